This is an optimization exercise on Yosys and OpenROAD, whose aim is small area, not a production implementation. Function was checked by simulation only, so behaviour that the tests miss may differ from the original. Order is by start time. A run may have started before the one above it ended, and the first run may already hold edits. Not every run is shown, and edits may drop behaviour that the tests do not exercise. Power figures rest on the tool's default switching activity, not on a simulated workload.

File: config.mk
export PLATFORM = sky130hd
export DESIGN_NAME = eda_fifos
export DESIGN_NICKNAME = eda_fifos
export VERILOG_FILES = /design/flow/design.v
export SDC_FILE = /design/flow/constraint.sdc
export NUM_CORES = 4
export LEC_CHECK = 0
export CAP_MARGIN = 20
export CORE_MARGIN = 2
export CORE_UTILIZATION = 40
export SETUP_SLACK_MARGIN = 0.2
export SLEW_MARGIN = 20
File: constraint.sdc
create_clock -name core_clock -period 8.0 [get_ports {i_clk}]
set_input_delay 1.6000 -clock core_clock [delete_from_list [all_inputs] [get_ports {i_clk}]]
set_output_delay 1.6000 -clock core_clock [all_outputs]
set_load 0.01 [all_outputs]
File: design.v
package eda_pkg;
  localparam int WINDOW_W      = 3;                       
  localparam int NUM_NEIGHBORS = WINDOW_W * WINDOW_W - 1;  
  localparam int ADDR_W     = 12;                  
  localparam int FIFO_DEPTH = 8;                   
  localparam int PTR_W      = $clog2(FIFO_DEPTH);  
  typedef logic [ADDR_W-1:0] pixel_addr_t;  
  typedef enum logic [2:0] {
    NBR_DOWNRIGHT = 3'd0,  
    NBR_DOWN      = 3'd1,
    NBR_DOWNLEFT  = 3'd2,
    NBR_RIGHT     = 3'd3,
    NBR_LEFT      = 3'd4,
    NBR_UPRIGHT   = 3'd5,
    NBR_UP        = 3'd6,
    NBR_UPLEFT    = 3'd7   
  } neighbor_e;
  typedef struct packed {
    logic upleft;     
    logic up;         
    logic upright;    
    logic left;       
    logic right;      
    logic downleft;   
    logic down;       
    logic downright;  
  } nbr_mask_t;
  typedef struct packed {
    pixel_addr_t upleft;     
    pixel_addr_t up;         
    pixel_addr_t upright;    
    pixel_addr_t left;       
    pixel_addr_t right;      
    pixel_addr_t downleft;   
    pixel_addr_t down;       
    pixel_addr_t downright;  
  } nbr_addr_t;
endpackage
`timescale 1ns/1ps
module neighbor_fifo (
  input  logic                 i_clk,    
  input  logic                 i_rst_n,  
  input  logic                 i_push,   
  input  logic                 i_read,   
  input  eda_pkg::pixel_addr_t i_addr,   
  output logic                 o_empty,  
  output eda_pkg::pixel_addr_t o_head    
);
  localparam int CNT_W = eda_pkg::PTR_W + 1;  
  eda_pkg::pixel_addr_t           mem [eda_pkg::FIFO_DEPTH];  
  logic [eda_pkg::PTR_W-1:0]      wr_ptr;                     
  logic [eda_pkg::PTR_W-1:0]      rd_ptr;                     
  logic [CNT_W-1:0]               count;                      
  logic                           full;                       
  logic                           empty;                      
  logic                           wr_en;                      
  logic                           rd_en;                      
  assign full  = (count == CNT_W'(eda_pkg::FIFO_DEPTH));  
  assign empty = (count == '0);                           
  assign rd_en = i_read && !empty;
  assign wr_en = i_push && (!full || i_read);
  always_ff @(posedge i_clk) begin
    if (wr_en) begin
      mem[wr_ptr] <= i_addr;  
    end
  end
  always_ff @(posedge i_clk) begin
    if (!i_rst_n) begin
      wr_ptr <= '0;
      rd_ptr <= '0;
      count  <= '0;
    end
    else begin
      if (wr_en) begin
        wr_ptr <= wr_ptr + 1'b1;  
      end
      if (rd_en) begin
        rd_ptr <= rd_ptr + 1'b1;  
      end
      case ({wr_en, rd_en})
        2'b10:   count <= count + 1'b1;  
        2'b01:   count <= count - 1'b1;  
        default: count <= count;         
      endcase
    end
  end
  assign o_head  = mem[rd_ptr];
  assign o_empty = empty;  
endmodule
`timescale 1ns/1ps
module neighbor_select (
  input  eda_pkg::nbr_addr_t   i_heads,    
  input  eda_pkg::nbr_mask_t   i_empty,    
  input  eda_pkg::nbr_mask_t   i_push,     
  input  eda_pkg::nbr_addr_t   i_addrs,    
  output eda_pkg::pixel_addr_t o_data_out  
);
  logic                 [eda_pkg::NUM_NEIGHBORS-1:0] empty_v;  
  logic                 [eda_pkg::NUM_NEIGHBORS-1:0] push_v;   
  eda_pkg::pixel_addr_t [eda_pkg::NUM_NEIGHBORS-1:0] heads_v;  
  eda_pkg::pixel_addr_t [eda_pkg::NUM_NEIGHBORS-1:0] addrs_v;  
  logic                 head_hit;  
  eda_pkg::pixel_addr_t head_sel;  
  eda_pkg::pixel_addr_t push_sel;  
  assign empty_v = i_empty;
  assign push_v  = i_push;
  assign heads_v = i_heads;
  assign addrs_v = i_addrs;
  always_comb begin : proc_head_chain
    eda_pkg::neighbor_e nbr;
    nbr      = eda_pkg::NBR_UPLEFT;
    head_hit = 1'b0;
    head_sel = '0;
    for (int i = eda_pkg::NUM_NEIGHBORS - 1; i >= 0; i--) begin
      nbr = eda_pkg::neighbor_e'(i);
      if (!empty_v[nbr]) begin
        head_hit = 1'b1;          
        head_sel = heads_v[nbr];  
      end
    end
  end
  always_comb begin : proc_push_chain
    eda_pkg::neighbor_e nbr;
    nbr      = eda_pkg::NBR_UPLEFT;
    push_sel = '0;  
    for (int i = eda_pkg::NUM_NEIGHBORS - 1; i >= 0; i--) begin
      nbr = eda_pkg::neighbor_e'(i);
      if (push_v[nbr]) begin
        push_sel = addrs_v[nbr];  
      end
    end
  end
  assign o_data_out = head_hit ? head_sel : push_sel;
endmodule
`timescale 1ns/1ps
module eda_fifos (
  input  logic                 i_clk,         
  input  logic                 i_rst_n,       
  input  eda_pkg::nbr_mask_t   i_push,        
  input  eda_pkg::nbr_mask_t   i_read_en,     
  input  eda_pkg::nbr_addr_t   i_addrs,       
  output eda_pkg::nbr_mask_t   o_fifo_empty,  
  output eda_pkg::pixel_addr_t o_data_out     
);
  logic                 [eda_pkg::NUM_NEIGHBORS-1:0] push_v;   
  logic                 [eda_pkg::NUM_NEIGHBORS-1:0] read_v;   
  eda_pkg::pixel_addr_t [eda_pkg::NUM_NEIGHBORS-1:0] addr_v;   
  logic                 [eda_pkg::NUM_NEIGHBORS-1:0] empty_v;  
  eda_pkg::pixel_addr_t [eda_pkg::NUM_NEIGHBORS-1:0] head_v;   
  eda_pkg::nbr_addr_t heads;  
  eda_pkg::nbr_mask_t empty;  
  assign push_v = i_push;
  assign read_v = i_read_en;
  assign addr_v = i_addrs;
  for (genvar g = 0; g < eda_pkg::NUM_NEIGHBORS; g++) begin : gen_nbr
    localparam int NBR = g;  
    neighbor_fifo u_fifo (
      .i_clk   (i_clk),         
      .i_rst_n (i_rst_n),
      .i_push  (push_v[NBR]),
      .i_read  (read_v[NBR]),
      .i_addr  (addr_v[NBR]),
      .o_empty (empty_v[NBR]),
      .o_head  (head_v[NBR])
    );
  end
  assign heads = head_v;
  assign empty = empty_v;
  neighbor_select u_select (
    .i_heads    (heads),
    .i_empty    (empty),
    .i_push     (i_push),      
    .i_addrs    (i_addrs),
    .o_data_out (o_data_out)   
  );
  assign o_fifo_empty = empty;  
endmodule
File: run.sh
#!/bin/bash
# synth_recipe.tcl (not shown) runs the flow's synth.tcl, then flattens the netlist and writes it again
# the make line also repeats each setting of config.mk as NAME=value (left out here)
make -C /OpenROAD-flow-scripts/flow DESIGN_CONFIG=/design/flow/config.mk WORK_HOME=/design/flow/orfs CLKGATE_MAP_FILE= SYNTH_SCRIPT=/design/flow/synth_recipe.tcl finish
==> flow_metrics.py, run 1 <==
metrics = {
    "run": {
        "max_cap_violations": 0,
    },
    "timing": {
        "grt_setup_unrepaired": "no",
        "finalCritPeriodShare_pct": 90.35,
        "tightest_slew_ns": 0.9715,
        "tns_ns": 0,
        "finClkSkew_ns": 0.02164,
        "fmax_mhz": 138.4,
        "setup_violations": 0,
        "finalHoldViolations": 0,
        "holdWs_ns": 0.5005,
        "drv_slew": 0,
        "period_minus_slack_ns": 7.228,
        "relSlewSlack_pct": 35.23,
    },
    "drt": {
        "route.detailed.drc": 0,
        "via_per_inst": 5.547,
        "ant_nets": 0,
        "vias": 18922,
        "drt-initial-drc-count": 1855,
        "wire_per_inst_um": 25.33,
        "wirelength_mm": 86.39,
        "dr.pass1.iters": 6,
    },
    "global_route": {
        "track_usage_pct": 19.12,
        "antenna_found_initial": 19,
        "grt_pass1_wl_mm": 126.7,
        "grt_pass1_vias": 19000,
        "grt_max_degree": 89,
        "grt_overflow": 0,
    },
    "yosys": {
        "syn-cell-area_mm2": 0.03540,
        "synth_cell_types": 58,
        "async_reset_ff_share_pct": 0,
        "syn_inst": 1962,
        "yosys.area.top_type": "edfxtp_1",
        "yosysSeqAreaShare_pct": 71.02,
        "syn_nets": 2124,
        "syn_avg_cell_area_um2": 18.04,
        "ys_ff_latch": 872,
        "synth_warnings": 2,
        "synth_edf_count": 768,
        "synth_top_area_share_pct": 65.14,
        "synth_ff_type": "edfxtp_1",
        "synth_area_leaders": "edfxtp_1, mux4_2, dfxtp_1, mux2i_1, ha_1",
    },
    "pwr": {
        "p_sw_share_pct": 30.30,
        "clkPwrFrac_pct": 32.5,
        "p_int_mw": 9.133,
        "power_mw": 13.10,
        "power_frac_seq_pct": 41.0,
        "power.switching_mw": 3.971,
        "leakagePower_nw": 13.22,
        "power_density_mw_per_mm2": 316.3,
        "p_comb_share_pct": 26.5,
        "ir_worst_vdd_mv": 0.3775,
    },
    "clock_network": {
        "cts_hold_buf": 0,
        "cts_setup_buffers": 0,
        "cts_buffers": 92,
        "cts_buffer_depth": 3,
        "htree_num_levels": 3,
        "cts_tree": "built",
        "clkSinkCount": 872,
        "clkTransAtPathRegs_ns": 0.06,
        "cts-root-buf": "clkbuf_16",
        "cts.repair.resized": 0,
        "clock_latency_ns": 0.65,
    },
    "worst_setup_path": {
        "rrSetupSlack_ns": 4.89,
        "end_kind": "primary output",
        "arrival_ns": 5.63,
        "crit_path_start_kind": "input port",
        "path_class": "in2out",
        "critPathMaxFanout": 15,
        "crit_required_ns": 6.40,
    },
    "floorplanning": {
        "die_y_um": 301.5,
        "coreArea_mm2": 0.08810,
        "die-width_um": 301.5,
        "rows": 109,
        "top_level_ports": 134,
        "dieArea_mm2": 0.09091,
        "initial_core_util_pct": 40.19,
    },
    "placement": {
        "place_hpwl_mm": 59.18,
        "place.gp.congestion": 0.9383,
        "port_buffers": 133,
    },
    "final_layout": {
        "drive_above_1_share_pct": 20.58,
        "layout_common_cells": "edfxtp_1, mux4_2, clkdlybuf4s50_1",
        "area.growth.synth_to_final_pct": 17.01,
        "layout_commonest_cell": "edfxtp_1",
        "nets": 2331,
    },
    "hold_path": {
        "worstHoldPathType": "reg2reg",
    },
    "status": {
        "outcome": "timing/DRC/antenna clean",
    },
}
## routing by layer
| layer | vias to the layer above | track usage (%) | part of all wire [%] |
|---|---|---|---|
| li1 | 8269 | - | - |
| met1 | 9774 | 24.60 | 40 |
| met2 | 685 | 31.71 | 49 |
| met3 | 166 | 5.806 | 8.9 |
| met4 | 28 | 4.785 | 2.4 |
| met5 | - | 0 | 0.18 |
## sequential cells by signal, indices dropped and copies added, names as in the netlist, named ones only
register / cells
gen_nbr.u_fifo.rd_ptr: 24
gen_nbr.u_fifo.wr_ptr: 24
gen_nbr.u_fifo.mem: 768
gen_nbr.u_fifo.count: 32
## through the flow
stage / util [%] / std cells / worst slack, ns / area [µm²]
3_5_place_dp: 43.57 / 3240 / 1.144 / 38390
3_3_place_gp: 43.56 / 3240 / 1.165 / 38380
2_1_floorplan: - / 1962 / 3.690 / 35400
6_report: 47.02 / 3411 / 0.7722 / 41430
4_1_cts: 47.00 / 3405 / 1.118 / 41410
5_1_grt: 47.01 / 3406 / 0.8483 / 41410
## cell type report
type                       instances  area (µm²)
sequential                       872       25150
timing repair buffer             216        1949
multi-input combinational        939        9652
fill                            7397       46670
tap                             1165        1458
clock inverter                    37       425.4
antenna                            6       15.01
inverter                          48       181.4
clock buffer                     128        2601
## worst max-delay path, stage by stage
cell             delay (ns)
clkdlybuf4s50_1        0.75
nor2b_1                0.85
a221oi_1               0.24
nor3_1                 0.57
o221ai_1               0.29
a31oi_1                0.26
a2bb2oi_1              0.42
clkdlybuf4s50_1        0.62
## power by group through the flow
stage               registers (mW)  clock network (mW)  logic (mW)
floorplan                     5.37                   0        2.20
global placement              5.45                   0        3.37
detailed placement            5.47                   0        3.42
CTS                           5.37                4.34        3.43
global route                  5.40                4.50        3.68
finish                        5.37                4.26        3.48
## synth_stat cells (all sizes together), types with 3 or more instances
master	count
a21boi	31
a21o	9
a21oi	46
a221o	11
a221oi	23
a22oi	22
a31o	20
a31oi	3
and2	57
buf	50
clkbuf	53
dfxtp	104
edfxtp	768
fa	8
ha	40
inv	47
mux2i	63
mux4	190
nand2	99
nand2b	20
nand3	11
nor2	66
nor2b	19
nor3	29
nor4	4
o211ai	11
o21ai	34
o221ai	21
o22ai	11
or2	8
or3	8
or4	7
or4b	6
xnor2	40
xor2	8
## cell families (layout without fill, tap and decap cells)
logic type	count (synthesis)	count (layout)	synth area share (%)
buffers and inverters	151	429	1.891
flip-flops	872	872	71.02
adder cells (fa/ha/maj)	48	48	1.866
multiplexers	255	255	13.93
AND/OR/NAND/NOR	338	338	4.838
AO/OA/AOI/OAI	250	250	5.266
other	0	6	0
XOR/XNOR	48	48	1.187
## worst paths after layout
check,start,end,depth (start not counted)
worst min register to register,gen_nbr[0].u_fifo.rd_ptr[1],gen_nbr[0].u_fifo.rd_ptr[1],2
worst max register to register,gen_nbr[5].u_fifo.count[0],gen_nbr[5].u_fifo.count[3],9
worst min-delay path,gen_nbr[0].u_fifo.rd_ptr[1],gen_nbr[0].u_fifo.rd_ptr[1],2
worst max-delay path,i_push[6],o_data_out[9],8
==> run 2: changes to the inputs <==
==> design.v (replaced) <==
package eda_pkg;
  localparam int WINDOW_W      = 3;                       
  localparam int NUM_NEIGHBORS = WINDOW_W * WINDOW_W - 1;  
  localparam int ADDR_W     = 12;                  
  localparam int FIFO_DEPTH = 8;                   
  localparam int PTR_W      = $clog2(FIFO_DEPTH);  
  typedef logic [ADDR_W-1:0] pixel_addr_t;  
  typedef enum logic [2:0] {
    NBR_DOWNRIGHT = 3'd0,  
    NBR_DOWN      = 3'd1,
    NBR_DOWNLEFT  = 3'd2,
    NBR_RIGHT     = 3'd3,
    NBR_LEFT      = 3'd4,
    NBR_UPRIGHT   = 3'd5,
    NBR_UP        = 3'd6,
    NBR_UPLEFT    = 3'd7   
  } neighbor_e;
  typedef struct packed {
    logic upleft;     
    logic up;         
    logic upright;    
    logic left;       
    logic right;      
    logic downleft;   
    logic down;       
    logic downright;  
  } nbr_mask_t;
  typedef struct packed {
    pixel_addr_t upleft;     
    pixel_addr_t up;         
    pixel_addr_t upright;    
    pixel_addr_t left;       
    pixel_addr_t right;      
    pixel_addr_t downleft;   
    pixel_addr_t down;       
    pixel_addr_t downright;  
  } nbr_addr_t;
endpackage
`timescale 1ns/1ps
`timescale 1ns/1ps
module neighbor_select (
  input  logic [71:0] i_sel,   
  input  logic [71:0] i_data,  
  output logic        o_bit    
);
  logic [23:0] grp_n;  
  logic [5:0]  quad;   
  logic [2:0]  pair_n;
  for (genvar g = 0; g < 24; g++) begin : gen_grp
    sel_aoi222 u_aoi (
      .a1 (i_sel[3*g]),   .a2 (i_data[3*g]),
      .b1 (i_sel[3*g+1]), .b2 (i_data[3*g+1]),
      .c1 (i_sel[3*g+2]), .c2 (i_data[3*g+2]),
      .y  (grp_n[g])
    );
  end
  for (genvar g = 0; g < 6; g++) begin : gen_quad
    sel_nand4 u_nand (
      .a (grp_n[4*g]), .b (grp_n[4*g+1]), .c (grp_n[4*g+2]), .d (grp_n[4*g+3]),
      .y (quad[g])
    );
  end
  for (genvar g = 0; g < 3; g++) begin : gen_pair
    sel_nor2 u_nor (.a (quad[2*g]), .b (quad[2*g+1]), .y (pair_n[g]));
  end
  sel_nand3 u_out (.a (pair_n[0]), .b (pair_n[1]), .c (pair_n[2]), .y (o_bit));
endmodule
module sel_aoi222 (
  input  logic a1, a2, b1, b2, c1, c2,
  output logic y
);
  assign y = ~((a1 & a2) | (b1 & b2) | (c1 & c2));
endmodule
module sel_nand4 (
  input  logic a, b, c, d,
  output logic y
);
  assign y = ~(a & b & c & d);
endmodule
module sel_nor2 (
  input  logic a, b,
  output logic y
);
  assign y = ~(a | b);
endmodule
module sel_nand3 (
  input  logic a, b, c,
  output logic y
);
  assign y = ~(a & b & c);
endmodule
`timescale 1ns/1ps
module eda_fifos (
  input  logic                 i_clk,         
  input  logic                 i_rst_n,       
  input  eda_pkg::nbr_mask_t   i_push,        
  input  eda_pkg::nbr_mask_t   i_read_en,     
  input  eda_pkg::nbr_addr_t   i_addrs,       
  output eda_pkg::nbr_mask_t   o_fifo_empty,  
  output eda_pkg::pixel_addr_t o_data_out     
);
  localparam int N  = eda_pkg::NUM_NEIGHBORS;
  localparam int D  = eda_pkg::FIFO_DEPTH;
  localparam int AW = eda_pkg::ADDR_W;
  logic [N-1:0]         push_v;
  logic [N-1:0]         read_v;
  logic [N-1:0][AW-1:0] addr_v;
  logic [N-1:0]         empty_v;
  logic [N-1:0]         first_v;    
  logic [N-1:0]         bypass_v;   
  logic [AW-1:0] mem  [N][D];       
  logic [3:0]    last [N];          
  logic [N*D+N-1:0] sel;            
  assign push_v = i_push;
  assign read_v = i_read_en;
  assign addr_v = i_addrs;
  for (genvar q = 0; q < N; q++) begin : gen_q
    logic full, rd_en, wr_en;
    assign empty_v[q] = last[q][3];
    assign full       = (last[q] == 4'd7);
    assign rd_en      = read_v[q] && !empty_v[q];
    assign wr_en      = push_v[q] && (!full || read_v[q]);
    always_ff @(posedge i_clk) begin
      if (wr_en) begin
        mem[q][0] <= addr_v[q];
        for (int k = 1; k < D; k++) mem[q][k] <= mem[q][k-1];
      end
    end
    always_ff @(posedge i_clk) begin
      if (!i_rst_n)             last[q] <= 4'hF;
      else if (wr_en && !rd_en) last[q] <= last[q] + 4'd1;
      else if (rd_en && !wr_en) last[q] <= last[q] - 4'd1;
    end
  end
  always_comb begin
    logic seen_q, seen_p;
    seen_q = 1'b0;
    seen_p = 1'b0;
    for (int q = 0; q < N; q++) begin
      first_v[q]  = !empty_v[q] && !seen_q;
      seen_q      = seen_q || !empty_v[q];
      bypass_v[q] = push_v[q] && !seen_p;
      seen_p      = seen_p || push_v[q];
    end
    if (seen_q) bypass_v = '0;
  end
  always_comb begin
    for (int q = 0; q < N; q++) begin
      for (int k = 0; k < D; k++) begin
        sel[q*D+k] = first_v[q] && (last[q][2:0] == 3'(k));
      end
      sel[N*D+q] = bypass_v[q];
    end
  end
  for (genvar b = 0; b < AW; b++) begin : gen_bit
    logic [N*D+N-1:0] col;
    always_comb begin
      for (int q = 0; q < N; q++) begin
        for (int k = 0; k < D; k++) col[q*D+k] = mem[q][k][b];
        col[N*D+q] = addr_v[q][b];
      end
    end
    neighbor_select u_bit (
      .i_sel  (sel),
      .i_data (col),
      .o_bit  (o_data_out[b])
    );
  end
  assign o_fifo_empty = empty_v;
endmodule
--- a/config.mk
+++ b/config.mk
@@ -11,2 +11,4 @@
 export SETUP_SLACK_MARGIN = 0.2
 export SLEW_MARGIN = 20
+export SYNTH_HIERARCHICAL = 1
+export SYNTH_MINIMUM_KEEP_SIZE = 0
==> run 2 against run 1 <==
Against the previous run: synthesized cell count is 21% lower; utilization rose by 0.70 points; die area down 17%; sequential power is 9.1% higher; setup slack improved by 1.1 ns.
==> flow_metrics.py, run 2 <==
metrics = {
    "status": {
        "outcome": "timing/DRC/antenna clean",
    },
    "drt": {
        "dr.pass1.iters": 14,
        "via_per_inst": 6.233,
        "wire_per_inst_um": 27.69,
        "wirelength_mm": 76.95,
        "vias": 17321,
        "ant_nets": 0,
        "drt-initial-drc-count": 3460,
        "route.detailed.drc": 0,
    },
    "placement": {
        "place_hpwl_mm": 54.21,
        "port_buffers": 133,
        "place.gp.congestion": 0.8807,
    },
    "timing": {
        "period_minus_slack_ns": 6.130,
        "setup_violations": 0,
        "finalCritPeriodShare_pct": 76.62,
        "finClkSkew_ns": 0.03412,
        "relSlewSlack_pct": 21.00,
        "tns_ns": 0,
        "grt_setup_unrepaired": "no",
        "finalHoldViolations": 0,
        "tightest_slew_ns": 1.181,
        "fmax_mhz": 163.1,
        "drv_slew": 0,
    },
    "global_route": {
        "antenna_found_initial": 0,
        "grt_overflow": 0,
        "grt_max_degree": 87,
        "grt_pass1_wl_mm": 111.2,
        "track_usage_pct": 19.89,
        "grt_pass1_vias": 16604,
    },
    "final_layout": {
        "fillers": 6059,
        "layout_commonest_cell": "edfxtp_1",
        "largest_register_ffs": 768,
        "multiInputGateArea_mm2": 0.005688,
        "top_register": "mem",
        "n_antenna_cell": 0,
        "area.growth.synth_to_final_pct": 18.16,
        "nets": 1900,
        "drive_above_1_share_pct": 10.16,
        "fin_util_pct": 47.73,
        "regArea_mm2": 0.02370,
        "layout_common_cells": "edfxtp_1, a222oi_1, clkdlybuf4s50_1",
        "reg_top3": "mem (768), last (32)",
    },
    "yosys": {
        "synth_edf_count": 768,
        "synth_top_area_share_pct": 78.26,
        "yosys.area.top_type": "edfxtp_1",
        "synth_ff_type": "edfxtp_1",
        "syn_inst": 1543,
        "synth_cell_types": 41,
        "async_reset_ff_share_pct": 0,
        "ys_ff_latch": 800,
        "synth_area_leaders": "edfxtp_1, a222oi_1, dfxtp_1, nand4_1, nor2_1",
        "syn_avg_cell_area_um2": 19.10,
        "yosysMostFrequentCell": "edfxtp_1",
        "syn_nets": 1689,
        "yosysSeqAreaShare_pct": 80.43,
        "syn-cell-area_mm2": 0.02947,
        "synth_warnings": 9,
        "ys_top_cells_by_count": "edfxtp_1, a222oi_1, nor2_1",
    },
    "worst_setup_path": {
        "crit_path_start_kind": "input port",
        "arrival_ns": 4.53,
        "regToRegStartpoint": "last[0][3]",
        "rr_endpoint": "last[0][3]",
        "path_class": "in2out",
        "crit_start": "i_push[1]",
        "rr_worst_depth": 12,
        "critPathMaxFanout": 12,
        "end_kind": "primary output",
        "crit_required_ns": 6.40,
        "rrSetupSlack_ns": 4.48,
    },
    "clock_network": {
        "cts_buffers": 80,
        "cts.repair.resized": 0,
        "clkSinkCount": 800,
        "clock_latency_ns": 0.64,
        "clkTransAtPathRegs_ns": 0.06,
        "cts_buffer_depth": 3,
        "cts_hold_buf": 0,
        "cts_tree": "built",
        "cts-root-buf": "clkbuf_16",
        "cts_setup_buffers": 0,
        "htree_num_levels": 3,
    },
    "floorplanning": {
        "initial_core_util_pct": 40.39,
        "top_level_ports": 134,
        "dieArea_mm2": 0.07586,
        "coreArea_mm2": 0.07296,
        "die_y_um": 275.4,
        "die-width_um": 275.4,
        "rows": 99,
    },
    "pwr": {
        "leakagePower_nw": 11.44,
        "power_density_mw_per_mm2": 346.9,
        "ir_worst_vdd_mv": 0.1624,
    },
    "hold_path": {
        "worstHoldPathType": "reg2reg",
        "hold_depth": 0,
        "hp-start": "mem[26][11]",
        "min_to": "mem[27][11]",
    },
    "run": {
        "max_cap_violations": 0,
    },
}
-- run 2: cell count changes in the layout (fill, tap and decap cells not counted), sizes merged, moves of 29 or more --
| cell | before | now |
|---|---|---|
| a222oi | 0 | 288 |
| mux4 | 190 | 0 |
| dfxtp | 104 | 32 |
| nand4 | 2 | 73 |
| buf | 84 | 22 |
| nand2 | 99 | 42 |
| and2 | 57 | 1 |
| mux2i | 63 | 16 |
| xnor2 | 40 | 0 |
| a21oi | 46 | 8 |
| inv | 50 | 15 |
| o21ai | 34 | 0 |
| a21boi | 31 | 0 |
| nor2 | 66 | 95 |
-- run 2: routing by layer --
layer / routed length, µm / global-route usage, %
met1: 33010 / 29.45
met2: 33910 / 29.06
met3: 7519 / 3.723
met4: 2499 / 7.895
met5: 0 / 0
-- run 2: modules after synthesis (local to each module, per instance), excerpt --
module | flops+latches | copies in the design
eda_fifos | 800 | 1
sel_aoi222 | 0 | 288
sel_nand3 | 0 | 12
sel_nand4 | 0 | 72
sel_nor2 | 0 | 36
-- run 2: worst max path at each step --
| stage | to | slack [ns] | depth (start not counted) |
|---|---|---|---|
| after floorplan | last[0][3] | 0.41 | 9 |
| after global placement | o_data_out[4] | 1.81 | 7 |
| after detailed placement | o_data_out[4] | 1.80 | 7 |
| after CTS | o_data_out[4] | 1.79 | 7 |
| after global routing | o_data_out[1] | 1.73 | 8 |
| final | o_data_out[4] | 1.87 | 8 |
-- run 2: area by class of cell --
class,count,area share [%]
Multi-Input combinational cell,705,16.34
Inverter,13,0.1401
Tap cell,959,3.446
Sequential cell,800,68.07
Clock buffer,105,6.403
Clock inverter,43,1.340
Timing Repair Buffer,154,4.262
-- run 2: cell families after synthesis --
| family | Yosys count | synth area share (%) |
|---|---|---|
| multiplexers | 24 | 0.8492 |
| adder cells (fa/ha/maj) | 32 | 1.562 |
| XOR/XNOR | 16 | 0.4755 |
| buffers and inverters | 38 | 0.6241 |
| flip-flops | 800 | 80.43 |
| AO/OA/AOI/OAI | 319 | 10.53 |
| AND/OR/NAND/NOR | 314 | 5.528 |
-- run 2: power breakdown --
group / switching [mW] / internal [mW]
clock network: 1.59 / 2.24
logic: 1.49 / 0.897
registers: 0.445 / 5.42
total: 3.53 / 8.55
-- run 2: worst max-delay path: stages --
cell	delay, ns
clkdlybuf4s50_1	0.62
nor4_4	0.46
and4b_1	0.63
a222oi_1	0.18
nand4_1	0.14
nor2_1	0.10
nand3_1	0.20
clkdlybuf4s50_1	0.59
-- run 2: stage by stage --
step,hold slack [ns],cells,total power [mW],cell area [µm²],setup WS (ns)
after floorplan,0.4252,1543,7.110,29470,0.4058
after detailed placement,0.4312,2631,8.295,32110,1.802
final,0.4248,2779,12.08,34820,1.870
after CTS,0.4304,2779,12.14,34810,1.793
after global routing,0.4386,2779,12.55,34820,1.726
after global placement,0.4284,2631,8.187,32090,1.809
==> run 3: changes to the inputs <==
--- a/config.mk
+++ b/config.mk
@@ -8,5 +8,6 @@
 export CAP_MARGIN = 20
 export CORE_MARGIN = 2
-export CORE_UTILIZATION = 40
+export CORE_UTILIZATION = 70
+export CTS_BUF_LIST = sky130_fd_sc_hd__clkbuf_4 sky130_fd_sc_hd__clkbuf_8
 export SETUP_SLACK_MARGIN = 0.2
 export SLEW_MARGIN = 20
==> run 3 against run 2 <==
Against the previous run: count of clock-buffer cells in the layout increased by 68; first-iteration DRC count increased by 11%; final cell count decreased by 12%; register-to-register slack got worse by 0.13 ns; largest power group unchanged.
==> flow_metrics.py, run 3 <==
metrics = {
    "floorplanning": {
        "rows": 75,
        "top_level_ports": 134,
        "die-width_um": 209.2,
        "initial_core_util_pct": 70.57,
        "coreArea_mm2": 0.04176,
        "dieArea_mm2": 0.04375,
        "die_y_um": 209.2,
    },
    "yosys": {
        "ys_top_cells_by_count": "edfxtp_1, a222oi_1, nor2_1",
        "synth_edf_count": 768,
        "synth_ff_type": "edfxtp_1",
        "yosysSeqAreaShare_pct": 80.43,
        "ys_ff_latch": 800,
        "syn-cell-area_mm2": 0.02947,
        "async_reset_ff_share_pct": 0,
        "synth_warnings": 9,
        "syn_avg_cell_area_um2": 19.10,
        "syn_inst": 1543,
        "yosys.area.top_type": "edfxtp_1",
        "synth_top_area_share_pct": 78.26,
        "synth_cell_types": 41,
        "syn_nets": 1689,
        "yosysMostFrequentCell": "edfxtp_1",
        "synth_area_leaders": "edfxtp_1, a222oi_1, dfxtp_1, nand4_1, nor2_1",
    },
    "pwr": {
        "ir_worst_vdd_mv": 0.4341,
        "power_density_mw_per_mm2": 341.3,
        "power_mw": 11.63,
        "leakagePower_nw": 11.42,
    },
    "timing": {
        "finClkSkew_ns": 0.02291,
        "finalHoldViolations": 0,
        "relSlewSlack_pct": 19.71,
        "drv_slew": 0,
        "tns_ns": 0,
        "finalWorstSetupSlack_ns": 1.674,
        "fmax_mhz": 158.1,
        "period_minus_slack_ns": 6.326,
        "tightest_slew_ns": 1.200,
        "finalCritPeriodShare_pct": 79.07,
        "grt_setup_unrepaired": "no",
        "setup_violations": 0,
        "holdWs_ns": 0.4306,
    },
    "worst_setup_path": {
        "crit_chain": "nand4_1 -> or3_1 -> nor2_1 -> a222oi_1 -> nand4_1 -> nor2_1 -> nand3_1 -> clkdlybuf4s50_1",
        "path_class": "reg2out",
        "arrival_ns": 4.73,
        "crit_required_ns": 6.40,
        "end_kind": "primary output",
        "critPathMaxFanout": 16,
        "slowest_stage": "nor2_1",
        "crit_path_start_kind": "register",
        "cp_top_family": "simple AND/OR/NAND/NOR gates",
        "cpPeakStageDelay_ns": 0.88,
        "crit_buf_inv": 1,
    },
    "drt": {
        "wire_per_inst_um": 30.27,
        "via_per_inst": 7.380,
        "dr.pass1.iters": 9,
        "vias": 17986,
        "drt-initial-drc-count": 3828,
        "route.detailed.drc": 0,
        "wirelength_mm": 73.78,
        "ant_nets": 0,
    },
    "global_route": {
        "grt_pass1_vias": 16955,
        "met3_usage_pct": 11.08,
        "grt_use_met2_pct": 47.68,
        "grt_overflow": 0,
        "grt_max_degree": 97,
        "track_usage_pct": 33.61,
        "grt_pass1_wl_mm": 106.3,
        "antenna_found_initial": 2,
        "grt-busiest-layer": "met1",
        "met1_usage_pct": 49.76,
    },
    "final_layout": {
        "layout_commonest_cell": "edfxtp_1",
        "layout_common_cells": "edfxtp_1, a222oi_1, clkdlybuf4s50_1",
        "largest_register_ffs": 768,
        "area.growth.synth_to_final_pct": 15.60,
        "reg_top3": "mem (768), last (32)",
        "drive_above_1_share_pct": 13.45,
        "nets": 1944,
        "fin_util_pct": 81.58,
        "top_register": "mem",
    },
    "clock_network": {
        "cts_hold_buf": 0,
        "cts_tree": "built",
        "htree_num_levels": 3,
        "cts_buffer_depth": 3,
        "clkSinkCount": 800,
        "clock_latency_ns": 0.71,
        "cts-root-buf": "clkbuf_8",
        "cts_buffers": 119,
        "cts.repair.resized": 0,
        "cts_setup_buffers": 0,
        "clkTransAtPathRegs_ns": 0.06,
    },
    "placement": {
        "port_buffers": 133,
        "place.gp.congestion": 0.9516,
        "preCtsSetupSlack_ns": 2.011,
        "place_hpwl_mm": 49.60,
    },
    "status": {
        "outcome": "timing/DRC/antenna clean",
    },
    "hold_path": {
        "worstHoldPathType": "reg2reg",
    },
    "run": {
        "max_cap_violations": 0,
    },
}
==> run 3: cell counts after synthesis <==
No cell type changed its count.
==> run 3: logic make-up after synthesis <==
logic type      Yosys count  synth area share [%]
mux                      24                0.8492
buf+inv                  38                0.6241
simple gates            314                 5.528
compound gates          319                 10.53
xor+xnor                 16                0.4755
fa+ha+maj                32                 1.562
flops                   800                 80.43
==> run 3: power by group <==
| part | internal (mW) | switching [mW] | leakage (nW) |
|---|---|---|---|
| Sequential | 5.42 | 0.456 | 7.76 |
| Clock | 1.84 | 1.51 | 1.28 |
| Combinational | 0.892 | 1.51 | 2.38 |
| Total | 8.15 | 3.47 | 11.4 |
==> run 3: area by class of cell <==
class / count / area (µm²)
flip-flops and latches: 800 / 23700
fillers: 2026 / 7692
multi-input cells: 705 / 5670
clock buffers: 173 / 2106
repair buffers: 159 / 1538
well taps: 539 / 674.4
clock inverters: 46 / 321.6
inverters: 13 / 48.80
diodes: 2 / 5.005
==> run 3: final timing paths <==
path | start | slack, ns | depth (start not counted) | end
worst min-delay path | mem[45][3] | 0.43 | 0 | mem[46][3]
worst max register to register | last[0][3] | 4.35 | 10 | last[0][3]
worst min register to register | mem[45][3] | 0.43 | 0 | mem[46][3]
worst max-delay path | last[0][3] | 1.67 | 8 | o_data_out[4]
==> run 3: worst register-to-register path, delay by kind of cell, from the launching register on <==
family / cells / cell delay, ns
DFF: 1 / 0.69
AOI/OAI and AO/OA: 3 / 0.49
adders and majority gates: 2 / 0.66
muxes: 1 / 0.35
and+or+nand+nor: 3 / 1.26
buffers and inverters: 1 / 0.10
==> run 3: routing by layer <==
| metal | share of wire, % | vias up | wire length (µm) |
|---|---|---|---|
| met5 | 0.015 | - | 11 |
| met4 | 3.6 | 2 | 2658 |
| met3 | 15 | 151 | 11190 |
| met2 | 44 | 1507 | 32260 |
| met1 | 37 | 8829 | 27670 |
| li1 | - | 7497 | - |
==> run 3: per-module statistics from Yosys (local to each module, per instance), excerpt <==
| module | copies in the design | cells |
|---|---|---|
| sel_nor2 | 36 | 1 |
| sel_nand3 | 12 | 1 |
| sel_aoi222 | 288 | 1 |
| eda_fifos | 1 | 1135 |
| sel_nand4 | 72 | 1 |
==> run 3: per-stage QoR <==
stage / std cells / instance area, µm²
2_1_floorplan: 1543 / 29470
3_3_place_gp: 2213 / 31570
3_5_place_dp: 2214 / 31590
4_1_cts: 2433 / 34020
5_1_grt: 2435 / 34060
6_report: 2437 / 34070
==> run 4: changes to the inputs <==
--- a/config.mk
+++ b/config.mk
@@ -8,6 +8,8 @@
 export CAP_MARGIN = 20
 export CORE_MARGIN = 2
-export CORE_UTILIZATION = 70
-export CTS_BUF_LIST = sky130_fd_sc_hd__clkbuf_4 sky130_fd_sc_hd__clkbuf_8
+export CORE_UTILIZATION = 75
+export CTS_BUF_LIST = sky130_fd_sc_hd__clkbuf_8
+export CTS_CLUSTER_DIAMETER = 80
+export CTS_CLUSTER_SIZE = 16
 export SETUP_SLACK_MARGIN = 0.2
 export SLEW_MARGIN = 20
==> run 4 against run 3 <==
Against the previous run: still clean; routed wire length rose by 1.5%; clock power fell by 44%; critical endpoint is now o_data_out[7]; highest routed layer unchanged; first-iteration DRC count rose by 17%; count of clock-buffer cells in the layout fell by 116; sequential share of layout area rose by 3.2 points; non-clock buffer count fell by 2.
==> flow_metrics.py, run 4 <==
metrics = {
    "status": {
        "outcome": "timing/DRC/antenna clean",
    },
    "clock_network": {
        "clkTransAtPathRegs_ns": 0.11,
        "cts_setup_buffers": 0,
        "cts_buffer_depth": 3,
        "cts.repair.resized": 0,
        "cts_tree": "built",
        "cts_buffers": 55,
        "cts-root-buf": "clkbuf_8",
        "clock_latency_ns": 0.69,
        "cts_hold_buf": 0,
        "htree_num_levels": 2,
        "clkSinkCount": 800,
    },
    "final_layout": {
        "area.growth.synth_to_final_pct": 10.56,
        "finalNonFillerCells": 2295,
        "largest_register_ffs": 768,
        "layout_commonest_cell": "edfxtp_1",
        "top_register": "mem",
        "reg_top3": "mem (768), last (32)",
        "drive_above_1_share_pct": 6.930,
        "fillers": 1775,
        "nets": 1878,
        "layout_common_cells": "edfxtp_1, a222oi_1, clkdlybuf4s50_1",
    },
    "global_route": {
        "track_usage_pct": 36.68,
        "grt_pass1_wl_mm": 108.4,
        "grt_pass1_vias": 16876,
        "grt_overflow": 0,
        "antenna_found_initial": 2,
        "grt_max_degree": 97,
    },
    "yosys": {
        "synth_simple_gate_area_share_pct": 5.528,
        "syn_nets": 1689,
        "synth_area_leaders": "edfxtp_1, a222oi_1, dfxtp_1, nand4_1, nor2_1",
        "ys_ff_latch": 800,
        "synth_cell_types": 41,
        "synth_comb_area_leader": "compound AO/OA/AOI/OAI gates",
        "yosys.area.top_type": "edfxtp_1",
        "synth_warnings": 9,
        "async_reset_ff_share_pct": 0,
        "syn_avg_cell_area_um2": 19.10,
        "synth_top_area_share_pct": 78.26,
        "muxShareOfSynthArea_pct": 0.8492,
        "yosysSeqAreaShare_pct": 80.43,
        "synth_adder_area_share_pct": 1.563,
        "ys_top_cells_by_count": "edfxtp_1, a222oi_1, nor2_1",
        "synthXorXnorAreaFrac_pct": 0.4755,
        "synth_compound_area_share_pct": 10.53,
        "synth_ff_type": "edfxtp_1",
        "syn_inst": 1543,
        "yosysMostFrequentCell": "edfxtp_1",
        "synth_edf_count": 768,
        "syn-cell-area_mm2": 0.02947,
    },
    "placement": {
        "preCtsSetupSlack_ns": 2.026,
        "place_hpwl_mm": 51.47,
        "place.gp.congestion": 0.9130,
        "port_buffers": 133,
        "dpl.cell_count": 2191,
    },
    "worst_setup_path": {
        "rrSetupSlack_ns": 4.51,
        "end_kind": "primary output",
        "cp_top_family": "simple AND/OR/NAND/NOR gates",
        "crit_path_start_kind": "register",
        "crit_buf_inv": 1,
        "cpPeakStageDelay_ns": 1.02,
        "crit_chain": "nand4_1 -> nor2_1 -> nand4b_1 -> nor2_1 -> a222oi_1 -> nand4_1 -> nor2_1 -> nand3_1 -> clkdlybuf4s50_1",
        "critPathMostFrequentCell": "nor2_1",
        "path_class": "reg2out",
        "critPathMaxFanout": 16,
        "arrival_ns": 4.74,
        "slowest_stage": "nor2_1",
        "crit_required_ns": 6.40,
    },
    "timing": {
        "fmax_mhz": 157.7,
        "finalWorstSetupSlack_ns": 1.659,
        "finalCritPeriodShare_pct": 79.26,
        "grt_setup_unrepaired": "no",
        "finClkSkew_ns": 0.02775,
        "relSlewSlack_pct": 14.99,
        "drv_slew": 0,
        "setup_violations": 0,
        "holdWs_ns": 0.4445,
        "period_minus_slack_ns": 6.341,
        "tightest_slew_ns": 1.270,
        "finalHoldViolations": 0,
        "tns_ns": 0,
    },
    "drt": {
        "route.detailed.drc": 0,
        "ant_nets": 0,
        "wirelength_mm": 74.88,
        "dr.pass1.iters": 8,
        "wire_per_inst_um": 32.63,
        "vias": 17983,
        "via_per_inst": 7.836,
        "drt-initial-drc-count": 4460,
    },
    "pwr": {
        "leakagePower_nw": 10.79,
        "ir_worst_vdd_mv": 0.2756,
        "power_density_mw_per_mm2": 312.7,
        "power_mw": 10.19,
    },
    "run": {
        "max_cap_violations": 0,
    },
    "floorplanning": {
        "die-width_um": 202.2,
        "initial_core_util_pct": 76.07,
        "rows": 72,
        "die_y_um": 202.2,
        "top_level_ports": 134,
        "dieArea_mm2": 0.04089,
        "coreArea_mm2": 0.03874,
    },
    "hold_path": {
        "worstHoldPathType": "reg2reg",
    },
}
## run 4: logic make-up after synthesis
family	Yosys count
fa+ha+maj	32
buf+inv	38
mux	24
simple gates	314
compound gates	319
flops	800
xor+xnor	16
## run 4: cell type report
class / count / area [µm²] / area share [%]
antenna: 2 / 5.005 / 0.01536
clock buffer: 57 / 784.5 / 2.408
clock inverter: 43 / 161.4 / 0.4954
inverter: 13 / 48.80 / 0.1498
multi-input combinational: 705 / 5683 / 17.44
sequential: 800 / 23700 / 72.75
tap: 518 / 648.1 / 1.989
timing repair buffer: 157 / 1546 / 4.747
## run 4: layer usage
metal,share of wire [%],global-route usage (%),vias up
met5,0.13,1.548,-
met4,5.5,17.49,4
met3,16,9.868,225
met2,44,53.83,1658
met1,34,52.48,8792
li1,-,-,7304
## run 4: modules after synthesis, one instance, submodules excluded, excerpt
module,flip-flops and latches,times used
eda_fifos,800,1
sel_nor2,0,36
sel_nand4,0,72
sel_nand3,0,12
sel_aoi222,0,288
## run 4: final timing paths
kind / startpoint / to / cells past startpoint
setup reg to reg: last[0][3] / last[0][3] / 11
hold / removal: mem[61][2] / mem[62][2] / 0
hold reg to reg: mem[61][2] / mem[62][2] / 0
setup / recovery: last[0][3] / o_data_out[7] / 9
## run 4: through the flow
stage	area, µm²	utilization, %
final	32580	84.11
after global routing	32580	84.10
after CTS	32480	83.84
after detailed placement	31530	81.40
after global placement	31520	81.37
after floorplan	29470	-
## run 4: where the power goes
| group | total [mW] | internal, mW | switching [mW] |
|---|---|---|---|
| logic | 2.42 | 0.899 | 1.52 |
| clock network | 1.88 | 0.663 | 1.22 |
| registers | 5.88 | 5.41 | 0.472 |
| total | 10.2 | 6.97 | 3.21 |
==> run 5: changes to the inputs <==
--- a/design.v
+++ b/design.v
@@ -38,4 +38,64 @@
 endpackage
 `timescale 1ns/1ps
+module neighbor_fifo #(
+  parameter bit FIRST = 1'b0   
+) (
+  input  logic       i_rst_n,   
+  input  logic       i_push,    
+  input  logic       i_read,    
+  input  logic [3:0] i_last,    
+  input  logic       i_lower_empty,  
+  output logic [3:0] o_last,    
+  output logic       o_wr_en,   
+  output logic [7:0] o_sel      
+);
+  logic [2:0] n;         
+  logic       nfull_lo;  
+  logic       full, rd_idle, inc, dec;
+  logic       c01, z01, z012, idle_e;
+  logic [3:0] tgl, keep;
+  logic       first, lower_n;
+  logic [3:0] lo_n;      
+  logic [1:0] hi_n;      
+  g_inv u_n0 (.a (i_last[0]), .y (n[0]));
+  g_inv u_n1 (.a (i_last[1]), .y (n[1]));
+  g_inv u_n2 (.a (i_last[2]), .y (n[2]));
+  g_nand3 u_lo3  (.a (i_last[0]), .b (i_last[1]), .c (i_last[2]), .y (nfull_lo));
+  g_nor2  u_full (.a (i_last[3]), .b (nfull_lo), .y (full));
+  g_nor2  u_ridle (.a (i_read), .b (full), .y (rd_idle));
+  g_o21a  u_inc   (.a1 (i_last[3]), .a2 (rd_idle), .b1 (i_push), .y (inc));
+  g_nor2  u_idle  (.a (i_push), .b (i_last[3]), .y (idle_e));
+  g_and2  u_dec   (.a (idle_e), .b (i_read), .y (dec));
+  g_o31a  u_wr (.a1 (i_last[3]), .a2 (nfull_lo), .a3 (i_read), .b1 (i_push), .y (o_wr_en));
+  g_and2  u_c01  (.a (i_last[0]), .b (i_last[1]), .y (c01));
+  g_nor2  u_z01  (.a (i_last[0]), .b (i_last[1]), .y (z01));
+  g_and2  u_z012 (.a (z01), .b (n[2]), .y (z012));
+  g_or2   u_t0   (.a (inc), .b (dec), .y (tgl[0]));
+  g_a22o  u_t1   (.a1 (inc), .a2 (i_last[0]), .b1 (dec), .b2 (n[0]), .y (tgl[1]));
+  g_a22o  u_t2   (.a1 (inc), .a2 (c01), .b1 (dec), .b2 (z01), .y (tgl[2]));
+  g_a32o  u_t3   (.a1 (inc), .a2 (c01), .a3 (i_last[2]), .b1 (dec), .b2 (z012), .y (tgl[3]));
+  for (genvar i = 0; i < 4; i++) begin : gen_next
+    g_xnor2 u_keep (.a (i_last[i]), .b (tgl[i]), .y (keep[i]));
+    g_nand2 u_next (.a (i_rst_n), .b (keep[i]), .y (o_last[i]));
+  end
+  if (FIRST) begin : gen_first
+    g_inv  u_first (.a (i_last[3]), .y (first));
+  end else begin : gen_later
+    g_inv  u_lower (.a (i_lower_empty), .y (lower_n));
+    g_nor2 u_first (.a (lower_n), .b (i_last[3]), .y (first));
+  end
+  for (genvar j = 0; j < 4; j++) begin : gen_lo
+    g_nand2 u_lo (
+      .a (j[1] ? i_last[1] : n[1]),
+      .b (j[0] ? i_last[0] : n[0]),
+      .y (lo_n[j])
+    );
+  end
+  g_nand2 u_hi0 (.a (first), .b (n[2]),      .y (hi_n[0]));
+  g_nand2 u_hi1 (.a (first), .b (i_last[2]), .y (hi_n[1]));
+  for (genvar k = 0; k < 8; k++) begin : gen_sel
+    g_nor2 u_sel (.a (lo_n[k % 4]), .b (hi_n[k / 4]), .y (o_sel[k]));
+  end
+endmodule
 `timescale 1ns/1ps
 module neighbor_select (
@@ -48,5 +108,5 @@
   logic [2:0]  pair_n;
   for (genvar g = 0; g < 24; g++) begin : gen_grp
-    sel_aoi222 u_aoi (
+    g_aoi222 u_aoi (
       .a1 (i_sel[3*g]),   .a2 (i_data[3*g]),
       .b1 (i_sel[3*g+1]), .b2 (i_data[3*g+1]),
@@ -56,5 +116,5 @@
   end
   for (genvar g = 0; g < 6; g++) begin : gen_quad
-    sel_nand4 u_nand (
+    g_nand4 u_nand (
       .a (grp_n[4*g]), .b (grp_n[4*g+1]), .c (grp_n[4*g+2]), .d (grp_n[4*g+3]),
       .y (quad[g])
@@ -62,31 +122,61 @@
   end
   for (genvar g = 0; g < 3; g++) begin : gen_pair
-    sel_nor2 u_nor (.a (quad[2*g]), .b (quad[2*g+1]), .y (pair_n[g]));
-  end
-  sel_nand3 u_out (.a (pair_n[0]), .b (pair_n[1]), .c (pair_n[2]), .y (o_bit));
-endmodule
-module sel_aoi222 (
-  input  logic a1, a2, b1, b2, c1, c2,
-  output logic y
-);
+    g_nor2 u_nor (.a (quad[2*g]), .b (quad[2*g+1]), .y (pair_n[g]));
+  end
+  g_nand3 u_out (.a (pair_n[0]), .b (pair_n[1]), .c (pair_n[2]), .y (o_bit));
+endmodule
+module g_aoi222 (input logic a1, a2, b1, b2, c1, c2, output logic y);
   assign y = ~((a1 & a2) | (b1 & b2) | (c1 & c2));
 endmodule
-module sel_nand4 (
-  input  logic a, b, c, d,
-  output logic y
-);
+module g_inv (input logic a, output logic y);
+  assign y = ~a;
+endmodule
+module g_nand2 (input logic a, b, output logic y);
+  assign y = ~(a & b);
+endmodule
+module g_nand3 (input logic a, b, c, output logic y);
+  assign y = ~(a & b & c);
+endmodule
+module g_nand4 (input logic a, b, c, d, output logic y);
   assign y = ~(a & b & c & d);
 endmodule
-module sel_nor2 (
-  input  logic a, b,
-  output logic y
-);
+module g_nor2 (input logic a, b, output logic y);
   assign y = ~(a | b);
 endmodule
-module sel_nand3 (
-  input  logic a, b, c,
-  output logic y
-);
-  assign y = ~(a & b & c);
+module g_nor3 (input logic a, b, c, output logic y);
+  assign y = ~(a | b | c);
+endmodule
+module g_nor4 (input logic a, b, c, d, output logic y);
+  assign y = ~(a | b | c | d);
+endmodule
+module g_and2 (input logic a, b, output logic y);
+  assign y = a & b;
+endmodule
+module g_or2 (input logic a, b, output logic y);
+  assign y = a | b;
+endmodule
+module g_xnor2 (input logic a, b, output logic y);
+  assign y = ~(a ^ b);
+endmodule
+module g_and2b (input logic an, b, output logic y);
+  assign y = ~an & b;
+endmodule
+module g_nand2b (input logic an, b, output logic y);
+  assign y = ~(~an & b);
+endmodule
+module g_nor3b (input logic a, b, c, output logic y);
+  assign y = ~(a | b) & c;
+endmodule
+module g_o21a (input logic a1, a2, b1, output logic y);
+  assign y = (a1 | a2) & b1;
+endmodule
+module g_o31a (input logic a1, a2, a3, b1, output logic y);
+  assign y = (a1 | a2 | a3) & b1;
+endmodule
+module g_a22o (input logic a1, a2, b1, b2, output logic y);
+  assign y = (a1 & a2) | (b1 & b2);
+endmodule
+module g_a32o (input logic a1, a2, a3, b1, b2, output logic y);
+  assign y = (a1 & a2 & a3) | (b1 & b2);
 endmodule
 `timescale 1ns/1ps
@@ -107,48 +197,46 @@
   logic [N-1:0][AW-1:0] addr_v;
   logic [N-1:0]         empty_v;
-  logic [N-1:0]         first_v;    
-  logic [N-1:0]         bypass_v;   
-  logic [AW-1:0] mem  [N][D];       
-  logic [3:0]    last [N];          
-  logic [N*D+N-1:0] sel;            
+  logic [N:0]           upto_empty;  
+  logic [N-1:0]         wr_en;
+  logic [AW-1:0] mem  [N][D];        
+  logic [3:0]    last [N];           
+  logic [3:0]    last_nx [N];
+  logic [N*D+N-1:0] sel;             
   assign push_v = i_push;
   assign read_v = i_read_en;
   assign addr_v = i_addrs;
+  assign upto_empty[0] = 1'b1;
+  assign upto_empty[1] = last[0][3];
+  for (genvar q = 1; q < N; q++) begin : gen_upto
+    g_and2 u_upto (.a (upto_empty[q]), .b (last[q][3]), .y (upto_empty[q+1]));
+  end
   for (genvar q = 0; q < N; q++) begin : gen_q
-    logic full, rd_en, wr_en;
+    neighbor_fifo #(.FIRST (q == 0)) u_ctl (
+      .i_rst_n       (i_rst_n),
+      .i_push        (push_v[q]),
+      .i_read        (read_v[q]),
+      .i_last        (last[q]),
+      .i_lower_empty (upto_empty[q]),
+      .o_last        (last_nx[q]),
+      .o_wr_en       (wr_en[q]),
+      .o_sel         (sel[q*D +: D])
+    );
     assign empty_v[q] = last[q][3];
-    assign full       = (last[q] == 4'd7);
-    assign rd_en      = read_v[q] && !empty_v[q];
-    assign wr_en      = push_v[q] && (!full || read_v[q]);
     always_ff @(posedge i_clk) begin
-      if (wr_en) begin
+      last[q] <= last_nx[q];
+    end
+    always_ff @(posedge i_clk) begin
+      if (wr_en[q]) begin
         mem[q][0] <= addr_v[q];
         for (int k = 1; k < D; k++) mem[q][k] <= mem[q][k-1];
       end
     end
-    always_ff @(posedge i_clk) begin
-      if (!i_rst_n)             last[q] <= 4'hF;
-      else if (wr_en && !rd_en) last[q] <= last[q] + 4'd1;
-      else if (rd_en && !wr_en) last[q] <= last[q] - 4'd1;
-    end
   end
   always_comb begin
-    logic seen_q, seen_p;
-    seen_q = 1'b0;
-    seen_p = 1'b0;
+    logic seen;
+    seen = 1'b0;
     for (int q = 0; q < N; q++) begin
-      first_v[q]  = !empty_v[q] && !seen_q;
-      seen_q      = seen_q || !empty_v[q];
-      bypass_v[q] = push_v[q] && !seen_p;
-      seen_p      = seen_p || push_v[q];
-    end
-    if (seen_q) bypass_v = '0;
-  end
-  always_comb begin
-    for (int q = 0; q < N; q++) begin
-      for (int k = 0; k < D; k++) begin
-        sel[q*D+k] = first_v[q] && (last[q][2:0] == 3'(k));
-      end
-      sel[N*D+q] = bypass_v[q];
+      sel[N*D+q] = upto_empty[N] && push_v[q] && !seen;
+      seen       = seen || push_v[q];
     end
   end
==> flow/run.sh (new file) <==
#!/bin/bash
# The standard layout (standard.sh), with two changes to the make settings:
#  - port buffers are sky130_fd_sc_hd__buf_1 instead of the default choice;
#  - clock tree: clkbuf_8 buffers, sink clusters of up to 16 within 80 um,
#    and no dummy loads.
# Everything else (synthesis, floorplan, power grid, placement, routing) is
# the standard flow. make's full output goes to flow_make.log here; each
# step's own log is under orfs/logs/.
set -euo pipefail
bash standard.sh \
  BUFFER_PORTS_ARGS="-buffer_cell sky130_fd_sc_hd__buf_1" \
  CTS_ARGS="-sink_clustering_enable -repair_clock_nets -buf_list sky130_fd_sc_hd__clkbuf_8 -sink_clustering_size 16 -sink_clustering_max_diameter 80 -dont_use_dummy_load" \
  finish > flow_make.log 2>&1
==> standard.sh (new file) <==
#!/bin/bash
# synth_recipe.tcl (not shown) runs the flow's synth.tcl, then flattens the netlist and writes it again
# the make line also repeats each setting of config.mk as NAME=value (left out here)
make -C /OpenROAD-flow-scripts/flow DESIGN_CONFIG=/design/flow/config.mk WORK_HOME=/design/flow/orfs CLKGATE_MAP_FILE= SYNTH_SCRIPT=/design/flow/synth_recipe.tcl "${@:-finish}"
--- a/config.mk
+++ b/config.mk
@@ -9,7 +9,4 @@
 export CORE_MARGIN = 2
 export CORE_UTILIZATION = 75
-export CTS_BUF_LIST = sky130_fd_sc_hd__clkbuf_8
-export CTS_CLUSTER_DIAMETER = 80
-export CTS_CLUSTER_SIZE = 16
 export SETUP_SLACK_MARGIN = 0.2
 export SLEW_MARGIN = 20
removed: run.sh
==> run 5 against run 4 <==
Against the previous run: combinational power is 42% lower; total power down 15%; synthesized cell count up 1.2%; count of clock-buffer cells in the layout is 2 lower; first-iteration DRC count shrank 18%; sequential cell count stayed put; worst hold slack better by 0.0010 ns; non-clock buffer count shrank 15; clock skew decreased by 0.011 ns; maximum frequency rose by 3.3%; setup slack gained 0.20 ns; largest cell class unchanged; largest power group unchanged.
==> flow_metrics.py, run 5 <==
metrics = {
    "yosys": {
        "syn_avg_cell_area_um2": 18.64,
        "syn_nets": 1676,
        "syn_inst": 1562,
        "synth_warnings": 20,
        "syn-cell-area_mm2": 0.02911,
    },
    "floorplanning": {
        "coreArea_mm2": 0.03847,
        "die-width_um": 201.0,
        "dieArea_mm2": 0.04041,
        "initial_core_util_pct": 75.68,
        "top_level_ports": 134,
        "rows": 72,
        "die_y_um": 201.0,
    },
    "placement": {
        "dpl.cell_count": 2213,
        "port_buffers": 133,
        "place.gp.congestion": 0.9363,
        "place_hpwl_mm": 49.32,
    },
    "clock_network": {
        "cts_buffers": 55,
        "clkSinkCount": 800,
        "cts-root-buf": "clkbuf_8",
        "clkTransAtPathRegs_ns": 0.10,
        "cts_setup_buffers": 0,
        "clock_latency_ns": 0.68,
        "htree_num_levels": 2,
        "cts_hold_buf": 0,
        "cts.repair.resized": 0,
        "cts_buffer_depth": 3,
        "cts_tree": "built",
    },
    "global_route": {
        "grt_pass1_wl_mm": 103.8,
        "track_usage_pct": 35.54,
        "grt_overflow": 0,
        "grt_pass1_vias": 16345,
        "antenna_found_initial": 5,
        "grt_max_degree": 97,
    },
    "drt": {
        "via_per_inst": 7.638,
        "dr.pass1.iters": 13,
        "ant_nets": 0,
        "wirelength_mm": 71.56,
        "wire_per_inst_um": 31.47,
        "vias": 17369,
        "route.detailed.drc": 0,
        "drt-initial-drc-count": 3664,
    },
    "timing": {
        "setup_violations": 0,
        "finalHoldViolations": 0,
        "tightest_slew_ns": 1.168,
        "fmax_mhz": 162.9,
        "holdWs_ns": 0.4455,
        "drv_slew": 0,
        "grt_setup_unrepaired": "no",
        "finalCritPeriodShare_pct": 76.76,
        "finClkSkew_ns": 0.01627,
        "tns_ns": 0,
        "relSlewSlack_pct": 21.82,
        "period_minus_slack_ns": 6.140,
    },
    "final_layout": {
        "top_register": "mem",
        "nets": 1867,
        "drive_above_1_share_pct": 4.740,
        "finalNonFillerCells": 2274,
        "layout_common_cells": "edfxtp_1, a222oi_1, nor2_1",
        "area.growth.synth_to_final_pct": 6.816,
        "largest_register_ffs": 768,
        "layout_commonest_cell": "edfxtp_1",
        "reg_top3": "mem (768), last (32)",
    },
    "pwr": {
        "leakagePower_nw": 10.10,
        "power_mw": 8.709,
        "power_density_mw_per_mm2": 280.1,
        "ir_worst_vdd_mv": 0.2215,
    },
    "worst_setup_path": {
        "arrival_ns": 4.54,
        "crit_path_start_kind": "register",
        "crit_required_ns": 6.40,
        "path_class": "reg2out",
        "end_kind": "primary output",
        "critPathMaxFanout": 12,
    },
    "status": {
        "outcome": "timing/DRC/antenna clean",
    },
    "hold_path": {
        "worstHoldPathType": "reg2reg",
    },
    "run": {
        "max_cap_violations": 0,
    },
}
==> run 5: cell count changes in the layout (fill, tap and decap cells not counted), sizes merged, moves of 24 or more <==
cell           change
nand2b            -34
buf              +117
nor2              +45
inv               -24
clkdlybuf4s50    -133
ha                -24
nand2             +39
xnor2             +32
and2              +32
==> run 5: worst paths after layout <==
check | from | endpoint | slack, ns | cells after the start
hold reg to reg | mem[13][3] | mem[14][3] | 0.45 | 0
hold / removal | mem[13][3] | mem[14][3] | 0.45 | 0
setup reg to reg | last[7][3] | mem[63][8] | 5.47 | 2
setup / recovery | last[0][3] | o_data_out[2] | 1.86 | 14
==> run 5: worst max-delay path: stages (launching register included) <==
cell and delay [ns]:
dfxtp_1 0.51, and2_1 0.19, and2_1 0.19, and2_1 0.16, and2_1 0.14, and2_1 0.14
and2_1 0.16, and2_1 0.22, or4b_4 0.53, nor4b_4 0.76, a222oi_1 0.27, nand4_1 0.14
nor2_1 0.09, nand3_1 0.19, buf_1 0.18
==> run 5: through the flow <==
| step | worst slack [ns] | util [%] | cell area [µm²] |
|---|---|---|---|
| 6_report | 1.860 | 80.84 | 31100 |
| 5_1_grt | 1.651 | 80.83 | 31090 |
| 4_1_cts | 1.537 | 80.68 | 31040 |
| 3_5_place_dp | 2.109 | 78.71 | 30280 |
| 3_3_place_gp | 2.250 | 78.71 | 30280 |
| 2_1_floorplan | 3.027 | - | 29110 |
==> run 5: report_power, final <==
part	switching, mW	internal, mW
Clock	1.16	0.615
Sequential	0.324	5.21
Combinational	0.978	0.420
==> run 5: routing by layer <==
layer,vias up,part of all wire [%],track usage (%)
met5,-,0,0
met4,0,3.6,12.38
met3,150,16,11.35
met2,1503,46,53.41
met1,8479,35,50.50
li1,7237,-,-
==> run 5: area by class of cell <==
cell class | count | area (µm²)
flip-flops and latches | 800 | 23700
fillers | 1977 | 7370
multi-input cells | 722 | 5274
clock buffers | 55 | 757.0
well taps | 518 | 648.1
repair buffers | 142 | 583.1
inverters | 32 | 120.1
diodes | 5 | 12.51
==> run 6: changes to the inputs <==
==> flow/run.sh (replaced) <==
#!/bin/bash
# The standard layout (standard.sh), with two changes to the make settings:
#  - port buffers are sky130_fd_sc_hd__buf_1 instead of the default choice;
#  - clock tree: clkbuf_8 buffers, sink clusters of up to 18 within 60 um,
#    and no dummy loads.
# Everything else (synthesis, floorplan, power grid, placement, routing) is
# the standard flow. make's full output goes to flow_make.log here; each
# step's own log is under orfs/logs/.
set -euo pipefail
bash standard.sh \
  BUFFER_PORTS_ARGS="-buffer_cell sky130_fd_sc_hd__buf_1" \
  CTS_ARGS="-sink_clustering_enable -repair_clock_nets -buf_list sky130_fd_sc_hd__clkbuf_8 -sink_clustering_size 18 -sink_clustering_max_diameter 60 -dont_use_dummy_load" \
  finish > flow_make.log 2>&1
==> run 6 against run 5 <==
Against the previous run: still clean; sequential power hardly changed; sequential share of layout area up 0.16 points; sequential cell count unchanged; worst hold slack worse by 0.0078 ns; total power decreased by 0.97%; die area stayed put; non-clock buffer count increased by 1; synthesized cell count unchanged; count of clock-buffer cells in the layout fell by 5; synthesized area unchanged; critical path type unchanged.
==> flow_metrics.py, run 6 <==
metrics = {
    "clock_network": {
        "clock_latency_ns": 0.67,
        "cts-root-buf": "clkbuf_8",
        "cts_setup_buffers": 0,
        "cts_hold_buf": 0,
        "cts_tree": "built",
        "cts.repair.resized": 0,
        "cts_buffer_depth": 3,
        "clkTransAtPathRegs_ns": 0.12,
        "clkSinkCount": 800,
        "htree_num_levels": 2,
        "cts_buffers": 50,
    },
    "final_layout": {
        "area.growth.synth_to_final_pct": 6.597,
        "fin_util_pct": 80.68,
        "reg_top3": "mem (768), last (32)",
        "layout_common_cells": "edfxtp_1, a222oi_1, nor2_1",
        "final_area_mm2": 0.03103,
        "layout_commonest_cell": "edfxtp_1",
        "finalNonFillerCells": 2269,
        "drive_above_1_share_pct": 4.522,
        "nets": 1863,
        "top_register": "mem",
        "largest_register_ffs": 768,
    },
    "hold_path": {
        "min_to": "mem[29][1]",
        "hp-start": "mem[28][1]",
        "worstHoldPathType": "reg2reg",
        "hold_depth": 0,
    },
    "worst_setup_path": {
        "regToRegStartpoint": "last[7][0]",
        "critPathMaxFanout": 12,
        "crit_path_start_kind": "register",
        "crit_required_ns": 6.40,
        "end_kind": "primary output",
        "rrSetupSlack_ns": 5.51,
        "path_class": "reg2out",
        "rr_worst_depth": 3,
        "rr_endpoint": "mem[63][8]",
        "arrival_ns": 4.48,
    },
    "floorplanning": {
        "die-width_um": 201.0,
        "rows": 72,
        "top_level_ports": 134,
        "dieArea_mm2": 0.04041,
        "die_y_um": 201.0,
        "initial_core_util_pct": 75.68,
        "coreArea_mm2": 0.03847,
    },
    "timing": {
        "finClkSkew_ns": 0.03903,
        "tns_ns": 0,
        "period_minus_slack_ns": 6.083,
        "finalCritPeriodShare_pct": 76.04,
        "drv_slew": 0,
        "fmax_mhz": 164.4,
        "relSlewSlack_pct": 22.87,
        "finalWorstSetupSlack_ns": 1.917,
        "tightest_slew_ns": 1.153,
        "holdWs_ns": 0.4378,
        "finalHoldViolations": 0,
        "grt_setup_unrepaired": "no",
        "setup_violations": 0,
    },
    "pwr": {
        "power_density_mw_per_mm2": 277.9,
        "ir_worst_vdd_mv": 0.2165,
        "leakagePower_nw": 10.07,
        "power_mw": 8.625,
    },
    "drt": {
        "dr.pass1.iters": 12,
        "drt-initial-drc-count": 3756,
        "wire_per_inst_um": 31.29,
        "route.detailed.drc": 0,
        "vias": 17384,
        "ant_nets": 0,
        "wirelength_mm": 71.00,
        "via_per_inst": 7.662,
    },
    "run": {
        "max_cap_violations": 0,
    },
    "yosys": {
        "syn_nets": 1676,
        "syn_avg_cell_area_um2": 18.64,
        "syn-cell-area_mm2": 0.02911,
        "syn_inst": 1562,
        "synth_warnings": 20,
    },
    "placement": {
        "dpl.cell_count": 2213,
        "preCtsSetupSlack_ns": 2.109,
        "postPlaceCellArea_mm2": 0.03028,
        "port_buffers": 133,
        "place.gp.congestion": 0.9363,
        "place_hpwl_mm": 49.32,
    },
    "global_route": {
        "grt_overflow": 0,
        "grt-busiest-layer": "met2",
        "grt_pass1_wl_mm": 103.3,
        "grt_pass1_vias": 16293,
        "met1_usage_pct": 51.40,
        "track_usage_pct": 35.32,
        "antenna_found_initial": 4,
        "grt_use_met2_pct": 51.95,
        "met3_usage_pct": 10.68,
        "grt_max_degree": 97,
    },
    "status": {
        "outcome": "timing/DRC/antenna clean",
    },
}
## run 6: changes by cell type in the layout (fill, tap and decap cells not counted)
cell and delta:
clkbuf_8 -5, buf_4 +1, diode_2 -1
## run 6: worst max-delay path: stages, from the launching register on
cell,delay (ns)
dfxtp_1,0.52
and2_1,0.19
and2_1,0.19
and2_1,0.16
and2_1,0.14
and2_1,0.14
and2_1,0.15
and2_1,0.22
or4b_4,0.53
nor4b_4,0.70
a222oi_1,0.26
nand4_1,0.14
nor2_1,0.09
nand3_1,0.19
buf_1,0.17
## run 6: final cells by class
type | instances | area [µm²]
Inverter | 32 | 120.1
Fill cell | 1975 | 7433
Tap cell | 518 | 648.1
Timing Repair Buffer | 143 | 590.6
Clock buffer | 50 | 688.2
Sequential cell | 800 | 23700
Antenna cell | 4 | 10.01
Multi-Input combinational cell | 722 | 5274
## run 6: per-layer routing
metal / routed length [µm] / part of all wire, %
met2: 32010 / 45
met1: 25470 / 36
met4: 2726 / 3.8
met5: 0 / 0
met3: 10800 / 15
## run 6: worst max-delay path by stage
stage | to | cells past startpoint | startpoint
2_1_floorplan | o_data_out[0] | 6 | i_push[0]
3_3_place_gp | o_data_out[2] | 8 | i_push[0]
3_5_place_dp | o_data_out[2] | 8 | i_push[0]
4_1_cts | o_data_out[2] | 14 | last[0][3]
5_1_grt | o_data_out[2] | 14 | last[1][3]
6_report | o_data_out[2] | 14 | last[0][3]
## run 6: where the power goes
group / switching (mW) / internal (mW) / total (mW)
Combinational: 0.970 / 0.420 / 1.39
Sequential: 0.323 / 5.21 / 5.53
Clock: 1.14 / 0.564 / 1.70
Total: 2.43 / 6.19 / 8.62
==> run 7: changes to the inputs <==
--- a/design.v
+++ b/design.v
@@ -48,4 +48,5 @@
   output logic [3:0] o_last,    
   output logic       o_wr_en,   
+  output logic       o_wr_n,    
   output logic [7:0] o_sel      
 );
@@ -68,4 +69,5 @@
   g_and2  u_dec   (.a (idle_e), .b (i_read), .y (dec));
   g_o31a  u_wr (.a1 (i_last[3]), .a2 (nfull_lo), .a3 (i_read), .b1 (i_push), .y (o_wr_en));
+  g_inv   u_wrn (.a (o_wr_en), .y (o_wr_n));
   g_and2  u_c01  (.a (i_last[0]), .b (i_last[1]), .y (c01));
   g_nor2  u_z01  (.a (i_last[0]), .b (i_last[1]), .y (z01));
@@ -199,5 +201,7 @@
   logic [N:0]           upto_empty;  
   logic [N-1:0]         wr_en;
-  logic [AW-1:0] mem  [N][D];        
+  logic [N-1:0]         wr_n;        
+  logic [D-1:0][AW-1:0] mem    [N];  
+  logic [D-1:0][AW-1:0] mem_nx [N];
   logic [3:0]    last [N];           
   logic [3:0]    last_nx [N];
@@ -220,4 +224,5 @@
       .o_last        (last_nx[q]),
       .o_wr_en       (wr_en[q]),
+      .o_wr_n        (wr_n[q]),
       .o_sel         (sel[q*D +: D])
     );
@@ -226,9 +231,17 @@
       last[q] <= last_nx[q];
     end
+    for (genvar k = 0; k < D; k++) begin : gen_slot
+      for (genvar b = 0; b < AW; b++) begin : gen_bit
+        g_a22o u_hold (
+          .a1 (wr_en[q]),
+          .a2 (k == 0 ? addr_v[q][b] : mem[q][k-1][b]),
+          .b1 (wr_n[q]),
+          .b2 (mem[q][k][b]),
+          .y  (mem_nx[q][k][b])
+        );
+      end
+    end
     always_ff @(posedge i_clk) begin
-      if (wr_en[q]) begin
-        mem[q][0] <= addr_v[q];
-        for (int k = 1; k < D; k++) mem[q][k] <= mem[q][k-1];
-      end
+      mem[q] <= mem_nx[q];
     end
   end
==> run 7 against run 6 <==
Against the previous run: critical path depth unchanged; sequential power is 11% higher; synthesized area decreased by 3.2%; first-iteration DRC count rose by 22%; combinational power is 61% higher; routed wire length increased by 11%; count of clock-buffer cells in the layout rose by 1; critical endpoint is now o_data_out[8].
==> flow_metrics.py, run 7 <==
metrics = {
    "timing": {
        "setup_violations": 0,
        "grt_setup_unrepaired": "no",
        "finClkSkew_ns": 0.06220,
        "tightest_slew_ns": 1.180,
        "period_minus_slack_ns": 6.139,
        "tns_ns": 0,
        "finalCritPeriodShare_pct": 76.74,
        "relSlewSlack_pct": 21.05,
        "fmax_mhz": 162.9,
        "finalHoldViolations": 0,
        "finalWorstSetupSlack_ns": 1.861,
        "drv_slew": 0,
    },
    "clock_network": {
        "cts_buffer_depth": 3,
        "cts_setup_buffers": 0,
        "cts_tree": "built",
        "clkTransAtPathRegs_ns": 0.11,
        "htree_num_levels": 2,
        "clock_latency_ns": 0.65,
        "clkSinkCount": 800,
        "cts_hold_buf": 0,
        "cts-root-buf": "clkbuf_8",
        "cts_buffers": 51,
        "cts.repair.resized": 0,
    },
    "yosys": {
        "syn_avg_cell_area_um2": 12.05,
        "synth_warnings": 21,
        "syn_nets": 2452,
        "syn_inst": 2338,
        "syn-cell-area_mm2": 0.02818,
    },
    "final_layout": {
        "fin_util_pct": 80.60,
        "finalNonFillerCells": 3008,
        "drive_above_1_share_pct": 3.516,
        "area.growth.synth_to_final_pct": 6.704,
        "fillers": 2343,
        "nets": 2647,
        "top_register": "mem",
        "layout_common_cells": "dfxtp_1, a22o_1, a222oi_1",
        "largest_register_ffs": 768,
        "layout_commonest_cell": "dfxtp_1",
        "reg_top3": "mem (768), last (32)",
    },
    "drt": {
        "via_per_inst": 7.801,
        "dr.pass1.iters": 10,
        "wire_per_inst_um": 26.16,
        "wirelength_mm": 78.68,
        "vias": 23466,
        "route.detailed.drc": 0,
        "ant_nets": 0,
        "drt-initial-drc-count": 4594,
    },
    "pwr": {
        "power_frac_seq_pct": 60.7,
        "clkPwrFrac_pct": 17.2,
        "power_mw": 10.15,
        "power.switching_mw": 3.293,
        "leakagePower_nw": 11.83,
        "p_comb_share_pct": 22.1,
        "ir_worst_vdd_mv": 0.2340,
        "power_density_mw_per_mm2": 337.6,
        "p_int_mw": 6.858,
        "p_sw_share_pct": 32.44,
    },
    "worst_setup_path": {
        "crit_required_ns": 6.40,
        "critPathMaxFanout": 12,
        "path_class": "reg2out",
        "crit_path_start_kind": "register",
        "end_kind": "primary output",
        "arrival_ns": 4.54,
    },
    "run": {
        "max_cap_violations": 0,
    },
    "global_route": {
        "antenna_found_initial": 2,
        "track_usage_pct": 38.65,
        "grt_pass1_wl_mm": 118.7,
        "grt_pass1_vias": 20501,
        "grt_overflow": 0,
        "grt_max_degree": 98,
    },
    "floorplanning": {
        "die-width_um": 197.8,
        "dieArea_mm2": 0.03914,
        "rows": 71,
        "initial_core_util_pct": 75.53,
        "coreArea_mm2": 0.03731,
        "top_level_ports": 134,
        "die_y_um": 197.8,
    },
    "placement": {
        "port_buffers": 133,
        "place.gp.congestion": 0.9363,
        "place_hpwl_mm": 53.77,
        "preCtsSetupSlack_ns": 2.551,
        "dpl.cell_count": 2954,
    },
    "hold_path": {
        "worstHoldPathType": "reg2reg",
    },
    "status": {
        "outcome": "timing/DRC/antenna clean",
    },
}
[run 7: path summary, 6_finish.rpt]
check                                 from            end  slack [ns]  cells past startpoint
worst max-delay path            last[0][3]  o_data_out[8]        1.86                     14
worst max register to register  last[1][0]     mem[1][34]        4.95                      6
worst min register to register  mem[5][52]     mem[5][64]        0.46                      1
worst min-delay path            mem[5][52]     mem[5][64]        0.46                      1
[run 7: metrics by stage]
stage	hold slack [ns]	cell area, µm²
after floorplan	0.4383	28180
after global placement	0.4514	29350
after detailed placement	0.4528	29360
after CTS	0.4530	30060
after global routing	0.4832	30070
final	0.4553	30070
[run 7: per-layer routing]
| metal | global-route usage [%] | routed length (µm) | vias to the layer above | share of wire (%) |
|---|---|---|---|---|
| met1 | 56.97 | 32270 | 11519 | 41 |
| li1 | - | - | 10367 | - |
| met3 | 8.653 | 9882 | 167 | 13 |
| met4 | 16.65 | 3391 | 0 | 4.3 |
| met2 | 54.53 | 33140 | 1413 | 42 |
| met5 | 0 | 0 | - | 0 |
[run 7: critical path: stages (launching register included)]
cell	delay (ns)
dfxtp_1	0.52
and2_1	0.23
and2_1	0.16
and2_1	0.22
and2_1	0.18
and2_1	0.15
and2_1	0.14
and2_1	0.20
or4b_4	0.50
nor4b_4	0.75
a222oi_1	0.28
nand4_1	0.15
nor2_1	0.09
nand3_1	0.11
buf_1	0.17
[run 7: cell type report]
class	count	area (µm²)	share of cell area, %
clock buffers	51	701.9	2.334
diodes	3	7.507	0.02496
multi-input cells	1490	11980	39.82
repair buffers	150	628.1	2.089
well taps	474	593.1	1.972
inverters	40	150.1	0.4993
flip-flops and latches	800	16020	53.26
[run 7: power groups by stage]
| stage | sequential (mW) | combinational, mW | clock, mW |
|---|---|---|---|
| after floorplan | 5.90 | 1.68 | 0 |
| after global placement | 6.10 | 2.08 | 0 |
| after detailed placement | 6.20 | 2.17 | 0 |
| after CTS | 6.12 | 2.20 | 1.75 |
| after global routing | 6.30 | 2.40 | 1.90 |
| final | 6.16 | 2.24 | 1.75 |
==> run 8: changes to the inputs <==
--- a/design.v
+++ b/design.v
@@ -45,5 +45,5 @@
   input  logic       i_read,    
   input  logic [3:0] i_last,    
-  input  logic       i_lower_empty,  
+  input  logic       i_lower_busy,   
   output logic [3:0] o_last,    
   output logic       o_wr_en,   
@@ -55,6 +55,6 @@
   logic       full, rd_idle, inc, dec;
   logic       c01, z01, z012, idle_e;
-  logic [3:0] tgl, keep;
-  logic       first, lower_n;
+  logic [3:0] tgl, keep;   
+  logic       first;
   logic [3:0] lo_n;      
   logic [1:0] hi_n;      
@@ -73,10 +73,14 @@
   g_nor2  u_z01  (.a (i_last[0]), .b (i_last[1]), .y (z01));
   g_and2  u_z012 (.a (z01), .b (n[2]), .y (z012));
-  g_or2   u_t0   (.a (inc), .b (dec), .y (tgl[0]));
-  g_a22o  u_t1   (.a1 (inc), .a2 (i_last[0]), .b1 (dec), .b2 (n[0]), .y (tgl[1]));
-  g_a22o  u_t2   (.a1 (inc), .a2 (c01), .b1 (dec), .b2 (z01), .y (tgl[2]));
-  g_a32o  u_t3   (.a1 (inc), .a2 (c01), .a3 (i_last[2]), .b1 (dec), .b2 (z012), .y (tgl[3]));
+  g_nor2   u_t0  (.a (inc), .b (dec), .y (tgl[0]));
+  g_a22o   u_t1  (.a1 (inc), .a2 (i_last[0]), .b1 (dec), .b2 (n[0]), .y (tgl[1]));
+  g_a22o   u_t2  (.a1 (inc), .a2 (c01), .b1 (dec), .b2 (z01), .y (tgl[2]));
+  g_aoi32  u_t3  (.a1 (inc), .a2 (c01), .a3 (i_last[2]), .b1 (dec), .b2 (z012), .y (tgl[3]));
   for (genvar i = 0; i < 4; i++) begin : gen_next
-    g_xnor2 u_keep (.a (i_last[i]), .b (tgl[i]), .y (keep[i]));
+    if (i == 1 || i == 2) begin : gen_xnor
+      g_xnor2 u_keep (.a (i_last[i]), .b (tgl[i]), .y (keep[i]));
+    end else begin : gen_xor
+      g_xor2  u_keep (.a (i_last[i]), .b (tgl[i]), .y (keep[i]));
+    end
     g_nand2 u_next (.a (i_rst_n), .b (keep[i]), .y (o_last[i]));
   end
@@ -84,6 +88,5 @@
     g_inv  u_first (.a (i_last[3]), .y (first));
   end else begin : gen_later
-    g_inv  u_lower (.a (i_lower_empty), .y (lower_n));
-    g_nor2 u_first (.a (lower_n), .b (i_last[3]), .y (first));
+    g_nor2 u_first (.a (i_lower_busy), .b (i_last[3]), .y (first));
   end
   for (genvar j = 0; j < 4; j++) begin : gen_lo
@@ -155,30 +158,30 @@
   assign y = a & b;
 endmodule
-module g_or2 (input logic a, b, output logic y);
-  assign y = a | b;
+module g_and2b (input logic an, b, output logic y);
+  assign y = ~an & b;
+endmodule
+module g_nand2b (input logic an, b, output logic y);
+  assign y = ~(~an & b);
+endmodule
+module g_nor3b (input logic a, b, c, output logic y);
+  assign y = ~(a | b) & c;
+endmodule
+module g_o21a (input logic a1, a2, b1, output logic y);
+  assign y = (a1 | a2) & b1;
+endmodule
+module g_o31a (input logic a1, a2, a3, b1, output logic y);
+  assign y = (a1 | a2 | a3) & b1;
+endmodule
+module g_xor2 (input logic a, b, output logic y);
+  assign y = a ^ b;
 endmodule
 module g_xnor2 (input logic a, b, output logic y);
   assign y = ~(a ^ b);
 endmodule
-module g_and2b (input logic an, b, output logic y);
-  assign y = ~an & b;
-endmodule
-module g_nand2b (input logic an, b, output logic y);
-  assign y = ~(~an & b);
-endmodule
-module g_nor3b (input logic a, b, c, output logic y);
-  assign y = ~(a | b) & c;
-endmodule
-module g_o21a (input logic a1, a2, b1, output logic y);
-  assign y = (a1 | a2) & b1;
-endmodule
-module g_o31a (input logic a1, a2, a3, b1, output logic y);
-  assign y = (a1 | a2 | a3) & b1;
+module g_aoi32 (input logic a1, a2, a3, b1, b2, output logic y);
+  assign y = ~((a1 & a2 & a3) | (b1 & b2));
 endmodule
 module g_a22o (input logic a1, a2, b1, b2, output logic y);
   assign y = (a1 & a2) | (b1 & b2);
-endmodule
-module g_a32o (input logic a1, a2, a3, b1, b2, output logic y);
-  assign y = (a1 & a2 & a3) | (b1 & b2);
 endmodule
 `timescale 1ns/1ps
@@ -199,5 +202,5 @@
   logic [N-1:0][AW-1:0] addr_v;
   logic [N-1:0]         empty_v;
-  logic [N:0]           upto_empty;  
+  logic [N:0]           lower_busy;  
   logic [N-1:0]         wr_en;
   logic [N-1:0]         wr_n;        
@@ -210,8 +213,11 @@
   assign read_v = i_read_en;
   assign addr_v = i_addrs;
-  assign upto_empty[0] = 1'b1;
-  assign upto_empty[1] = last[0][3];
-  for (genvar q = 1; q < N; q++) begin : gen_upto
-    g_and2 u_upto (.a (upto_empty[q]), .b (last[q][3]), .y (upto_empty[q+1]));
+  assign lower_busy[0] = 1'b0;
+  for (genvar q = 0; q < N; q++) begin : gen_busy
+    if (q == 0) begin : gen_inv
+      g_inv u_busy (.a (last[q][3]), .y (lower_busy[q+1]));
+    end else begin : gen_or
+      g_nand2b u_busy (.an (lower_busy[q]), .b (last[q][3]), .y (lower_busy[q+1]));
+    end
   end
   for (genvar q = 0; q < N; q++) begin : gen_q
@@ -221,5 +227,5 @@
       .i_read        (read_v[q]),
       .i_last        (last[q]),
-      .i_lower_empty (upto_empty[q]),
+      .i_lower_busy  (lower_busy[q]),
       .o_last        (last_nx[q]),
       .o_wr_en       (wr_en[q]),
@@ -250,5 +256,5 @@
     seen = 1'b0;
     for (int q = 0; q < N; q++) begin
-      sel[N*D+q] = upto_empty[N] && push_v[q] && !seen;
+      sel[N*D+q] = !lower_busy[N] && push_v[q] && !seen;
       seen       = seen || push_v[q];
     end
==> run 8 against run 7 <==
Against the previous run: synthesized area down 0.22%; count of clock-buffer cells in the layout unchanged; non-clock buffer count stayed put; via count decreased by 0.23%; setup slack got worse by 0.33 ns; critical path depth grew 1; sequential cell count stayed put; final cell count is 0.43% lower; routed wire length up 1.9%; combinational power hardly changed; utilization grew 1.1 points; largest power group unchanged.
==> flow_metrics.py, run 8 <==
metrics = {
    "timing": {
        "finalCritPeriodShare_pct": 80.85,
        "finClkSkew_ns": 0.05087,
        "setup_violations": 0,
        "period_minus_slack_ns": 6.468,
        "drv_slew": 0,
        "tns_ns": 0,
        "finalHoldViolations": 0,
        "grt_setup_unrepaired": "no",
        "relSlewSlack_pct": 17.86,
        "tightest_slew_ns": 1.228,
        "fmax_mhz": 154.6,
    },
    "final_layout": {
        "fin_util_pct": 81.69,
        "layout_commonest_cell": "dfxtp_1",
        "layout_common_cells": "dfxtp_1, a22o_1, a222oi_1",
        "largest_register_ffs": 768,
        "nets": 2641,
        "drive_above_1_share_pct": 3.644,
        "reg_top3": "mem (768), last (32)",
        "top_register": "mem",
        "finalNonFillerCells": 2995,
        "area.growth.synth_to_final_pct": 6.861,
    },
    "worst_setup_path": {
        "crit_required_ns": 6.40,
        "end_kind": "primary output",
        "path_class": "reg2out",
        "critPathMaxFanout": 12,
        "arrival_ns": 4.87,
        "crit_path_start_kind": "register",
    },
    "clock_network": {
        "clkTransAtPathRegs_ns": 0.11,
        "cts_setup_buffers": 0,
        "cts_hold_buf": 0,
        "htree_num_levels": 2,
        "cts_tree": "built",
        "clock_latency_ns": 0.69,
        "cts_buffers": 51,
        "cts-root-buf": "clkbuf_8",
        "cts.repair.resized": 0,
        "clkSinkCount": 800,
        "cts_buffer_depth": 3,
    },
    "pwr": {
        "leakagePower_nw": 11.80,
        "power_density_mw_per_mm2": 337.8,
        "ir_worst_vdd_mv": 0.2431,
    },
    "global_route": {
        "met3_usage_pct": 8.144,
        "grt_overflow": 0,
        "grt_pass1_vias": 21015,
        "grt_pass1_wl_mm": 121.5,
        "met1_usage_pct": 57.43,
        "antenna_found_initial": 3,
        "grt_use_met2_pct": 57.49,
        "grt_max_degree": 98,
        "track_usage_pct": 39.68,
        "grt-busiest-layer": "met2",
    },
    "yosys": {
        "syn_nets": 2446,
        "syn_avg_cell_area_um2": 12.06,
        "syn-cell-area_mm2": 0.02812,
        "syn_inst": 2332,
        "synth_warnings": 21,
    },
    "drt": {
        "vias": 23411,
        "ant_nets": 0,
        "wirelength_mm": 80.18,
        "via_per_inst": 7.817,
        "drt-initial-drc-count": 4613,
        "wire_per_inst_um": 26.77,
        "route.detailed.drc": 0,
        "dr.pass1.iters": 13,
    },
    "floorplanning": {
        "top_level_ports": 134,
        "die-width_um": 197.6,
        "rows": 70,
        "coreArea_mm2": 0.03679,
        "die_y_um": 197.6,
        "dieArea_mm2": 0.03906,
        "initial_core_util_pct": 76.45,
    },
    "placement": {
        "dpl.cell_count": 2942,
        "place.gp.congestion": 0.9017,
        "place_hpwl_mm": 55.41,
        "port_buffers": 133,
    },
    "run": {
        "max_cap_violations": 0,
    },
    "status": {
        "outcome": "timing/DRC/antenna clean",
    },
    "hold_path": {
        "worstHoldPathType": "reg2reg",
    },
}
## run 8: power breakdown
group,total (mW),switching (mW),internal (mW)
sequential,6.18,1.02,5.16
clock,1.75,1.18,0.573
combinational,2.22,1.12,1.10
total,10.2,3.31,6.84
## run 8: critical path, stage by stage, from the launching register on
cell      delay (ns)
dfxtp_1         0.51
inv_1           0.09
nand2b_1        0.17
nand2b_1        0.18
nand2b_1        0.25
nand2b_1        0.22
nand2b_1        0.18
nand2b_1        0.17
nand2b_1        0.26
or4_4           0.60
nor4b_4         0.74
a222oi_1        0.28
nand4_1         0.15
nor2_1          0.08
nand3_1         0.13
buf_1           0.17
## run 8: final timing paths
| kind | startpoint | end | slack (ns) | cells past startpoint |
|---|---|---|---|---|
| min | mem[7][79] | mem[7][91] | 0.47 | 1 |
| min reg2reg | mem[7][79] | mem[7][91] | 0.47 | 1 |
| max reg2reg | last[7][0] | mem[7][55] | 4.95 | 6 |
| max | last[0][3] | o_data_out[1] | 1.53 | 15 |
## run 8: routing by layer
metal	wire length (µm)	vias to the layer above
li1	-	10370
met1	32570	11428
met2	34180	1420
met3	9654	191
met4	3755	2
met5	11	-
## run 8: through the flow
stage / cell area, µm² / total power [mW] / hold WS (ns) / worst slack (ns)
3_5_place_dp: 29310 / 8.355 / 0.4515 / 2.017
3_3_place_gp: 29310 / 8.149 / 0.4513 / 2.289
4_1_cts: 30010 / 10.05 / 0.4622 / 1.274
6_report: 30050 / 10.15 / 0.4678 / 1.532
2_1_floorplan: 28120 / 7.559 / 0.4383 / 2.261
5_1_grt: 30050 / 10.58 / 0.4926 / 1.327
## run 8: layout make-up
| cell class | count | area (µm²) |
|---|---|---|
| antenna | 2 | 5.005 |
| clock buffer | 51 | 701.9 |
| fill | 2301 | 6735 |
| tap | 468 | 585.6 |
| inverter | 35 | 131.4 |
| sequential | 800 | 16020 |
| multi-input combinational | 1489 | 11980 |
| timing repair buffer | 150 | 628.1 |
==> run 9: changes to the inputs <==
--- a/design.v
+++ b/design.v
@@ -252,10 +252,19 @@
     end
   end
-  always_comb begin
-    logic seen;
-    seen = 1'b0;
-    for (int q = 0; q < N; q++) begin
-      sel[N*D+q] = !lower_busy[N] && push_v[q] && !seen;
-      seen       = seen || push_v[q];
+  logic [N-1:0] idle;
+  logic [N-1:0] push_n;
+  assign idle[0] = lower_busy[N];  
+  for (genvar q = 0; q < N; q++) begin : gen_byp
+    g_inv u_pn (.a (push_v[q]), .y (push_n[q]));
+    if (q % 2 == 0) begin : gen_low
+      g_nor2 u_sel (.a (idle[q]), .b (push_n[q]), .y (sel[N*D+q]));
+      if (q < N-1) begin : gen_next
+        g_nor2 u_idle (.a (idle[q]), .b (push_v[q]), .y (idle[q+1]));
+      end
+    end else begin : gen_high
+      g_and2 u_sel (.a (idle[q]), .b (push_v[q]), .y (sel[N*D+q]));
+      if (q < N-1) begin : gen_next
+        g_nand2 u_idle (.a (idle[q]), .b (push_n[q]), .y (idle[q+1]));
+      end
     end
   end
==> run 9 against run 8 <==
Against the previous run: still clean; via count fell by 0.26%; combinational power barely moved; critical path type unchanged; highest routed layer unchanged; utilization shrank 0.17 points; maximum frequency increased by 3.8%; largest cell class unchanged; setup slack better by 0.24 ns.
==> flow_metrics.py, run 9 <==
metrics = {
    "clock_network": {
        "clock_latency_ns": 0.69,
        "cts_hold_buf": 0,
        "cts_buffers": 51,
        "cts_setup_buffers": 0,
        "cts_buffer_depth": 3,
        "clkTransAtPathRegs_ns": 0.09,
        "clkSinkCount": 800,
        "htree_num_levels": 2,
        "cts-root-buf": "clkbuf_8",
        "cts.repair.resized": 0,
        "cts_tree": "built",
    },
    "placement": {
        "postPlaceCellArea_mm2": 0.02928,
        "dpl.cell_count": 2951,
        "place.gp.congestion": 0.9079,
        "place_hpwl_mm": 54.22,
        "port_buffers": 133,
    },
    "floorplanning": {
        "coreArea_mm2": 0.03679,
        "rows": 70,
        "die_y_um": 197.6,
        "dieArea_mm2": 0.03906,
        "top_level_ports": 134,
        "die-width_um": 197.6,
        "initial_core_util_pct": 76.45,
    },
    "worst_setup_path": {
        "end_kind": "primary output",
        "cp_top_family": "simple AND/OR/NAND/NOR gates",
        "critPathMostFrequentCell": "nand2b_1",
        "rrSetupSlack_ns": 5.03,
        "path_class": "reg2out",
        "regToRegStartpoint": "last[3][0]",
        "crit_start": "last[0][3]",
        "crit_chain": "inv_1 -> nand2b_1 -> nand2b_1 -> nand2b_1 -> nand2b_1 -> nand2b_1 -> nand2b_1 -> nand2b_1 -> nor2_1 -> nand2_1 -> nor2_1 -> nand2_1 -> nor2_1 -> nand2_1 -> nor2_1 -> a222oi_1 -> nand4_1 -> nor2_1 -> nand3_1 -> buf_1",
        "slowest_stage": "nor2_1",
        "crit_buf_inv": 2,
        "arrival_ns": 4.63,
        "critPathMaxFanout": 12,
        "cpPeakStageDelay_ns": 0.70,
        "crit_required_ns": 6.40,
        "crit_path_start_kind": "register",
    },
    "drt": {
        "maxUsedRoutingLayer": "met5",
        "route.detailed.drc": 0,
        "wirelength_mm": 78.97,
        "dr.pass1.iters": 10,
        "drt-initial-drc-count": 4420,
        "ant_nets": 0,
        "routed-wl-met3_mm": 9.399,
        "wire_per_inst_um": 26.30,
        "vias": 23350,
        "drt-met1-wl_mm": 32.33,
        "via_per_inst": 7.776,
        "route.met2.wl_mm": 34.01,
    },
    "final_layout": {
        "final_area_mm2": 0.02999,
        "fillers": 2228,
        "finalNonFillerCells": 3003,
        "layout_common_cells": "dfxtp_1, a22o_1, a222oi_1",
        "fin_util_pct": 81.52,
        "top_register": "mem",
        "area.growth.synth_to_final_pct": 6.634,
        "drive_above_1_share_pct": 3.394,
        "reg_top3": "mem (768), last (32)",
        "largest_register_ffs": 768,
        "nets": 2650,
        "layout_commonest_cell": "dfxtp_1",
    },
    "pwr": {
        "p_int_mw": 6.833,
        "p_sw_share_pct": 32.59,
        "power_frac_seq_pct": 61.0,
        "ir_worst_vdd_mv": 0.2641,
        "p_comb_share_pct": 21.7,
        "leakagePower_nw": 11.82,
        "power_density_mw_per_mm2": 338.1,
        "clkPwrFrac_pct": 17.3,
        "power.switching_mw": 3.304,
    },
    "global_route": {
        "grt_overflow": 0,
        "antenna_found_initial": 4,
        "grt_max_degree": 98,
        "grt_pass1_wl_mm": 119.5,
        "grt_pass1_vias": 20672,
        "track_usage_pct": 39.01,
    },
    "timing": {
        "holdWs_ns": 0.4817,
        "fmax_mhz": 160.5,
        "finalHoldViolations": 0,
        "period_minus_slack_ns": 6.229,
        "finClkSkew_ns": 0.05516,
        "finalCritPeriodShare_pct": 77.86,
        "grt_setup_unrepaired": "no",
        "tightest_slew_ns": 1.288,
        "relSlewSlack_pct": 13.79,
        "tns_ns": 0,
        "setup_violations": 0,
        "drv_slew": 0,
    },
    "yosys": {
        "syn_inst": 2342,
        "synth_warnings": 13,
        "syn_nets": 2456,
        "syn-cell-area_mm2": 0.02812,
        "syn_avg_cell_area_um2": 12.01,
    },
    "hold_path": {
        "hp-start": "mem[1][84]",
        "worstHoldPathType": "reg2reg",
    },
    "run": {
        "max_cap_violations": 0,
    },
    "status": {
        "outcome": "timing/DRC/antenna clean",
    },
}
## run 9: worst paths after layout
| kind | end | cells after the start |
|---|---|---|
| max | o_data_out[7] | 20 |
| min | mem[1][84] | 1 |
| max reg2reg | mem[3][70] | 6 |
| min reg2reg | mem[1][84] | 1 |
## run 9: worst reg2reg max path, stage by stage, from the launching register on
cell,delay (ns)
dfxtp_1,0.48
nand3_1,0.14
o31a_2,0.36
buf_4,0.40
inv_2,0.65
buf_4,0.61
a22o_1,0.24
## run 9: cell type report
class                      count  area (µm²)  area share (%)
inverter                      41       153.9          0.5132
sequential                   800       16020           53.41
clock buffer                  51       701.9           2.341
timing repair buffer         149       620.6           2.070
antenna                        1       2.502        0.008345
multi-input combinational   1493       11910           39.71
tap                          468       585.6           1.953
## run 9: power groups by stage
stage          logic, mW  registers (mW)  clock network [mW]
4_1_cts             2.16            6.13                1.76
6_report            2.20            6.18                1.76
3_3_place_gp        2.05            6.11                   0
5_1_grt             2.37            6.30                1.90
3_5_place_dp        2.14            6.20                   0
2_1_floorplan       1.66            5.90                   0
## run 9: through the flow
stage	setup WS, ns	power (mW)
floorplan	2.261	7.558
global placement	2.732	8.154
detailed placement	2.549	8.343
CTS	1.855	10.05
global route	1.366	10.57
finish	1.771	10.14
## run 9: routing by layer
layer | vias up | global-route usage [%]
met1 | 11448 | 57.16
met3 | 167 | 8.178
met4 | 6 | 14.48
met2 | 1353 | 56.91
met5 | - | 0
li1 | 10376 | -

==> static timing again, ports no longer ideal <==
No port has a modelled driver above. Below, the same layouts with a new extraction and two added sets of constraints. Step 1 assumes that a clkbuf_16 drives the clock port and a buf_2 every other input. Step 2 times the ports against the registers' clock, not the clock port: input delays grow and output delays shrink by t, the midpoint of the rising clock arrivals with the driver on. Three values: ideal ports, drivers, drivers and shift; two values: the first two.
run | t (ns) | setup WS [ns] | worst setup path at the end | clock arrival spread, ns | cell pins on the clock port's net
run 1 | 0.698 | 0.772 / 0.748 / 0.748 | input to output | 0.027 / 0.027 | 1
run 2 | 0.679 | 1.870 / 1.838 / 1.838 | input to output | 0.038 / 0.039 | 1
run 3 | 0.752 | 1.674 / 1.623 / 1.903 | input to output | 0.026 / 0.026 | 1
run 4 | 0.736 | 1.659 / 1.600 / 1.936 | input to output | 0.031 / 0.032 | 1
run 5 | 0.730 | 1.860 / 1.802 / 2.323 | input to output | 0.024 / 0.024 | 1
run 6 | 0.703 | 1.917 / 1.861 / 2.406 | input to output | 0.057 / 0.056 | 1
run 7 | 0.691 | 1.861 / 1.806 / 2.413 | input to output | 0.087 / 0.087 | 1
run 8 | 0.718 | 1.532 / 1.476 / 2.194 | register to output | 0.053 / 0.053 | 1
run 9 | 0.718 | 1.771 / 1.717 / 2.409 | input to output | 0.056 / 0.055 | 1
After both steps setup and hold are still met in every run listed. The setup slack of run 2, which loses most, moves by -0.032 ns with the drivers and by -0.032 ns with both steps.
